From an optimization exercise on the open Yosys and OpenROAD flow, aimed at small area and a short achievable clock period; shortcuts taken in it are not production practice. The RTL was checked by simulation tests, not by an equivalence proof against the original design. The runs stand in the order in which they began. Some may have run side by side, so a run need not build on the results above it, and the first need not be the original design. Not every run is shown, and edits may drop behaviour that the tests do not exercise. Power and IR drop assume default switching activity.

**config.mk**
```make
export PLATFORM = sky130hd
export DESIGN_NAME = sdramCtrlTop
export DESIGN_NICKNAME = sdramCtrlTop
export VERILOG_FILES = /design/flow/design.v
export SDC_FILE = /design/flow/constraint.sdc
export NUM_CORES = 4
export LEC_CHECK = 0
export CAP_MARGIN = 20
export CORE_MARGIN = 2
export CORE_UTILIZATION = 40
export SLEW_MARGIN = 20
```
**constraint.sdc**
```tcl
create_clock -name core_clock -period 10.0 [get_ports {CLK}]
set_input_delay 2.0000 -clock core_clock [delete_from_list [all_inputs] [get_ports {CLK}]]
set_output_delay 2.0000 -clock core_clock [all_outputs]
set_load 0.01 [all_outputs]
```
**design.v**
```verilog
package sdramPkg;
    typedef logic [21:0] wordAddrT;
    typedef logic [15:0] dataT;      
    typedef logic [7:0]  lengthT;    
    typedef logic [6:0]  countT;     
    typedef enum logic [2:0] {
        nop         = 3'b111,
        active      = 3'b011,
        read        = 3'b101,
        write       = 3'b100,
        burstTerm   = 3'b110,
        precharge   = 3'b010,
        autoRefresh = 3'b001,
        loadMode    = 3'b000
    } sdrCmdT;
    localparam int casLatency = 2;
    localparam int tRcd       = 2;    
    localparam int tRp        = 2;    
    localparam int tRfc       = 7;    
    localparam logic [11:0] modeWord = 12'b00_0_00_010_0_111;
endpackage
`timescale 1ns/10ps
module burstFifo
#(
    parameter int fifoDepth = 64
)
(
    input  logic  CLK,
    input  logic  RESET_N,
    input  logic  clear,       
    input  logic  push,
    input  sdramPkg::dataT  pushData,
    input  logic  pop,
    output sdramPkg::dataT  headData,    
    output sdramPkg::countT count,
    output logic  full,
    output logic  empty
);
    localparam int ptrW = $clog2(fifoDepth);
    sdramPkg::dataT           mem [fifoDepth];
    logic [ptrW-1:0] wrPtr;
    logic [ptrW-1:0] rdPtr;
    logic           doPush;
    logic           doPop;
    assign doPush = push && !full;     
    assign doPop  = pop && !empty;     
    always_ff @(posedge CLK or negedge RESET_N)
    begin
        if (!RESET_N)
        begin
            wrPtr <= '0;
            rdPtr <= '0;
            count <= '0;
        end
        else if (clear)
        begin
            wrPtr <= '0;
            rdPtr <= '0;
            count <= '0;
        end
        else
        begin
            if (doPush)
                wrPtr <= (wrPtr == ptrW'(fifoDepth - 1)) ? '0 : wrPtr + 1'b1;
            if (doPop)
                rdPtr <= (rdPtr == ptrW'(fifoDepth - 1)) ? '0 : rdPtr + 1'b1;
            case ({doPush, doPop})
                2'b10:   count <= count + 1'b1;
                2'b01:   count <= count - 1'b1;
                default: count <= count;    
            endcase
        end
    end
    always_ff @(posedge CLK)
    begin
        if (doPush)
            mem[wrPtr] <= pushData;
    end
    assign headData = mem[rdPtr];    
    assign full     = (count == sdramPkg::countT'(fifoDepth));
    assign empty    = (count == '0);
endmodule
`timescale 1ns/10ps
module burstScheduler
#(
    parameter int fifoDepth = 64
)
(
    input  logic     CLK,
    input  logic     RESET_N,
    input  logic     wrLoad,
    input  sdramPkg::wordAddrT wrStartAddr,
    input  sdramPkg::wordAddrT wrMaxAddr,
    input  sdramPkg::lengthT   wrLength,
    input  logic     rdLoad,
    input  sdramPkg::wordAddrT rdStartAddr,
    input  sdramPkg::wordAddrT rdMaxAddr,
    input  sdramPkg::lengthT   rdLength,
    input  sdramPkg::countT    wrCount,
    input  sdramPkg::countT    rdCount,
    output logic     burstReq,
    output logic     burstWrite,
    output sdramPkg::wordAddrT burstAddr,
    output sdramPkg::lengthT   burstLen,
    input  logic     burstAck,
    input  logic     burstDone
);
    sdramPkg::wordAddrT wrOfs;        
    sdramPkg::wordAddrT rdOfs;        
    logic     holding;      
    logic     wrStale;      
    logic     rdStale;
    logic     wrReady;
    logic     rdReady;
    function automatic sdramPkg::wordAddrT advanceOfs(sdramPkg::wordAddrT startAddr, sdramPkg::wordAddrT maxAddr,
                                            sdramPkg::wordAddrT ofs, sdramPkg::lengthT len);
        logic [22:0] nextEnd;
        nextEnd = 23'(startAddr) + 23'(ofs) + 23'(len) + 23'(len) - 23'd1;
        if (nextEnd > 23'(maxAddr))
            advanceOfs = '0;
        else
            advanceOfs = ofs + sdramPkg::wordAddrT'(len);
    endfunction
    assign wrReady = (wrLength != '0) && (wrCount >= wrLength);    
    assign rdReady = (rdLength != '0)
                     && ((int'(rdCount) + int'(rdLength)) <= fifoDepth);    
    always_ff @(posedge CLK or negedge RESET_N)
    begin
        if (!RESET_N)
        begin
            wrOfs      <= '0;
            rdOfs      <= '0;
            holding    <= 1'b0;
            burstReq   <= 1'b0;
            burstWrite <= 1'b0;
            wrStale    <= 1'b0;
            rdStale    <= 1'b0;
        end
        else
        begin
            if (burstAck)
                burstReq <= 1'b0;
            if (!holding && !wrLoad && !rdLoad && (wrReady || rdReady))
            begin
                holding    <= 1'b1;
                burstReq   <= 1'b1;
                burstWrite <= wrReady;
            end
            if (burstDone)
                holding <= 1'b0;
            if (wrLoad)
            begin
                wrOfs   <= '0;
                wrStale <= holding && burstWrite && !burstDone;
            end
            else if (burstDone && burstWrite)
            begin
                wrOfs   <= wrStale ? '0 : advanceOfs(wrStartAddr, wrMaxAddr, wrOfs, burstLen);
                wrStale <= 1'b0;
            end
            if (rdLoad)
            begin
                rdOfs   <= '0;
                rdStale <= holding && !burstWrite && !burstDone;
            end
            else if (burstDone && !burstWrite)
            begin
                rdOfs   <= rdStale ? '0 : advanceOfs(rdStartAddr, rdMaxAddr, rdOfs, burstLen);
                rdStale <= 1'b0;
            end
        end
    end
    always_ff @(posedge CLK)
    begin
        if (!holding)
        begin
            burstAddr <= wrReady ? wrStartAddr + wrOfs : rdStartAddr + rdOfs;
            burstLen  <= wrReady ? wrLength : rdLength;
        end
    end
endmodule
`timescale 1ns/10ps
module sdramSequencer
#(
    parameter int refreshInterval = 390,
    parameter int initDelay       = 100
)
(
    input  logic        CLK,
    input  logic        RESET_N,
    input  logic        burstReq,
    input  logic        burstWrite,
    input  sdramPkg::wordAddrT    burstAddr,
    input  sdramPkg::lengthT      burstLen,
    output logic        burstAck,
    output logic        burstDone,
    output logic        wrPop,
    input  sdramPkg::dataT        wrHead,
    output logic        rdPush,
    output sdramPkg::dataT        rdPushData,
    output logic [11:0] sdrAddr,
    output logic [1:0]  sdrBank,
    output logic        sdrCsN,
    output logic        sdrCke,
    output logic        sdrRasN,
    output logic        sdrCasN,
    output logic        sdrWeN,
    output logic [1:0]  sdrDqm,
    output sdramPkg::dataT        sdrDqOut,
    output logic        sdrDqOe,
    input  sdramPkg::dataT        sdrDqIn
);
    typedef enum logic [2:0] {
        stInit,
        stIdle,
        stRefresh,
        stActivate,
        stData,
        stTerminate,
        stPrecharge
    } seqStateT;
    localparam logic [15:0] preAllAt = 16'(initDelay - 1);
    localparam logic [15:0] refAt1   = preAllAt + 16'(sdramPkg::tRp);
    localparam logic [15:0] refAt2   = refAt1 + 16'(sdramPkg::tRfc);
    localparam logic [15:0] modeAt   = refAt2 + 16'(sdramPkg::tRfc);
    localparam logic [15:0] initEnd  = modeAt + 16'd2;    
    seqStateT    state;
    sdramPkg::sdrCmdT      cmd;
    logic [15:0] cnt;           
    logic [15:0] refTimer;
    logic [15:0] nextCyc;       
    logic [15:0] lenW;
    logic [15:0] preAt;         
    logic        refPending;
    logic        isWrite;
    sdramPkg::lengthT      lenReg;
    logic [7:0]  colReg;
    logic        inBurst;
    logic        dataNext;
    logic        pushNext;
    logic        dqOe;
    assign {sdrRasN, sdrCasN, sdrWeN} = cmd;
    assign sdrDqOut = wrHead;    
    assign sdrDqOe  = dqOe;
    assign wrPop    = dqOe;
    always_comb
    begin
        inBurst  = (state == stActivate) || (state == stData) || (state == stTerminate) || (state == stPrecharge);
        nextCyc  = cnt + 16'd1;
        lenW     = 16'(lenReg);
        preAt    = isWrite ? 16'(sdramPkg::tRcd) + lenW + 16'd1 : 16'(sdramPkg::tRcd + sdramPkg::casLatency) + lenW;
        dataNext = inBurst && (nextCyc >= 16'(sdramPkg::tRcd)) && (nextCyc < 16'(sdramPkg::tRcd) + lenW);
        pushNext = inBurst && !isWrite && (nextCyc > 16'(sdramPkg::tRcd + sdramPkg::casLatency))
                   && (nextCyc <= 16'(sdramPkg::tRcd + sdramPkg::casLatency) + lenW);
    end
    always_ff @(posedge CLK or negedge RESET_N)
    begin
        if (!RESET_N)
        begin
            state      <= stInit;
            cmd        <= sdramPkg::nop;
            cnt        <= '0;
            refTimer   <= '0;
            refPending <= 1'b0;
            sdrCke     <= 1'b0;
            sdrCsN     <= 1'b1;    
            sdrAddr    <= '0;
            sdrBank    <= '0;
            sdrDqm     <= 2'b11;
            dqOe       <= 1'b0;
            rdPush     <= 1'b0;
            burstAck   <= 1'b0;
            burstDone  <= 1'b0;
            isWrite    <= 1'b0;
            lenReg     <= '0;
            colReg     <= '0;
        end
        else
        begin
            sdrCke    <= 1'b1;
            cmd       <= sdramPkg::nop;      
            burstAck  <= 1'b0;
            burstDone <= 1'b0;
            sdrDqm    <= dataNext ? 2'b00 : 2'b11;
            dqOe      <= dataNext && isWrite;
            rdPush    <= pushNext;
            case (state)
                stInit:
                begin
                    cnt <= cnt + 16'd1;
                    if (cnt == preAllAt)
                    begin
                        sdrCsN  <= 1'b0;
                        cmd     <= sdramPkg::precharge;
                        sdrAddr <= 12'h400;    
                    end
                    else if ((cnt == refAt1) || (cnt == refAt2))
                        cmd <= sdramPkg::autoRefresh;
                    else if (cnt == modeAt)
                    begin
                        cmd     <= sdramPkg::loadMode;
                        sdrAddr <= sdramPkg::modeWord;
                        sdrBank <= '0;
                    end
                    else if (cnt == initEnd)
                        state <= stIdle;
                end
                stIdle:
                begin
                    cnt <= '0;
                    if (refPending)    
                    begin
                        cmd        <= sdramPkg::autoRefresh;
                        refPending <= 1'b0;
                        state      <= stRefresh;
                    end
                    else if (burstReq)
                    begin
                        cmd      <= sdramPkg::active;
                        sdrBank  <= burstAddr[21:20];
                        sdrAddr  <= burstAddr[19:8];    
                        colReg   <= burstAddr[7:0];
                        lenReg   <= burstLen;
                        isWrite  <= burstWrite;
                        burstAck <= 1'b1;
                        state    <= stActivate;
                    end
                end
                stRefresh:
                begin
                    cnt <= cnt + 16'd1;
                    if (nextCyc == 16'(sdramPkg::tRfc))
                        state <= stIdle;
                end
                stActivate:
                begin
                    cnt <= cnt + 16'd1;
                    if (nextCyc == 16'(sdramPkg::tRcd))
                    begin
                        cmd     <= isWrite ? sdramPkg::write : sdramPkg::read;
                        sdrAddr <= {4'b0000, colReg};    
                        state   <= stData;
                    end
                end
                stData:
                begin
                    cnt <= cnt + 16'd1;
                    if (nextCyc == 16'(sdramPkg::tRcd) + lenW)
                    begin
                        cmd   <= sdramPkg::burstTerm;    
                        state <= stTerminate;
                    end
                end
                stTerminate:
                begin
                    cnt <= cnt + 16'd1;
                    if (nextCyc == preAt)
                    begin
                        cmd     <= sdramPkg::precharge;
                        sdrAddr <= 12'h400;
                        state   <= stPrecharge;
                    end
                end
                stPrecharge:
                begin
                    cnt <= cnt + 16'd1;
                    if (nextCyc == preAt + 16'(sdramPkg::tRp))
                    begin
                        burstDone <= 1'b1;
                        state     <= stIdle;
                    end
                end
                default: state <= stIdle;
            endcase
            if (state != stInit)
            begin
                if (refTimer == 16'(refreshInterval - 1))
                begin
                    refTimer   <= '0;
                    refPending <= 1'b1;
                end
                else
                    refTimer <= refTimer + 16'd1;
            end
        end
    end
    always_ff @(posedge CLK)
    begin
        rdPushData <= sdrDqIn;
    end
endmodule
`timescale 1ns/10ps
module sdramCtrlTop
#(
    parameter int fifoDepth       = 64,
    parameter int refreshInterval = 390,
    parameter int initDelay       = 100
)
(
    input  logic        CLK,
    input  logic        RESET_N,
    input  sdramPkg::dataT        wrData,
    input  logic        wrValid,
    output logic        wrFull,
    input  logic        wrLoad,         
    input  sdramPkg::wordAddrT    wrStartAddr,
    input  sdramPkg::wordAddrT    wrMaxAddr,
    input  sdramPkg::lengthT      wrLength,
    output sdramPkg::dataT        rdData,
    input  logic        rdPop,
    output logic        rdEmpty,
    input  logic        rdLoad,
    input  sdramPkg::wordAddrT    rdStartAddr,
    input  sdramPkg::wordAddrT    rdMaxAddr,
    input  sdramPkg::lengthT      rdLength,
    output logic [11:0] sdrAddr,
    output logic [1:0]  sdrBank,
    output logic        sdrCsN,
    output logic        sdrCke,
    output logic        sdrRasN,
    output logic        sdrCasN,
    output logic        sdrWeN,
    output logic [1:0]  sdrDqm,
    output sdramPkg::dataT        sdrDqOut,
    output logic        sdrDqOe,
    input  sdramPkg::dataT        sdrDqIn
);
    sdramPkg::countT    wrCount;
    sdramPkg::countT    rdCount;
    sdramPkg::dataT     wrHead;
    logic     wrPop;
    logic     rdPush;
    sdramPkg::dataT     rdPushData;
    logic     burstReq;
    logic     burstWrite;
    sdramPkg::wordAddrT burstAddr;
    sdramPkg::lengthT   burstLen;
    logic     burstAck;
    logic     burstDone;
    burstFifo #(.fifoDepth(fifoDepth)) wrFifo (
        .CLK      (CLK),
        .RESET_N  (RESET_N),
        .clear    (wrLoad),
        .push     (wrValid),
        .pushData (wrData),
        .pop      (wrPop),
        .headData (wrHead),
        .count    (wrCount),
        .full     (wrFull),
        .empty    ()
    );
    burstFifo #(.fifoDepth(fifoDepth)) rdFifo (
        .CLK      (CLK),
        .RESET_N  (RESET_N),
        .clear    (rdLoad),
        .push     (rdPush),
        .pushData (rdPushData),
        .pop      (rdPop),
        .headData (rdData),
        .count    (rdCount),
        .full     (),
        .empty    (rdEmpty)
    );
    burstScheduler #(.fifoDepth(fifoDepth)) scheduler (
        .CLK         (CLK),
        .RESET_N     (RESET_N),
        .wrLoad      (wrLoad),
        .wrStartAddr (wrStartAddr),
        .wrMaxAddr   (wrMaxAddr),
        .wrLength    (wrLength),
        .rdLoad      (rdLoad),
        .rdStartAddr (rdStartAddr),
        .rdMaxAddr   (rdMaxAddr),
        .rdLength    (rdLength),
        .wrCount     (wrCount),
        .rdCount     (rdCount),
        .burstReq    (burstReq),
        .burstWrite  (burstWrite),
        .burstAddr   (burstAddr),
        .burstLen    (burstLen),
        .burstAck    (burstAck),
        .burstDone   (burstDone)
    );
    sdramSequencer #(
        .refreshInterval (refreshInterval),
        .initDelay       (initDelay)
    ) sequencer (
        .CLK        (CLK),
        .RESET_N    (RESET_N),
        .burstReq   (burstReq),
        .burstWrite (burstWrite),
        .burstAddr  (burstAddr),
        .burstLen   (burstLen),
        .burstAck   (burstAck),
        .burstDone  (burstDone),
        .wrPop      (wrPop),
        .wrHead     (wrHead),
        .rdPush     (rdPush),
        .rdPushData (rdPushData),
        .sdrAddr    (sdrAddr),
        .sdrBank    (sdrBank),
        .sdrCsN     (sdrCsN),
        .sdrCke     (sdrCke),
        .sdrRasN    (sdrRasN),
        .sdrCasN    (sdrCasN),
        .sdrWeN     (sdrWeN),
        .sdrDqm     (sdrDqm),
        .sdrDqOut   (sdrDqOut),
        .sdrDqOe    (sdrDqOe),
        .sdrDqIn    (sdrDqIn)
    );
endmodule
```
**run.sh**
```bash
#!/bin/bash
# synth_recipe.tcl (not shown) runs the flow's synth.tcl, then flattens the netlist and writes it again
# the make line also repeats each setting of config.mk as NAME=value (left out here)
make -C /OpenROAD-flow-scripts/flow DESIGN_CONFIG=/design/flow/config.mk WORK_HOME=/design/flow/orfs CLKGATE_MAP_FILE= SYNTH_SCRIPT=/design/flow/synth_recipe.tcl finish
```
==> flow_summary.yaml, run 1 <==
floorplan:
  fp.dieH_um: 497
  die_outline_area_sq_mm: 0.247
  coreArea_sq_mm: 0.241
  die_w_um: 497
  initial_core_util_pct: 40.3
  placementRows: 180
  io-pin-count: 198
worst_setup_path:
  critical_path_peak_fanout: 21
  timing.reg2reg.setup_slack_ns: 3.56
  regToRegEndpoint: "scheduler.rdOfs[13]"
  critPathRequiredTime_ns: 10.76
  cp-start-kind: "input pin"
  endpoint_kind: "flop"
  ff2ff_path_depth: 27
  reg2reg_from: "scheduler.rdOfs[1]"
  critical_path.max_stage_delay_ns: 0.52
  critPathArrivalTime_ns: 8.29
  worst-setup-path-type: "in2reg"
  critical-path-slowest-cell: "sky130_fd_sc_hd__a211oi_1"
cells_and_area:
  ff_latch_area_sq_mm: 0.0669
  final_core_utilization_pct: 46.0
  final_layout_size_suffix_gt1_share_pct: 23.4
  multi_input_comb_area_sq_mm: 0.0284
  layout.nets: 6078
  summed_area_of_non_filler_cells_in_the_final_layout_sq_mm: 0.111
  fill_cells: 20348
  area_growth_pct: 14.3
synth:
  synthTopCellsByCount: "2078 x sky130_fd_sc_hd__edfxtp_1, 672 x sky130_fd_sc_hd__mux4_2, 293 x sky130_fd_sc_hd__inv_1, 293 x sky130_fd_sc_hd__nor2_1, 269 x sky130_fd_sc_hd__ha_1"
  synth.top_cells.by_area: "sky130_fd_sc_hd__edfxtp_1 64%, sky130_fd_sc_hd__mux4_2 16%, sky130_fd_sc_hd__dfrtp_1 4.1%, sky130_fd_sc_hd__ha_1 3.5%, sky130_fd_sc_hd__inv_1 1.1%"
  asyncSetResetFlopFracSynth_pct: 7.26
  synth.top_cell.area_share_pct: 64.3
  synth.ff_latch_count: 2258
  synth_area_per_cell_sq_um: 18.4
  synth_enable_flop_cells: 2078
  synth-warning-count: 3
  number_of_instances_in_the_synthesized_netlist: 5283
  synth.net_count: 5719
  synth_flop_cell: "sky130_fd_sc_hd__edfxtp_1"
  largest_area_contributor_in_the_synthesized_netlist: "sky130_fd_sc_hd__edfxtp_1"
  synthesis.area_sq_mm: 0.0970
  synth.most_common_cell: "sky130_fd_sc_hd__edfxtp_1"
  seq_area_frac_synth_pct: 68.9
  synthDistinctLibCells: 96
pwr:
  power.ir.vdd_worst_mv: 0.179
  power.density_cell_area_mw_per_mm2: 176
  power.static_leakage_nw: 36.4
  power_mw: 19.6
routing:
  route.detailed.wl_per_inst_um: 26.8
  drt.antenna.violating_nets: 0
  remaining_drc_errors: 0
  drt_iter0_markers: 5268
  route.detailed.vias_per_inst: 5.56
  postRouteWirelength_um: 242000
  detailedRoute.firstPassIterationCount: 6
  vias: 50267
timing:
  worst_slew_pin_slew_ns: 1.23
  post_route_minimum_period_ns: 7.53
  final.setup_skew_ns: 0.0479
  achievable-frequency_mhz: 133
  finalMaxSlewViolations: 0
  post-route-period-util_pct: 75.3
  timing.final.ws_setup_ns: 2.47
  setup_viol: 0
  timing.slew.headroom_pct: 17.9
  timing_hold_violations_final: 0
  grt_setup_unrepaired: "false"
  fin_tns_setup_ns: 0
grt:
  globalRouteTotalUtil_pct: 19.6
  grt_antenna_before_repair: 34
  via_count_of_the_first_global_routing_pass: 50743
  maximum_number_of_pins_on_one_net_before_global_route_repair: 108
  global_route_wire_length_before_repair_um: 352000
  globalRouteOverflowTotal: 0
clock_network:
  postCtsHoldBufs: 0
  cts_made_buffers: 221
  clock_tree_root: "sky130_fd_sc_hd__clkbuf_16"
  tritoncts_num_sinks: 2258
  postCtsResizedCells: 0
  cts_tree: "built"
  cts.htree.levels: 4
  clk_pin_slew_worst_paths_ns: 0.06
  postCtsSetupBuffers: 0
  clkLatencyLatePin_ns: 0.89
  ctsLongestPathBuffers: 3
placement:
  dpl_worst_slack_ns: 1.70
  dpl_cell_area_sq_mm: 0.104
  post-dp-hpwl_um: 147000
  port-buffer-count: 197
  routability_driven_placement_congestion_ratio: 0.881
hold_path:
  hold_path_depth: 2
  min_to: "sequencer.colReg[1]"
  hp-class: "reg2reg"
  hp-start: "scheduler.burstAddr[1]"
flow_run:
  drv_cap: 0
run_status:
  result_of_the_run: "finished clean"
==> layout make-up <==
cell class | instances | share of cell area, %
Antenna cell | 17 | 0.0384
Clock buffer | 273 | 5.28
Clock inverter | 139 | 1.18
Inverter | 296 | 1.00
Multi-Input combinational cell | 2497 | 25.6
Sequential cell | 2258 | 60.3
Tap cell | 3185 | 3.59
Timing Repair Buffer | 368 | 2.98
==> stage by stage <==
stage,instances,hold slack (ns)
CTS,9016,0.444
global placement,8604,0.427
finish,9033,0.445
global route,9019,0.469
floorplan,5283,0.410
detailed placement,8604,0.429
==> state kept, by name, indices dropped and copies added (netlist names), 16 cells and up <==
| signal | cells |
|---|---|
| wrFifo.mem | 1024 |
| scheduler.wrOfs | 22 |
| sequencer.cnt | 16 |
| scheduler.rdOfs | 22 |
| sequencer.rdPushData | 16 |
| rdFifo.mem | 1024 |
| sequencer.refTimer | 16 |
| scheduler.burstAddr | 22 |
==> layer usage <==
metal	wire (um)	GRT usage [%]	vias to the layer above
li1	-	-	21825
met2	115000	31.2	1578
met4	4740	4.58	12
met5	77	0	-
met3	14700	3.12	288
met1	107000	28.5	26564
==> cell families (layout without fill, tap and decap cells) <==
family | Yosys count | after routing | synth area share [%]
adders and majority gates | 294 | 294 | 3.98
muxes | 713 | 713 | 16.1
xor gates and xnor gates | 155 | 155 | 1.45
DFF | 2258 | 2258 | 68.9
buffers and inverters | 528 | 1076 | 2.16
AOI/OAI and AO/OA | 534 | 534 | 3.55
and+or+nand+nor | 800 | 800 | 3.91
other | 1 | 18 | 0.00386
==> cell usage in the layout, fill, tap and decap left out, types with 24 or more instances in the layout <==
| cell type | count |
|---|---|
| sky130_fd_sc_hd__a21o_1 | 59 |
| sky130_fd_sc_hd__a21oi_1 | 134 |
| sky130_fd_sc_hd__buf_4 | 177 |
| sky130_fd_sc_hd__clkbuf_1 | 44 |
| sky130_fd_sc_hd__clkbuf_16 | 225 |
| sky130_fd_sc_hd__clkdlybuf4s50_1 | 180 |
| sky130_fd_sc_hd__clkinv_1 | 63 |
| sky130_fd_sc_hd__clkinv_2 | 33 |
| sky130_fd_sc_hd__dfrtp_1 | 151 |
| sky130_fd_sc_hd__edfxtp_1 | 2078 |
| sky130_fd_sc_hd__fa_1 | 25 |
| sky130_fd_sc_hd__ha_1 | 269 |
| sky130_fd_sc_hd__inv_1 | 293 |
| sky130_fd_sc_hd__mux2i_1 | 26 |
| sky130_fd_sc_hd__mux4_2 | 672 |
| sky130_fd_sc_hd__nand2_1 | 182 |
| sky130_fd_sc_hd__nand3_1 | 71 |
| sky130_fd_sc_hd__nand4_1 | 26 |
| sky130_fd_sc_hd__nor2_1 | 194 |
| sky130_fd_sc_hd__nor2_2 | 94 |
| sky130_fd_sc_hd__nor2b_1 | 31 |
| sky130_fd_sc_hd__nor3_1 | 46 |
| sky130_fd_sc_hd__o21a_1 | 24 |
| sky130_fd_sc_hd__o21ai_0 | 146 |
| sky130_fd_sc_hd__o31ai_1 | 29 |
| sky130_fd_sc_hd__xnor2_1 | 118 |
| sky130_fd_sc_hd__xor2_1 | 32 |
==> worst max path at each step <==
stage,startpoint,endpoint,cells after the start
4_1_cts,rdStartAddr[2],scheduler.rdOfs[13],28
3_3_place_gp,rdStartAddr[2],scheduler.rdOfs[13],28
5_1_grt,rdStartAddr[2],scheduler.rdOfs[17],28
3_5_place_dp,rdStartAddr[2],scheduler.rdOfs[13],28
2_1_floorplan,wrStartAddr[3],scheduler.wrOfs[14],27
6_report,rdStartAddr[2],scheduler.rdOfs[13],28
==> critical path: cells and delay by family <==
family | cells | cell delay, ns
and+or+nand+nor | 7 | 1.28
AOI/OAI and AO/OA | 10 | 2.34
adders and majority gates | 5 | 1.42
buffers and inverters | 5 | 1.11
xor gates and xnor gates | 1 | 0.13
==> power breakdown <==
group | switching, mW | internal (mW)
logic | 0.586 | 0.378
clock network | 3.59 | 4.62
registers | 0.0545 | 10.3
==> inputs of run 2 (changes only) <==
==> design.v (replaced) <==
package sdramPkg;
    typedef logic [21:0] wordAddrT;
    typedef logic [15:0] dataT;      
    typedef logic [7:0]  lengthT;    
    typedef logic [6:0]  countT;     
    localparam logic [2:0] cmdNop         = 3'b111;
    localparam logic [2:0] cmdActive      = 3'b011;
    localparam logic [2:0] cmdRead        = 3'b101;
    localparam logic [2:0] cmdWrite       = 3'b100;
    localparam logic [2:0] cmdBurstTerm   = 3'b110;
    localparam logic [2:0] cmdPrecharge   = 3'b010;
    localparam logic [2:0] cmdAutoRefresh = 3'b001;
    localparam logic [2:0] cmdLoadMode    = 3'b000;
    localparam logic [11:0] modeWord = 12'b00_0_00_010_0_111;
endpackage
`timescale 1ns/10ps
module burstFifo
(
    input  logic  CLK,
    input  logic  RESET_N,
    input  logic  clear,       
    input  logic  push,
    input  sdramPkg::dataT  pushData,
    input  logic  pop,
    output sdramPkg::dataT  headData,    
    output sdramPkg::countT count,
    output logic  full,
    output logic  empty
);
    logic [63:0][15:0] mem;
    logic [5:0]  wrPtr;
    logic [5:0]  rdPtrN;      
    logic        doPush;
    logic        doPop;
    logic [63:0] wrSel;
    logic [63:0] rdSel;
    sdramPkg::dataT nextWord;
    assign doPush = push && !full;     
    assign doPop  = pop && !empty;     
    always_ff @(posedge CLK or negedge RESET_N)
    begin
        if (!RESET_N)
        begin
            wrPtr  <= '0;
            rdPtrN <= 6'd1;
            count  <= '0;
            full   <= 1'b0;
            empty  <= 1'b1;
        end
        else if (clear)
        begin
            wrPtr  <= '0;
            rdPtrN <= 6'd1;
            count  <= '0;
            full   <= 1'b0;
            empty  <= 1'b1;
        end
        else
        begin
            if (doPush)
                wrPtr <= wrPtr + 1'b1;
            if (doPop)
                rdPtrN <= rdPtrN + 1'b1;
            case ({doPush, doPop})
                2'b10:   count <= count + 1'b1;
                2'b01:   count <= count - 1'b1;
                default: count <= count;
            endcase
            full  <= (count == 7'd64 && !doPop) || (count == 7'd63 && doPush && !doPop);
            empty <= (count == 7'd0 && !doPush) || (count == 7'd1 && doPop && !doPush);
        end
    end
    always_comb
    begin
        for (int i = 0; i < 64; i++)
        begin
            wrSel[i] = (wrPtr == 6'(i));
            rdSel[i] = (rdPtrN == 6'(i));
        end
    end
    always_ff @(posedge CLK)
    begin
        for (int i = 0; i < 64; i++)
            if (doPush && wrSel[i])
                mem[i] <= pushData;
    end
    always_comb
    begin
        nextWord = '0;
        for (int i = 0; i < 64; i++)
            nextWord = nextWord | (mem[i] & {16{rdSel[i]}});
    end
    always_ff @(posedge CLK)
    begin
        if ((count == 7'd0) || (count == 7'd1 && doPop))
            headData <= pushData;
        else if (doPop)
            headData <= nextWord;
    end
endmodule
`timescale 1ns/10ps
module burstScheduler
(
    input  logic     CLK,
    input  logic     RESET_N,
    input  logic     wrLoad,
    input  sdramPkg::wordAddrT wrStartAddr,
    input  sdramPkg::wordAddrT wrMaxAddr,
    input  sdramPkg::lengthT   wrLength,
    input  logic     rdLoad,
    input  sdramPkg::wordAddrT rdStartAddr,
    input  sdramPkg::wordAddrT rdMaxAddr,
    input  sdramPkg::lengthT   rdLength,
    input  sdramPkg::countT    wrCount,
    input  sdramPkg::countT    rdCount,
    output logic     holding,
    output logic     burstWrite,
    output sdramPkg::wordAddrT burstAddr,
    output logic [6:0]         burstLen,     
    input  logic     burstDone
);
    sdramPkg::wordAddrT wrOfs;        
    sdramPkg::wordAddrT rdOfs;        
    logic     wrStale;      
    logic     rdStale;
    logic     wrReady;
    logic     rdReady;
    sdramPkg::wordAddrT sStart;
    sdramPkg::wordAddrT sMax;
    sdramPkg::wordAddrT sOfs;
    logic [22:0]        nextEnd;
    sdramPkg::wordAddrT advOfs;
    assign wrReady = (wrLength != '0) && ({1'b0, wrCount} >= wrLength);    
    assign rdReady = (rdLength != '0) && (rdLength <= (8'd64 - {1'b0, rdCount}));    
    always_comb
    begin
        sStart  = burstWrite ? wrStartAddr : rdStartAddr;
        sMax    = burstWrite ? wrMaxAddr : rdMaxAddr;
        sOfs    = burstWrite ? wrOfs : rdOfs;
        nextEnd = 23'(sStart) + 23'(sOfs) + 23'({burstLen, 1'b0}) - 23'd1;
        advOfs  = (nextEnd > 23'(sMax)) ? '0 : sOfs + 22'(burstLen);
    end
    always_ff @(posedge CLK or negedge RESET_N)
    begin
        if (!RESET_N)
        begin
            wrOfs      <= '0;
            rdOfs      <= '0;
            holding    <= 1'b0;
            burstWrite <= 1'b0;
            wrStale    <= 1'b0;
            rdStale    <= 1'b0;
        end
        else
        begin
            if (!holding && !wrLoad && !rdLoad && (wrReady || rdReady))
            begin
                holding    <= 1'b1;
                burstWrite <= wrReady;
            end
            if (burstDone)
                holding <= 1'b0;
            if (wrLoad)
            begin
                wrOfs   <= '0;
                wrStale <= holding && burstWrite && !burstDone;
            end
            else if (burstDone && burstWrite)
            begin
                wrOfs   <= wrStale ? '0 : advOfs;
                wrStale <= 1'b0;
            end
            if (rdLoad)
            begin
                rdOfs   <= '0;
                rdStale <= holding && !burstWrite && !burstDone;
            end
            else if (burstDone && !burstWrite)
            begin
                rdOfs   <= rdStale ? '0 : advOfs;
                rdStale <= 1'b0;
            end
        end
    end
    always_ff @(posedge CLK)
    begin
        if (!holding)
        begin
            burstAddr <= wrReady ? wrStartAddr + wrOfs : rdStartAddr + rdOfs;
            burstLen  <= wrReady ? wrLength[6:0] : rdLength[6:0];
        end
    end
endmodule
`timescale 1ns/10ps
module sdramSequencer
(
    input  logic        CLK,
    input  logic        RESET_N,
    input  logic        holding,
    input  logic        burstWrite,
    input  sdramPkg::wordAddrT    burstAddr,
    input  logic [6:0]  burstLen,
    output logic        burstDone,
    output logic        wrPop,
    output logic        rdPush,
    output sdramPkg::dataT        rdPushData,
    output logic [11:0] sdrAddr,
    output logic [1:0]  sdrBank,
    output logic        sdrCsN,
    output logic        sdrCke,
    output logic        sdrRasN,
    output logic        sdrCasN,
    output logic        sdrWeN,
    output logic [1:0]  sdrDqm,
    output logic        sdrDqOe,
    input  sdramPkg::dataT        sdrDqIn
);
    typedef enum logic [2:0] {
        stInit,
        stIdle,
        stRefresh,
        stActivate,
        stData,
        stTerminate,
        stPrecharge
    } seqStateT;
    seqStateT    state;
    logic [2:0]  cmd;
    logic [5:0]  cnt;           
    logic [8:0]  tmr;           
    logic        refPending;
    logic        dataNext;      
    logic        dqmLow;
    logic        dqOe;
    logic        rdWin2;        
    logic        rdWin3;
    assign {sdrRasN, sdrCasN, sdrWeN} = cmd;
    assign sdrDqm   = {2{~dqmLow}};
    assign sdrDqOe  = dqOe;
    assign wrPop    = dqOe;
    assign dataNext = ((state == stActivate) && (cnt == 6'd0)) || ((state == stData) && (cnt != 6'd0));
    always_ff @(posedge CLK or negedge RESET_N)
    begin
        if (!RESET_N)
        begin
            state      <= stInit;
            cmd        <= sdramPkg::cmdNop;
            cnt        <= '0;
            tmr        <= '0;
            refPending <= 1'b0;
            sdrCke     <= 1'b0;
            sdrCsN     <= 1'b1;    
            sdrAddr    <= '0;
            sdrBank    <= '0;
            dqmLow     <= 1'b0;
            dqOe       <= 1'b0;
            rdWin2     <= 1'b0;
            rdWin3     <= 1'b0;
            rdPush     <= 1'b0;
            burstDone  <= 1'b0;
        end
        else
        begin
            sdrCke    <= 1'b1;
            cmd       <= sdramPkg::cmdNop;      
            burstDone <= 1'b0;
            dqmLow    <= dataNext;
            dqOe      <= dataNext && burstWrite;
            rdWin2    <= dqmLow && !burstWrite;
            rdWin3    <= rdWin2;
            rdPush    <= rdWin3;
            cnt       <= cnt - 6'd1;
            case (state)
                stInit:
                begin
                    tmr <= tmr + 9'd1;
                    if (tmr == 9'd99)
                    begin
                        sdrCsN  <= 1'b0;
                        cmd     <= sdramPkg::cmdPrecharge;
                        sdrAddr <= 12'h400;    
                    end
                    else if ((tmr == 9'd101) || (tmr == 9'd108))
                        cmd <= sdramPkg::cmdAutoRefresh;
                    else if (tmr == 9'd115)
                    begin
                        cmd     <= sdramPkg::cmdLoadMode;
                        sdrAddr <= sdramPkg::modeWord;
                        sdrBank <= '0;
                    end
                    else if (tmr == 9'd117)
                    begin
                        state <= stIdle;
                        tmr   <= '0;
                    end
                end
                stIdle:
                begin
                    if (refPending)    
                    begin
                        cmd        <= sdramPkg::cmdAutoRefresh;
                        refPending <= 1'b0;
                        cnt        <= 6'd6;
                        state      <= stRefresh;
                    end
                    else if (holding && !burstDone)
                    begin
                        cmd      <= sdramPkg::cmdActive;
                        sdrBank  <= burstAddr[21:20];
                        sdrAddr  <= burstAddr[19:8];    
                        cnt      <= 6'd1;
                        state    <= stActivate;
                    end
                end
                stRefresh:
                begin
                    if (cnt == 6'd0)
                        state <= stIdle;
                end
                stActivate:
                begin
                    if (cnt == 6'd0)
                    begin
                        cmd     <= burstWrite ? sdramPkg::cmdWrite : sdramPkg::cmdRead;
                        sdrAddr <= {4'b0000, burstAddr[7:0]};    
                        cnt     <= 6'(burstLen - 7'd1);
                        state   <= stData;
                    end
                end
                stData:
                begin
                    if (cnt == 6'd0)
                    begin
                        cmd   <= sdramPkg::cmdBurstTerm;    
                        cnt   <= burstWrite ? 6'd0 : 6'd1;
                        state <= stTerminate;
                    end
                end
                stTerminate:
                begin
                    if (cnt == 6'd0)
                    begin
                        cmd     <= sdramPkg::cmdPrecharge;
                        sdrAddr <= 12'h400;
                        cnt     <= 6'd1;
                        state   <= stPrecharge;
                    end
                end
                stPrecharge:
                begin
                    if (cnt == 6'd0)
                    begin
                        burstDone <= 1'b1;
                        state     <= stIdle;
                    end
                end
                default: state <= stIdle;
            endcase
            if (state != stInit)
            begin
                if (tmr == 9'd389)
                begin
                    tmr        <= '0;
                    refPending <= 1'b1;
                end
                else
                    tmr <= tmr + 9'd1;
            end
        end
    end
    always_ff @(posedge CLK)
    begin
        rdPushData <= sdrDqIn;
    end
endmodule
`timescale 1ns/10ps
module sdramCtrlTop
(
    input  logic        CLK,
    input  logic        RESET_N,
    input  sdramPkg::dataT        wrData,
    input  logic        wrValid,
    output logic        wrFull,
    input  logic        wrLoad,         
    input  sdramPkg::wordAddrT    wrStartAddr,
    input  sdramPkg::wordAddrT    wrMaxAddr,
    input  sdramPkg::lengthT      wrLength,
    output sdramPkg::dataT        rdData,
    input  logic        rdPop,
    output logic        rdEmpty,
    input  logic        rdLoad,
    input  sdramPkg::wordAddrT    rdStartAddr,
    input  sdramPkg::wordAddrT    rdMaxAddr,
    input  sdramPkg::lengthT      rdLength,
    output logic [11:0] sdrAddr,
    output logic [1:0]  sdrBank,
    output logic        sdrCsN,
    output logic        sdrCke,
    output logic        sdrRasN,
    output logic        sdrCasN,
    output logic        sdrWeN,
    output logic [1:0]  sdrDqm,
    output sdramPkg::dataT        sdrDqOut,
    output logic        sdrDqOe,
    input  sdramPkg::dataT        sdrDqIn
);
    sdramPkg::countT    wrCount;
    sdramPkg::countT    rdCount;
    logic     wrPop;
    logic     rdPush;
    sdramPkg::dataT     rdPushData;
    logic     holding;
    logic     burstWrite;
    sdramPkg::wordAddrT burstAddr;
    logic [6:0]         burstLen;
    logic     burstDone;
    burstFifo wrFifo (
        .CLK      (CLK),
        .RESET_N  (RESET_N),
        .clear    (wrLoad),
        .push     (wrValid),
        .pushData (wrData),
        .pop      (wrPop),
        .headData (sdrDqOut),
        .count    (wrCount),
        .full     (wrFull),
        .empty    ()
    );
    burstFifo rdFifo (
        .CLK      (CLK),
        .RESET_N  (RESET_N),
        .clear    (rdLoad),
        .push     (rdPush),
        .pushData (rdPushData),
        .pop      (rdPop),
        .headData (rdData),
        .count    (rdCount),
        .full     (),
        .empty    (rdEmpty)
    );
    burstScheduler scheduler (
        .CLK         (CLK),
        .RESET_N     (RESET_N),
        .wrLoad      (wrLoad),
        .wrStartAddr (wrStartAddr),
        .wrMaxAddr   (wrMaxAddr),
        .wrLength    (wrLength),
        .rdLoad      (rdLoad),
        .rdStartAddr (rdStartAddr),
        .rdMaxAddr   (rdMaxAddr),
        .rdLength    (rdLength),
        .wrCount     (wrCount),
        .rdCount     (rdCount),
        .holding     (holding),
        .burstWrite  (burstWrite),
        .burstAddr   (burstAddr),
        .burstLen    (burstLen),
        .burstDone   (burstDone)
    );
    sdramSequencer sequencer (
        .CLK        (CLK),
        .RESET_N    (RESET_N),
        .holding    (holding),
        .burstWrite (burstWrite),
        .burstAddr  (burstAddr),
        .burstLen   (burstLen),
        .burstDone  (burstDone),
        .wrPop      (wrPop),
        .rdPush     (rdPush),
        .rdPushData (rdPushData),
        .sdrAddr    (sdrAddr),
        .sdrBank    (sdrBank),
        .sdrCsN     (sdrCsN),
        .sdrCke     (sdrCke),
        .sdrRasN    (sdrRasN),
        .sdrCasN    (sdrCasN),
        .sdrWeN     (sdrWeN),
        .sdrDqm     (sdrDqm),
        .sdrDqOe    (sdrDqOe),
        .sdrDqIn    (sdrDqIn)
    );
endmodule
==> flow_summary.yaml, run 2 <==
routing:
  wl_met2_um: 152000
  drt_iter0_markers: 10900
  postRouteWirelength_um: 349000
  dr_wl_met3_um: 49000
  highest-signal-layer: "met5"
  met1_length_um: 123000
  route.detailed.vias_per_inst: 6.58
  vias: 59086
  detailedRoute.firstPassIterationCount: 8
  remaining_drc_errors: 0
  drt.antenna.violating_nets: 0
  route.detailed.wl_per_inst_um: 38.8
synth:
  synth-xor-area-share_pct: 1.15
  synthDistinctLibCells: 77
  post_synth_and_or_nand_nor_area_fraction_pct: 5.62
  largest_family_of_logic_cells_by_synthesized_area: "compound AO/OA/AOI/OAI gates"
  post_synth_fa_ha_maj_area_fraction_pct: 2.65
  seq_area_frac_synth_pct: 75.8
  synth.most_common_cell: "sky130_fd_sc_hd__edfxtp_1"
  synth.top_cell.area_share_pct: 71.6
  synthTopCellsByCount: "2109 x sky130_fd_sc_hd__edfxtp_1, 393 x sky130_fd_sc_hd__nor2_1, 365 x sky130_fd_sc_hd__a22oi_1, 334 x sky130_fd_sc_hd__a221oi_1, 326 x sky130_fd_sc_hd__a22o_1"
  synth-warning-count: 3
  synth.top_cells.by_area: "sky130_fd_sc_hd__edfxtp_1 72%, sky130_fd_sc_hd__dfrtp_1 3.6%, sky130_fd_sc_hd__a221oi_1 3.3%, sky130_fd_sc_hd__a22o_1 3.2%, sky130_fd_sc_hd__a22oi_1 3.1%"
  post_synth_mux_area_share_pct: 0.918
  number_of_instances_in_the_synthesized_netlist: 5417
  synth_enable_flop_cells: 2109
  synthesis.area_sq_mm: 0.0885
  synth_area_per_cell_sq_um: 16.3
  asyncSetResetFlopFracSynth_pct: 5.93
  largest_area_contributor_in_the_synthesized_netlist: "sky130_fd_sc_hd__edfxtp_1"
  synth.net_count: 5740
  synth_compound_gate_area_share_pct: 12.5
  synth_flop_cell: "sky130_fd_sc_hd__edfxtp_1"
  synth.ff_latch_count: 2259
clock_network:
  postCtsSetupBuffers: 0
  cts_tree: "built"
  clk_pin_slew_worst_paths_ns: 0.06
  cts_made_buffers: 219
  ctsLongestPathBuffers: 3
  postCtsHoldBufs: 0
  clkLatencyLatePin_ns: 0.92
  cts.htree.levels: 4
  tritoncts_num_sinks: 2259
  clock_tree_root: "sky130_fd_sc_hd__clkbuf_16"
  postCtsResizedCells: 0
pwr:
  power.density_cell_area_mw_per_mm2: 195
  power.static_leakage_nw: 33.3
  power.ir.vdd_worst_mv: 0.203
floorplan:
  fp.dieH_um: 474
  initial_core_util_pct: 40.3
  die_outline_area_sq_mm: 0.225
  die_w_um: 474
  placementRows: 172
  io-pin-count: 198
  coreArea_sq_mm: 0.220
timing:
  post-route-period-util_pct: 75.9
  timing.slew.headroom_pct: 7.44
  timing_hold_violations_final: 0
  worst_slew_pin_slew_ns: 1.38
  achievable-frequency_mhz: 132
  post_route_minimum_period_ns: 7.59
  finalMaxSlewViolations: 0
  setup_viol: 0
  grt_setup_unrepaired: "false"
  final.setup_skew_ns: 0.0902
  fin_tns_setup_ns: 0
cells_and_area:
  layout.nets: 6157
  layout_common_cells: "2109 x sky130_fd_sc_hd__edfxtp_1, 365 x sky130_fd_sc_hd__a22oi_1, 334 x sky130_fd_sc_hd__a221oi_1"
  instances_no_fill: 8980
  final_layout_size_suffix_gt1_share_pct: 13.3
  fill_cells: 18672
  area_growth_pct: 16.6
  layout_top_registers: "rdFifo.mem: 1024 flops, wrFifo.mem: 1024 flops"
  layout.cells.most_common: "sky130_fd_sc_hd__edfxtp_1"
placement:
  port-buffer-count: 197
  placed_cells: 8567
  post-dp-hpwl_um: 205000
  routability_driven_placement_congestion_ratio: 0.929
worst_setup_path:
  cp_cell_sequence: "clkdlybuf4s50_1 -> mux2i_1 -> ha_1 -> inv_1 -> fa_1 -> ha_1 -> fa_1 -> a21o_1 -> a21oi_2 -> o21ai_2 -> a2111o_1 -> nand3_1 -> o21ai_0 -> a31oi_1 -> xnor2_1 -> ha_1 -> a21o_1 -> a21oi_1 -> o21ai_0 -> o21ai_2 -> nand3_1 -> o21ai_0"
  critPathArrivalTime_ns: 8.35
  worst-setup-path-type: "in2reg"
  startpoint: "rdStartAddr[2]"
  endpoint_kind: "flop"
  critical_path.max_stage_delay_ns: 0.85
  critPathRequiredTime_ns: 10.75
  ff2ff_path_depth: 21
  timing.reg2reg.setup_slack_ns: 2.59
  reg2reg_from: "scheduler.burstWrite"
  cp_num_buf_inv: 2
  critical_path_s_top_delay_family: "compound AO/OA/AOI/OAI gates"
  critical-path-slowest-cell: "sky130_fd_sc_hd__o21ai_2"
  cp-start-kind: "input pin"
  critical_path_peak_fanout: 17
  regToRegEndpoint: "scheduler.wrOfs[18]"
grt:
  via_count_of_the_first_global_routing_pass: 54646
  grt_antenna_before_repair: 14
  global_route_wire_length_before_repair_um: 465000
  globalRouteOverflowTotal: 0
  maximum_number_of_pins_on_one_net_before_global_route_repair: 77
  globalRouteTotalUtil_pct: 30.4
hold_path:
  hp-start: "sequencer.rdWin3"
  hp-class: "reg2reg"
  hold_path_depth: 0
  min_to: "sequencer.rdPush"
flow_run:
  drv_cap: 0
run_status:
  result_of_the_run: "finished clean"
[run 2: cell types whose count changed after synthesis, sizes merged, moves of 98 or more]
cell	delta
nor2	+98
a22oi	+364
inv	-194
ha	-99
a221oi	+334
a22o	+315
nand4	+137
mux4	-672
[run 2: worst max-delay path by stage]
| stage | cells past startpoint | slack (ns) | end |
|---|---|---|---|
| 2_1_floorplan | 23 | 3.48 | scheduler.rdOfs[15] |
| 3_3_place_gp | 22 | 1.67 | scheduler.rdOfs[20] |
| 3_5_place_dp | 22 | 1.66 | scheduler.wrOfs[20] |
| 4_1_cts | 22 | 2.53 | scheduler.rdOfs[18] |
| 5_1_grt | 21 | 2.01 | scheduler.wrOfs[17] |
| 6_report | 22 | 2.41 | scheduler.wrOfs[18] |
[run 2: final cells by class]
cell class	instances	area, sq um	area share, %
clock buffers	272	5720	5.55
repair buffers	414	3580	3.48
flip-flops and latches	2259	67000	65.0
well taps	2958	3700	3.59
diodes	6	15.0	0.0146
inverters	101	379	0.368
clock inverters	131	1110	1.08
multi-input cells	2839	21600	20.9
[run 2: power by group]
group	switching (mW)	total, mW	internal [mW]
Sequential	0.0407	10.5	10.5
Combinational	1.08	1.55	0.469
Clock	3.72	8.03	4.31
[run 2: logic make-up (layout without fill, tap and decap cells)]
kind of cell    count (synthesis)  count (layout)
buf+inv                       319             918
mux                            80              80
compound gates               1419            1419
xor+xnor                      115             115
fa+ha+maj                     181             181
simple gates                 1043            1043
other cells                     1               7
flops                        2259            2259
[run 2: metal layers]
| metal | GRT usage [%] | up-vias |
|---|---|---|
| met5 | 0.130 | - |
| met4 | 18.3 | 18 |
| met3 | 9.40 | 1178 |
| met2 | 45.4 | 5251 |
| met1 | 38.7 | 29608 |
| li1 | - | 23031 |
[run 2: stage by stage]
step / hold slack (ns) / power, mW / utilization, % / setup WS [ns] / instance area (sq um)
2_1_floorplan: 0.331 / 11.4 / - / 3.48 / 88500
3_3_place_gp: 0.341 / 12.2 / 43.8 / 1.67 / 96100
3_5_place_dp: 0.347 / 12.2 / 43.8 / 1.66 / 96200
4_1_cts: 0.355 / 20.0 / 46.9 / 2.53 / 103000
5_1_grt: 0.369 / 20.5 / 46.9 / 2.01 / 103000
6_report: 0.351 / 20.1 / 46.9 / 2.41 / 103000
==> inputs of run 3 (changes only) <==
--- a/design.v
+++ b/design.v
@@ -117,4 +117,4 @@
     output logic     burstWrite,
-    output sdramPkg::wordAddrT burstAddr,
-    output logic [6:0]         burstLen,     
+    output sdramPkg::wordAddrT burstAddr,    
+    output logic [5:0]         burstLenM1,   
     input  logic     burstDone
@@ -127,9 +127,31 @@
     logic     rdReady;
+    logic     request;
+    sdramPkg::wordAddrT burstStart;   
+    sdramPkg::wordAddrT burstOfs;     
     sdramPkg::wordAddrT sStart;
     sdramPkg::wordAddrT sMax;
-    sdramPkg::wordAddrT sOfs;
-    logic [22:0]        nextEnd;
+    logic [22:0]        lastOfs;     
+    logic [22:0]        csaSum;      
+    logic [23:0]        csaCarry;
+    logic               cmpCarry;    
+    logic               endCarry;    
+    logic               pastMax;
     sdramPkg::wordAddrT advOfs;
+    function automatic logic carryOut(input logic [31:0] a, input logic [31:0] b);
+        logic [31:0] g;
+        logic [31:0] p;
+        g = a & b;
+        p = a | b;
+        for (int l = 0; l < 5; l++)
+            for (int i = 0; i < 32; i++)
+                if ((i % (2 << l)) == (2 << l) - 1)
+                begin
+                    g[i] = g[i] | (p[i] & g[i - (1 << l)]);
+                    p[i] = p[i] & p[i - (1 << l)];
+                end
+        carryOut = g[31];
+    endfunction
     assign wrReady = (wrLength != '0) && ({1'b0, wrCount} >= wrLength);    
     assign rdReady = (rdLength != '0) && (rdLength <= (8'd64 - {1'b0, rdCount}));    
+    assign request = !holding && !wrLoad && !rdLoad && (wrReady || rdReady);
     always_comb
@@ -138,6 +160,19 @@
         sMax    = burstWrite ? wrMaxAddr : rdMaxAddr;
-        sOfs    = burstWrite ? wrOfs : rdOfs;
-        nextEnd = 23'(sStart) + 23'(sOfs) + 23'({burstLen, 1'b0}) - 23'd1;
-        advOfs  = (nextEnd > 23'(sMax)) ? '0 : sOfs + 22'(burstLen);
+        lastOfs = 23'(burstOfs) + 23'({burstLenM1, 1'b1});
+        for (int i = 0; i < 23; i++)
+        begin
+            logic s, k, n;
+            s = (i < 22) ? sStart[i % 22] : 1'b0;
+            k = lastOfs[i];
+            n = (i < 22) ? !sMax[i % 22] : 1'b1;
+            csaSum[i]       = s ^ k ^ n;
+            csaCarry[i + 1] = (s & k) | (s & n) | (k & n);
+        end
+        csaCarry[0] = 1'b0;
+        cmpCarry = carryOut({csaSum, 9'd0}, {csaCarry[22:0], 9'd0});
+        endCarry = carryOut({sStart, 10'd0}, {lastOfs[21:0], 10'd0});
+        pastMax  = lastOfs[22] ? (!endCarry || cmpCarry) : cmpCarry;
+        advOfs   = pastMax ? '0 : burstOfs + 22'(burstLenM1) + 22'd1;
     end
+    assign burstAddr = burstStart + burstOfs;
     always_ff @(posedge CLK or negedge RESET_N)
@@ -155,3 +190,3 @@
         begin
-            if (!holding && !wrLoad && !rdLoad && (wrReady || rdReady))
+            if (request)
             begin
@@ -188,4 +223,5 @@
         begin
-            burstAddr <= wrReady ? wrStartAddr + wrOfs : rdStartAddr + rdOfs;
-            burstLen  <= wrReady ? wrLength[6:0] : rdLength[6:0];
+            burstStart <= wrReady ? wrStartAddr : rdStartAddr;
+            burstOfs   <= wrReady ? wrOfs : rdOfs;
+            burstLenM1 <= wrReady ? 6'(wrLength - 8'd1) : 6'(rdLength - 8'd1);
         end
@@ -201,3 +237,3 @@
     input  sdramPkg::wordAddrT    burstAddr,
-    input  logic [6:0]  burstLen,
+    input  logic [5:0]  burstLenM1,
     output logic        burstDone,
@@ -232,3 +268,3 @@
     logic        dataNext;      
-    logic        dqmLow;
+    logic        dqmHigh;
     logic        dqOe;
@@ -237,3 +273,3 @@
     assign {sdrRasN, sdrCasN, sdrWeN} = cmd;
-    assign sdrDqm   = {2{~dqmLow}};
+    assign sdrDqm   = {2{dqmHigh}};
     assign sdrDqOe  = dqOe;
@@ -254,3 +290,3 @@
             sdrBank    <= '0;
-            dqmLow     <= 1'b0;
+            dqmHigh    <= 1'b1;
             dqOe       <= 1'b0;
@@ -266,5 +302,5 @@
             burstDone <= 1'b0;
-            dqmLow    <= dataNext;
+            dqmHigh   <= !dataNext;
             dqOe      <= dataNext && burstWrite;
-            rdWin2    <= dqmLow && !burstWrite;
+            rdWin2    <= !dqmHigh && !burstWrite;
             rdWin3    <= rdWin2;
@@ -325,3 +361,3 @@
                         sdrAddr <= {4'b0000, burstAddr[7:0]};    
-                        cnt     <= 6'(burstLen - 7'd1);
+                        cnt     <= burstLenM1;
                         state   <= stData;
@@ -414,3 +450,3 @@
     sdramPkg::wordAddrT burstAddr;
-    logic [6:0]         burstLen;
+    logic [5:0]         burstLenM1;
     logic     burstDone;
@@ -456,3 +492,3 @@
         .burstAddr   (burstAddr),
-        .burstLen    (burstLen),
+        .burstLenM1  (burstLenM1),
         .burstDone   (burstDone)
@@ -465,3 +501,3 @@
         .burstAddr  (burstAddr),
-        .burstLen   (burstLen),
+        .burstLenM1 (burstLenM1),
         .burstDone  (burstDone),
==> flow_summary.yaml, run 3 <==
run_status:
  result_of_the_run: "finished clean"
cells_and_area:
  layout.nets: 6009
  ff_latch_area_sq_mm: 0.0677
  final_core_utilization_pct: 47.1
  layout.cells.most_common: "sky130_fd_sc_hd__edfxtp_1"
  multi_input_comb_area_sq_mm: 0.0204
  instances_no_fill: 8797
  area_growth_pct: 17.1
  layout_top_registers: "rdFifo.mem: 1024 flops, wrFifo.mem: 1024 flops"
  summed_area_of_non_filler_cells_in_the_final_layout_sq_mm: 0.103
  final_layout_size_suffix_gt1_share_pct: 14.7
  layout_common_cells: "2130 x sky130_fd_sc_hd__edfxtp_1, 383 x sky130_fd_sc_hd__a221oi_1, 382 x sky130_fd_sc_hd__a22o_1"
  fill_cells: 18487
grt:
  via_count_of_the_first_global_routing_pass: 54361
  global_route_wire_length_before_repair_um: 461000
  globalRouteOverflowTotal: 0
  maximum_number_of_pins_on_one_net_before_global_route_repair: 74
  grt_antenna_before_repair: 16
  globalRouteTotalUtil_pct: 30.1
routing:
  postRouteWirelength_um: 344000
  remaining_drc_errors: 0
  drt.antenna.violating_nets: 0
  route.detailed.wl_per_inst_um: 39.1
  detailedRoute.firstPassIterationCount: 6
  route.detailed.vias_per_inst: 6.58
  drt_iter0_markers: 10382
  vias: 57866
hold_path:
  hp-class: "reg2reg"
placement:
  post-dp-hpwl_um: 204000
  port-buffer-count: 197
  dpl_worst_slack_ns: 3.37
  dpl_cell_area_sq_mm: 0.0958
  placed_cells: 8365
  routability_driven_placement_congestion_ratio: 0.934
synth:
  synth.top_cell.area_share_pct: 72.6
  synth-warning-count: 3
  seq_area_frac_synth_pct: 76.8
  synth.ff_latch_count: 2280
  synth_area_per_cell_sq_um: 16.7
  synth.top_cells.by_area: "sky130_fd_sc_hd__edfxtp_1 73%, sky130_fd_sc_hd__a221oi_1 3.8%, sky130_fd_sc_hd__a22o_1 3.8%, sky130_fd_sc_hd__dfrtp_1 3.6%, sky130_fd_sc_hd__a22oi_1 2.3%"
  synthesis.area_sq_mm: 0.0881
  number_of_instances_in_the_synthesized_netlist: 5284
  asyncSetResetFlopFracSynth_pct: 5.88
  synth_enable_flop_cells: 2130
  synth.net_count: 5568
  largest_area_contributor_in_the_synthesized_netlist: "sky130_fd_sc_hd__edfxtp_1"
  synthDistinctLibCells: 74
  synthTopCellsByCount: "2130 x sky130_fd_sc_hd__edfxtp_1, 409 x sky130_fd_sc_hd__nor2_1, 383 x sky130_fd_sc_hd__a221oi_1, 382 x sky130_fd_sc_hd__a22o_1, 275 x sky130_fd_sc_hd__a22oi_1"
  synth_flop_cell: "sky130_fd_sc_hd__edfxtp_1"
  synth.most_common_cell: "sky130_fd_sc_hd__edfxtp_1"
floorplan:
  io-pin-count: 198
  initial_core_util_pct: 40.2
  die_w_um: 473
  fp.dieH_um: 473
  die_outline_area_sq_mm: 0.224
  placementRows: 172
  coreArea_sq_mm: 0.219
clock_network:
  cts_made_buffers: 225
  tritoncts_num_sinks: 2280
  cts_tree: "built"
  clock_tree_root: "sky130_fd_sc_hd__clkbuf_16"
  postCtsHoldBufs: 0
  ctsLongestPathBuffers: 3
  clkLatencyLatePin_ns: 0.92
  postCtsResizedCells: 0
  clk_pin_slew_worst_paths_ns: 0.06
  postCtsSetupBuffers: 0
  cts.htree.levels: 4
worst_setup_path:
  worst-setup-path-type: "reg2reg"
  endpoint_kind: "flop"
  critPathArrivalTime_ns: 6.22
  critical_path_peak_fanout: 22
  cp-start-kind: "flop"
  critPathRequiredTime_ns: 10.69
timing:
  finalMaxSlewViolations: 0
  fin_worst_hold_slack_ns: 0.355
  final.setup_skew_ns: 0.0975
  fin_tns_setup_ns: 0
  timing.slew.headroom_pct: 8.92
  post-route-period-util_pct: 55.3
  post_route_minimum_period_ns: 5.53
  grt_setup_unrepaired: "false"
  timing.final.ws_setup_ns: 4.47
  setup_viol: 0
  worst_slew_pin_slew_ns: 1.37
  timing_hold_violations_final: 0
  achievable-frequency_mhz: 181
pwr:
  power.density_cell_area_mw_per_mm2: 194
  power.static_leakage_nw: 33.3
  power_mw: 20.0
  power.ir.vdd_worst_mv: 0.198
flow_run:
  drv_cap: 0
run 3: cell types whose count changed after synthesis, moves of 33 or more:
cell / previous run / this run
sky130_fd_sc_hd__mux2_2: 9 / 53
sky130_fd_sc_hd__o21ai_1: 1 / 40
sky130_fd_sc_hd__a22o_1: 326 / 382
sky130_fd_sc_hd__a22oi_1: 365 / 275
sky130_fd_sc_hd__ha_1: 170 / 118
sky130_fd_sc_hd__o21ai_0: 103 / 42
sky130_fd_sc_hd__a221oi_1: 334 / 383
sky130_fd_sc_hd__a21oi_1: 114 / 81
run 3: cell type report:
| cell class | instances | share of cell area [%] |
|---|---|---|
| diodes | 5 | 0.0121 |
| clock buffers | 296 | 5.77 |
| clock inverters | 127 | 1.29 |
| inverters | 100 | 0.364 |
| multi-input cells | 2681 | 19.8 |
| flip-flops and latches | 2280 | 65.6 |
| well taps | 2871 | 3.48 |
| repair buffers | 437 | 3.73 |
run 3: power breakdown:
group          internal (mW)  switching, mW  leakage (nW)
registers               10.5         0.0375          21.2
logic                  0.317          0.724          8.69
clock network           4.64           3.77          3.50
total                   15.5           4.53          33.3
run 3: kinds of logic (layout without fill, tap and decap cells):
kind of cell / count (synthesis) / after routing / synth area share, %
AOI/OAI and AO/OA: 1318 / 1318 / 11.9
xor gates and xnor gates: 109 / 109 / 1.08
adders and majority gates: 147 / 147 / 2.28
buffers and inverters: 323 / 960 / 1.44
DFF: 2280 / 2280 / 76.8
muxes: 92 / 92 / 1.12
other: 1 / 6 / 0.00426
and+or+nand+nor: 1014 / 1014 / 5.39
run 3: worst max-delay path, stage by stage, from the launching register on:
cell                       delay, ns
sky130_fd_sc_hd__edfxtp_1       0.51
sky130_fd_sc_hd__ha_1           0.32
sky130_fd_sc_hd__a21o_1         0.17
sky130_fd_sc_hd__a21oi_1        0.22
sky130_fd_sc_hd__o21bai_1       0.09
sky130_fd_sc_hd__a21oi_1        0.24
sky130_fd_sc_hd__o21bai_1       0.09
sky130_fd_sc_hd__a21oi_1        0.41
sky130_fd_sc_hd__nor2_1         0.12
sky130_fd_sc_hd__xor2_1         0.20
sky130_fd_sc_hd__inv_1          0.12
sky130_fd_sc_hd__fa_1           0.47
sky130_fd_sc_hd__nand2b_1       0.16
sky130_fd_sc_hd__maj3_2         0.31
sky130_fd_sc_hd__maj3_2         0.32
sky130_fd_sc_hd__a21o_1         0.18
sky130_fd_sc_hd__a32oi_1        0.21
sky130_fd_sc_hd__maj3_2         0.25
sky130_fd_sc_hd__a311oi_2       0.06
sky130_fd_sc_hd__o211ai_4       0.65
sky130_fd_sc_hd__o21ai_0        0.19
run 3: worst paths after layout:
check	from	endpoint	slack, ns	cells past startpoint
setup / recovery	scheduler.burstOfs[1]	scheduler.rdOfs[21]	4.47	20
hold / removal	sequencer.rdWin2	sequencer.rdWin3	0.35	0
setup reg to reg	scheduler.burstOfs[1]	scheduler.rdOfs[21]	4.47	20
hold reg to reg	sequencer.rdWin2	sequencer.rdWin3	0.35	0
max in group asynchronous	RESET_N	scheduler.rdOfs[7]	7.37	2
min in group asynchronous	RESET_N	wrFifo.wrPtr[5]	1.13	1
run 3: metal layers:
layer	track usage [%]	up-vias	share of wire [%]	wire length, um
met4	18.5	24	7.3	25000
met3	9.13	1164	14	47300
li1	-	22496	-	-
met1	37.9	29301	35	120000
met5	0.260	-	0.073	252
met2	45.6	4881	44	152000
==> inputs of run 4 (changes only) <==
--- a/design.v
+++ b/design.v
@@ -31,10 +31,16 @@
     logic [5:0]  wrPtr;
-    logic [5:0]  rdPtrN;      
+    logic [5:0]  rdPtrX;      
+    logic [5:0]  rdPtrN;
+    logic        fullR;
+    logic        notEmpty;
     logic        doPush;
     logic        doPop;
-    logic [63:0] wrSel;
+    logic [63:0] wrSlot;      
+    logic [63:0] wrEn;
     logic [63:0] rdSel;
+    logic        headTake;    
     sdramPkg::dataT nextWord;
-    assign doPush = push && !full;     
-    assign doPop  = pop && !empty;     
+    assign doPush = push && !fullR;       
+    assign doPop  = pop && notEmpty;      
+    assign rdPtrN = rdPtrX ^ 6'd1;
     always_ff @(posedge CLK or negedge RESET_N)
@@ -43,7 +49,7 @@
         begin
-            wrPtr  <= '0;
-            rdPtrN <= 6'd1;
-            count  <= '0;
-            full   <= 1'b0;
-            empty  <= 1'b1;
+            wrPtr    <= '0;
+            rdPtrX   <= '0;
+            count    <= '0;
+            fullR    <= 1'b0;
+            notEmpty <= 1'b0;
         end
@@ -51,7 +57,7 @@
         begin
-            wrPtr  <= '0;
-            rdPtrN <= 6'd1;
-            count  <= '0;
-            full   <= 1'b0;
-            empty  <= 1'b1;
+            wrPtr    <= '0;
+            rdPtrX   <= '0;
+            count    <= '0;
+            fullR    <= 1'b0;
+            notEmpty <= 1'b0;
         end
@@ -62,3 +68,3 @@
             if (doPop)
-                rdPtrN <= rdPtrN + 1'b1;
+                rdPtrX <= (rdPtrN + 1'b1) ^ 6'd1;
             case ({doPush, doPop})
@@ -68,6 +74,22 @@
             endcase
-            full  <= (count == 7'd64 && !doPop) || (count == 7'd63 && doPush && !doPop);
-            empty <= (count == 7'd0 && !doPush) || (count == 7'd1 && doPop && !doPush);
+            fullR    <= (count == 7'd64 && !doPop) || (count == 7'd63 && doPush && !doPop);
+            notEmpty <= !((count == 7'd0 && !doPush) || (count == 7'd1 && doPop && !doPush));
         end
     end
+    always_ff @(posedge CLK or negedge RESET_N)
+    begin
+        if (!RESET_N)
+            full <= 1'b0;
+        else
+            full <= !clear && !doPop && (count[6] || (count == 7'd63 && doPush));
+    end
+    logic emptyOutN;
+    always_ff @(posedge CLK or negedge RESET_N)
+    begin
+        if (!RESET_N)
+            emptyOutN <= 1'b0;
+        else
+            emptyOutN <= !clear && (doPush || (count > 7'd1) || (count[0] && !doPop));
+    end
+    assign empty = !emptyOutN;
     always_comb
@@ -76,4 +98,5 @@
         begin
-            wrSel[i] = (wrPtr == 6'(i));
-            rdSel[i] = (rdPtrN == 6'(i));
+            wrSlot[i] = (wrPtr == 6'(i)) && !fullR;
+            wrEn[i]   = push && wrSlot[i];
+            rdSel[i]  = (rdPtrN == 6'(i));
         end
@@ -83,3 +106,3 @@
         for (int i = 0; i < 64; i++)
-            if (doPush && wrSel[i])
+            if (wrEn[i])
                 mem[i] <= pushData;
@@ -92,5 +115,6 @@
     end
+    assign headTake = (count == 7'd0) || (count == 7'd1 && doPop);
     always_ff @(posedge CLK)
     begin
-        if ((count == 7'd0) || (count == 7'd1 && doPop))
+        if (headTake)
             headData <= pushData;
@@ -133,2 +157,5 @@
     logic [22:0]        lastOfs;     
+    logic [7:0]         lastLow;
+    logic [6:0]         nextLow;
+    sdramPkg::wordAddrT nextOfs;     
     logic [22:0]        csaSum;      
@@ -153,2 +180,19 @@
     endfunction
+    function automatic logic [15:0] incr15(input logic [14:0] x, input logic cin);
+        logic [15:0] xs;
+        xs = {1'b0, x};
+        for (int i = 0; i < 16; i++)
+            incr15[i] = xs[i] ^ (cin && ((x | ~((15'd1 << i) - 15'd1)) == 15'h7fff));
+    endfunction
+    function automatic logic [15:0] incr16(input logic [15:0] x, input logic cin);
+        for (int i = 0; i < 16; i++)
+            incr16[i] = x[i] ^ (cin && ((x | ~((16'd1 << i) - 16'd1)) == 16'hffff));
+    endfunction
+    assign lastLow = {1'b0, burstOfs[6:0]} + {1'b0, burstLenM1, 1'b1};
+    assign nextLow = {1'b0, burstOfs[5:0]} + {1'b0, burstLenM1} + 7'd1;
+    assign nextOfs = {incr16(burstOfs[21:6], nextLow[6]), nextLow[5:0]};
+    always_ff @(posedge CLK)
+    begin
+        lastOfs <= {incr15(burstOfs[21:7], lastLow[7]), lastLow[6:0]};
+    end
     assign wrReady = (wrLength != '0) && ({1'b0, wrCount} >= wrLength);    
@@ -160,3 +204,2 @@
         sMax    = burstWrite ? wrMaxAddr : rdMaxAddr;
-        lastOfs = 23'(burstOfs) + 23'({burstLenM1, 1'b1});
         for (int i = 0; i < 23; i++)
@@ -174,3 +217,3 @@
         pastMax  = lastOfs[22] ? (!endCarry || cmpCarry) : cmpCarry;
-        advOfs   = pastMax ? '0 : burstOfs + 22'(burstLenM1) + 22'd1;
+        advOfs   = pastMax ? '0 : nextOfs;
     end
@@ -263,3 +306,4 @@
     seqStateT    state;
-    logic [2:0]  cmd;
+    logic [2:0]  cmdN;          
+    logic        csOn;          
     logic [5:0]  cnt;           
@@ -268,10 +312,13 @@
     logic        dataNext;      
-    logic        dqmHigh;
-    logic        dqOe;
+    logic        dqmLow;
+    logic        dqOe;          
+    logic        popNext;       
+    logic        rdWin1;
     logic        rdWin2;        
     logic        rdWin3;
-    assign {sdrRasN, sdrCasN, sdrWeN} = cmd;
-    assign sdrDqm   = {2{dqmHigh}};
+    assign {sdrRasN, sdrCasN, sdrWeN} = ~cmdN;
+    assign sdrCsN   = !csOn;
+    assign sdrDqm   = {2{!dqmLow}};
     assign sdrDqOe  = dqOe;
-    assign wrPop    = dqOe;
+    assign wrPop    = popNext;
     assign dataNext = ((state == stActivate) && (cnt == 6'd0)) || ((state == stData) && (cnt != 6'd0));
@@ -282,3 +329,3 @@
             state      <= stInit;
-            cmd        <= sdramPkg::cmdNop;
+            cmdN       <= ~sdramPkg::cmdNop;
             cnt        <= '0;
@@ -287,7 +334,9 @@
             sdrCke     <= 1'b0;
-            sdrCsN     <= 1'b1;    
+            csOn       <= 1'b0;    
             sdrAddr    <= '0;
             sdrBank    <= '0;
-            dqmHigh    <= 1'b1;
+            dqmLow     <= 1'b0;
             dqOe       <= 1'b0;
+            popNext    <= 1'b0;
+            rdWin1     <= 1'b0;
             rdWin2     <= 1'b0;
@@ -300,7 +349,9 @@
             sdrCke    <= 1'b1;
-            cmd       <= sdramPkg::cmdNop;      
+            cmdN      <= ~sdramPkg::cmdNop;      
             burstDone <= 1'b0;
-            dqmHigh   <= !dataNext;
-            dqOe      <= dataNext && burstWrite;
-            rdWin2    <= !dqmHigh && !burstWrite;
+            dqmLow    <= dataNext;
+            dqOe      <= burstWrite && (((state == stData) && (cnt != 6'd0)) || ((state == stActivate) && (cnt == 6'd0)));
+            popNext   <= dataNext && burstWrite;
+            rdWin1    <= dataNext && !burstWrite;
+            rdWin2    <= rdWin1;
             rdWin3    <= rdWin2;
@@ -314,4 +365,4 @@
                     begin
-                        sdrCsN  <= 1'b0;
-                        cmd     <= sdramPkg::cmdPrecharge;
+                        csOn    <= 1'b1;
+                        cmdN     <= ~(sdramPkg::cmdPrecharge);
                         sdrAddr <= 12'h400;    
@@ -319,6 +370,6 @@
                     else if ((tmr == 9'd101) || (tmr == 9'd108))
-                        cmd <= sdramPkg::cmdAutoRefresh;
+                        cmdN <= ~(sdramPkg::cmdAutoRefresh);
                     else if (tmr == 9'd115)
                     begin
-                        cmd     <= sdramPkg::cmdLoadMode;
+                        cmdN     <= ~(sdramPkg::cmdLoadMode);
                         sdrAddr <= sdramPkg::modeWord;
@@ -336,3 +387,3 @@
                     begin
-                        cmd        <= sdramPkg::cmdAutoRefresh;
+                        cmdN        <= ~(sdramPkg::cmdAutoRefresh);
                         refPending <= 1'b0;
@@ -343,3 +394,3 @@
                     begin
-                        cmd      <= sdramPkg::cmdActive;
+                        cmdN      <= ~(sdramPkg::cmdActive);
                         sdrBank  <= burstAddr[21:20];
@@ -359,3 +410,3 @@
                     begin
-                        cmd     <= burstWrite ? sdramPkg::cmdWrite : sdramPkg::cmdRead;
+                        cmdN     <= ~(burstWrite ? sdramPkg::cmdWrite : sdramPkg::cmdRead);
                         sdrAddr <= {4'b0000, burstAddr[7:0]};    
@@ -369,3 +420,3 @@
                     begin
-                        cmd   <= sdramPkg::cmdBurstTerm;    
+                        cmdN   <= ~(sdramPkg::cmdBurstTerm);    
                         cnt   <= burstWrite ? 6'd0 : 6'd1;
@@ -378,3 +429,3 @@
                     begin
-                        cmd     <= sdramPkg::cmdPrecharge;
+                        cmdN     <= ~(sdramPkg::cmdPrecharge);
                         sdrAddr <= 12'h400;
==> flow/run.sh (new file) <==
#!/bin/bash
export SETUP_SLACK_MARGIN=${FLOW_SETUP_MARGIN:-6.5}
export BUFFER_PORTS_ARGS="-buffer_cell sky130_fd_sc_hd__buf_2"
bash standard.sh > standard.log 2>&1
==> standard.sh (new file) <==
#!/bin/bash
# synth_recipe.tcl (not shown) runs the flow's synth.tcl, then flattens the netlist and writes it again
# the make line also repeats each setting of config.mk as NAME=value (left out here)
make -C /OpenROAD-flow-scripts/flow DESIGN_CONFIG=/design/flow/config.mk WORK_HOME=/design/flow/orfs CLKGATE_MAP_FILE= SYNTH_SCRIPT=/design/flow/synth_recipe.tcl "${@:-finish}"
removed: run.sh
==> flow_summary.yaml, run 4 <==
timing:
  fin_worst_hold_slack_ns: 0.336
  timing.slew.headroom_pct: 9.11
  setup_viol: 0
  post_route_minimum_period_ns: 4.01
  achievable-frequency_mhz: 249
  timing_hold_violations_final: 0
  grt_setup_unrepaired: "true"
  final.setup_skew_ns: 0.115
  fin_tns_setup_ns: 0
  post-route-period-util_pct: 40.1
  finalMaxSlewViolations: 0
  worst_slew_pin_slew_ns: 1.36
  timing.final.ws_setup_ns: 5.99
routing:
  drt_iter0_markers: 11373
  route.detailed.wl_per_inst_um: 38.0
  postRouteWirelength_um: 354000
  route.detailed.vias_per_inst: 6.46
  vias: 60131
  remaining_drc_errors: 0
  detailedRoute.firstPassIterationCount: 6
  drt.antenna.violating_nets: 0
placement:
  placed_cells: 8774
  port-buffer-count: 197
  post-dp-hpwl_um: 207000
  dpl_worst_slack_ns: 4.64
  routability_driven_placement_congestion_ratio: 0.941
  dpl_cell_area_sq_mm: 0.0964
synth:
  largest_area_contributor_in_the_synthesized_netlist: "sky130_fd_sc_hd__edfxtp_1"
  synth.top_cell.area_share_pct: 71.4
  synth.most_common_cell: "sky130_fd_sc_hd__edfxtp_1"
  seq_area_frac_synth_pct: 76.1
  synthesis.area_sq_mm: 0.0896
  synth-warning-count: 3
  synth.ff_latch_count: 2306
  number_of_instances_in_the_synthesized_netlist: 5615
  synth_area_per_cell_sq_um: 16.0
  synthTopCellsByCount: "2130 x sky130_fd_sc_hd__edfxtp_1, 965 x sky130_fd_sc_hd__a22oi_1, 428 x sky130_fd_sc_hd__nand2_1, 352 x sky130_fd_sc_hd__nor2_1, 137 x sky130_fd_sc_hd__dfrtp_1"
  synthDistinctLibCells: 85
  synth_flop_cell: "sky130_fd_sc_hd__edfxtp_1"
  asyncSetResetFlopFracSynth_pct: 5.94
  synth.top_cells.by_area: "sky130_fd_sc_hd__edfxtp_1 71%, sky130_fd_sc_hd__a22oi_1 8.1%, sky130_fd_sc_hd__dfrtp_1 3.8%, sky130_fd_sc_hd__nand2_1 1.8%, sky130_fd_sc_hd__ha_1 1.7%"
  synth_enable_flop_cells: 2130
  synth.net_count: 5900
cells_and_area:
  final_layout_size_suffix_gt1_share_pct: 19.4
  area_growth_pct: 18.3
  layout_top_registers: "rdFifo.mem: 1024 flops, wrFifo.mem: 1024 flops, scheduler.lastOfs: 23 flops"
  fill_cells: 18924
  layout_common_cells: "2130 x sky130_fd_sc_hd__edfxtp_1, 961 x sky130_fd_sc_hd__a22oi_1, 422 x sky130_fd_sc_hd__nand2_1"
  final_core_utilization_pct: 47.6
  layout.cells.most_common: "sky130_fd_sc_hd__edfxtp_1"
  summed_area_of_non_filler_cells_in_the_final_layout_sq_mm: 0.106
  instances_no_fill: 9303
  layout.nets: 6422
grt:
  grt_antenna_before_repair: 26
  globalRouteTotalUtil_pct: 30.2
  globalRouteOverflowTotal: 0
  via_count_of_the_first_global_routing_pass: 55988
  global_route_wire_length_before_repair_um: 473000
  maximum_number_of_pins_on_one_net_before_global_route_repair: 93
worst_setup_path:
  cp-start-kind: "input pin"
  critical_path_peak_fanout: 6
  ff2ff_path_depth: 12
  timing.reg2reg.setup_slack_ns: 6.15
  regToRegEndpoint: "scheduler.rdOfs[4]"
  endpoint_kind: "flop"
  worst-setup-path-type: "in2reg"
  startpoint: "rdMaxAddr[6]"
  cp_cell_sequence: "buf_6 -> mux2_4 -> fa_1 -> o31ai_1 -> nand2_1 -> a211oi_2 -> o21ai_2 -> a311o_1 -> o311a_4 -> buf_6 -> buf_12 -> a32o_1"
  endpoint: "scheduler.rdOfs[4]"
  critPathArrivalTime_ns: 4.73
  critical_path.max_stage_delay_ns: 0.50
  critical-path-slowest-cell: "sky130_fd_sc_hd__fa_1"
  reg2reg_from: "scheduler.burstWrite"
  critPathRequiredTime_ns: 10.73
  critPathMostFrequentCell: "sky130_fd_sc_hd__buf_6"
clock_network:
  clkLatencyLatePin_ns: 0.94
  tritoncts_num_sinks: 2306
  cts_tree: "built"
  ctsLongestPathBuffers: 3
  clock_tree_root: "sky130_fd_sc_hd__clkbuf_16"
  cts_made_buffers: 230
  cts.htree.levels: 4
  clk_pin_slew_worst_paths_ns: 0.06
hold_path:
  hp-class: "reg2reg"
floorplan:
  initial_core_util_pct: 40.3
  die_outline_area_sq_mm: 0.228
  placementRows: 173
  io-pin-count: 198
  die_w_um: 477
  fp.dieH_um: 477
  coreArea_sq_mm: 0.223
pwr:
  power.ir.vdd_worst_mv: 0.171
  power_mw: 21.5
  power.static_leakage_nw: 35.5
  power.density_cell_area_mw_per_mm2: 203
run_status:
  result_of_the_run: "finished clean"
flow_run:
  drv_cap: 0
## run 4: cells by family after synthesis
logic type	Yosys count	share of synthesized area, %
buffers and inverters	349	1.75
adders and majority gates	145	2.22
AOI/OAI and AO/OA	1345	11.1
xor gates and xnor gates	104	1.02
DFF	2306	76.1
muxes	97	1.17
and+or+nand+nor	1268	6.61
other	1	0.00419
## run 4: worst min-delay path by stage
stage / cells after the start / slack (ns) / endpoint / start
after floorplan: 0 / 0.33 / sequencer.rdPush / sequencer.rdWin3
after CTS: 0 / 0.30 / sequencer.rdWin3 / sequencer.rdWin2
after detailed placement: 0 / 0.34 / sequencer.rdWin2 / sequencer.rdWin1
final: 0 / 0.34 / sequencer.rdWin3 / sequencer.rdWin2
after global routing: 0 / 0.32 / sequencer.rdWin3 / sequencer.rdWin2
after global placement: 0 / 0.35 / sequencer.rdPush / sequencer.rdWin3
## run 4: timing repair
item                                    4_1_cts  5_1_grt
setup buffers                                57       34
endpoints found under the setup margin      399      233
gates resized for setup                     110       52
pin swaps                                    32       35
gates cloned                                  8        1
hold buffers                                  0        0
## run 4: cell type report
cell class / instances / area, sq um / area share [%]
multi-input cells: 2960 / 22000 / 20.7
flip-flops and latches: 2306 / 68200 / 64.3
repair buffers: 515 / 4300 / 4.05
clock buffers: 298 / 6040 / 5.70
well taps: 2975 / 3720 / 3.51
diodes: 10 / 25.0 / 0.0236
clock inverters: 115 / 1260 / 1.19
inverters: 124 / 483 / 0.456
## run 4: worst max-delay path, delay by kind of cell
| family | cells | cell delay, ns |
|---|---|---|
| buffers and inverters | 3 | 0.37 |
| AO/OA/AOI/OAI | 6 | 1.46 |
| AND/OR/NAND/NOR | 1 | 0.13 |
| adder cells (fa/ha/maj) | 1 | 0.50 |
| multiplexers | 1 | 0.28 |
## run 4: power breakdown
part / internal [mW] / switching (mW) / leakage, nW
Clock: 4.66 / 3.83 / 3.53
Sequential: 10.7 / 0.151 / 21.4
Combinational: 0.722 / 1.38 / 10.6
## run 4: per-layer routing
| metal | up-vias | track usage (%) | share of wire [%] |
|---|---|---|---|
| met3 | 1152 | 9.62 | 15 |
| met2 | 5250 | 43.9 | 43 |
| met4 | 8 | 17.7 | 7.2 |
| met5 | - | 0 | 0.014 |
| met1 | 30278 | 39.6 | 35 |
| li1 | 23443 | - | - |
==> inputs of run 5 (changes only) <==
--- a/design.v
+++ b/design.v
@@ -152,6 +152,9 @@
     logic     request;
-    sdramPkg::wordAddrT burstStart;   
+    sdramPkg::wordAddrT wrStartHeld;
+    sdramPkg::wordAddrT rdStartHeld;
+    logic [6:0]         wrLenHeld;
+    logic [6:0]         rdLenHeld;
+    sdramPkg::wordAddrT burstStart;
     sdramPkg::wordAddrT burstOfs;     
-    sdramPkg::wordAddrT sStart;
-    sdramPkg::wordAddrT sMax;
+    logic [6:0]         burstLen;
     logic [22:0]        lastOfs;     
@@ -160,2 +163,6 @@
     sdramPkg::wordAddrT nextOfs;     
+    sdramPkg::wordAddrT sStart;      
+    sdramPkg::wordAddrT sMax;
+    logic               wrAdvance;   
+    logic               rdAdvance;
     logic [22:0]        csaSum;      
@@ -180,2 +187,17 @@
     endfunction
+    function automatic logic [21:0] add22(input logic [21:0] a, input logic [21:0] b);
+        logic [21:0] g;
+        logic [21:0] p;
+        logic [21:0] x;
+        x = a ^ b;
+        g = a & b;
+        p = x;
+        for (int l = 0; l < 5; l++)
+            for (int i = 21; i >= (1 << l); i--)
+            begin
+                g[i] = g[i] | (p[i] & g[i - (1 << l)]);
+                p[i] = p[i] & p[i - (1 << l)];
+            end
+        add22 = x ^ {g[20:0], 1'b0};
+    endfunction
     function automatic logic [15:0] incr15(input logic [14:0] x, input logic cin);
@@ -190,2 +212,10 @@
     endfunction
+    assign wrReady = (wrLength != '0) && ({1'b0, wrCount} >= wrLength);    
+    assign rdReady = (rdLength != '0) && (rdLength <= (8'd64 - {1'b0, rdCount}));    
+    assign request = !holding && !wrLoad && !rdLoad && (wrReady || rdReady);
+    assign burstStart = burstWrite ? wrStartHeld : rdStartHeld;
+    assign burstOfs   = burstWrite ? wrOfs : rdOfs;
+    assign burstLen   = burstWrite ? wrLenHeld : rdLenHeld;
+    assign burstLenM1 = 6'(burstLen - 7'd1);
+    assign burstAddr  = add22(burstStart, burstOfs);
     assign lastLow = {1'b0, burstOfs[6:0]} + {1'b0, burstLenM1, 1'b1};
@@ -196,10 +226,7 @@
         lastOfs <= {incr15(burstOfs[21:7], lastLow[7]), lastLow[6:0]};
+        sStart  <= burstWrite ? wrStartAddr : rdStartAddr;
+        sMax    <= burstWrite ? wrMaxAddr : rdMaxAddr;
     end
-    assign wrReady = (wrLength != '0) && ({1'b0, wrCount} >= wrLength);    
-    assign rdReady = (rdLength != '0) && (rdLength <= (8'd64 - {1'b0, rdCount}));    
-    assign request = !holding && !wrLoad && !rdLoad && (wrReady || rdReady);
     always_comb
     begin
-        sStart  = burstWrite ? wrStartAddr : rdStartAddr;
-        sMax    = burstWrite ? wrMaxAddr : rdMaxAddr;
         for (int i = 0; i < 23; i++)
@@ -219,3 +246,2 @@
     end
-    assign burstAddr = burstStart + burstOfs;
     always_ff @(posedge CLK or negedge RESET_N)
@@ -230,2 +256,4 @@
             rdStale    <= 1'b0;
+            wrAdvance  <= 1'b0;
+            rdAdvance  <= 1'b0;
         end
@@ -240,5 +268,8 @@
                 holding <= 1'b0;
+            wrAdvance <= 1'b0;
+            rdAdvance <= 1'b0;
             if (wrLoad)
             begin
-                wrOfs   <= '0;
+                if (!(holding && burstWrite && !burstDone))
+                    wrOfs <= '0;
                 wrStale <= holding && burstWrite && !burstDone;
@@ -247,8 +278,13 @@
             begin
-                wrOfs   <= wrStale ? '0 : advOfs;
-                wrStale <= 1'b0;
+                if (wrStale)
+                    wrOfs <= '0;
+                wrAdvance <= !wrStale;
+                wrStale   <= 1'b0;
             end
+            else if (wrAdvance)
+                wrOfs <= advOfs;
             if (rdLoad)
             begin
-                rdOfs   <= '0;
+                if (!(holding && !burstWrite && !burstDone))
+                    rdOfs <= '0;
                 rdStale <= holding && !burstWrite && !burstDone;
@@ -257,5 +293,9 @@
             begin
-                rdOfs   <= rdStale ? '0 : advOfs;
-                rdStale <= 1'b0;
+                if (rdStale)
+                    rdOfs <= '0;
+                rdAdvance <= !rdStale;
+                rdStale   <= 1'b0;
             end
+            else if (rdAdvance)
+                rdOfs <= advOfs;
         end
@@ -266,5 +306,6 @@
         begin
-            burstStart <= wrReady ? wrStartAddr : rdStartAddr;
-            burstOfs   <= wrReady ? wrOfs : rdOfs;
-            burstLenM1 <= wrReady ? 6'(wrLength - 8'd1) : 6'(rdLength - 8'd1);
+            wrStartHeld <= wrStartAddr;
+            rdStartHeld <= rdStartAddr;
+            wrLenHeld   <= wrLength[6:0];
+            rdLenHeld   <= rdLength[6:0];
         end
==> flow_summary.yaml, run 5 <==
run_status:
  result_of_the_run: "finished clean"
routing:
  remaining_drc_errors: 0
  postRouteWirelength_um: 355000
  detailedRoute.firstPassIterationCount: 7
  drt.antenna.violating_nets: 0
  route.detailed.wl_per_inst_um: 37.9
  vias: 61116
  route.detailed.vias_per_inst: 6.53
  drt_iter0_markers: 12061
clock_network:
  ctsLongestPathBuffers: 3
  cts_made_buffers: 232
  clkLatencyLatePin_ns: 0.97
  clock_tree_root: "sky130_fd_sc_hd__clkbuf_16"
  clk_pin_slew_worst_paths_ns: 0.06
  cts.htree.levels: 4
  cts_tree: "built"
  tritoncts_num_sinks: 2358
placement:
  placed_cells: 8852
  post-dp-hpwl_um: 209000
  port-buffer-count: 197
  routability_driven_placement_congestion_ratio: 0.946
synth:
  synth.net_count: 5940
  synth.top_cells.by_area: "sky130_fd_sc_hd__edfxtp_1 71%, sky130_fd_sc_hd__a22oi_1 7.4%, sky130_fd_sc_hd__dfrtp_1 3.8%, sky130_fd_sc_hd__dfxtp_1 1.8%, sky130_fd_sc_hd__nor2_1 1.7%"
  synthTopCellsByCount: "2136 x sky130_fd_sc_hd__edfxtp_1, 890 x sky130_fd_sc_hd__a22oi_1, 401 x sky130_fd_sc_hd__nor2_1, 327 x sky130_fd_sc_hd__nand2_1, 171 x sky130_fd_sc_hd__clkbuf_1"
  synth.ff_latch_count: 2358
  synth.most_common_cell: "sky130_fd_sc_hd__edfxtp_1"
  asyncSetResetFlopFracSynth_pct: 5.89
  synth_flop_cell: "sky130_fd_sc_hd__edfxtp_1"
  synth.top_cell.area_share_pct: 70.8
  synth_area_per_cell_sq_um: 16.0
  synthesis.area_sq_mm: 0.0906
  seq_area_frac_synth_pct: 76.5
  number_of_instances_in_the_synthesized_netlist: 5655
  synth-warning-count: 3
  synthDistinctLibCells: 85
  largest_area_contributor_in_the_synthesized_netlist: "sky130_fd_sc_hd__edfxtp_1"
  synth_enable_flop_cells: 2136
worst_setup_path:
  cp_cell_sequence: "buf_2"
  critical_path_peak_fanout: 2
  regToRegEndpoint: "wrFifo.headData[1]"
  cp-start-kind: "flop"
  timing.reg2reg.setup_slack_ns: 6.41
  critical_path.max_stage_delay_ns: 0.65
  critPathRequiredTime_ns: 8.00
  endpoint_kind: "output port"
  ff2ff_path_depth: 10
  critical-path-slowest-cell: "sky130_fd_sc_hd__edfxtp_1"
  critPathArrivalTime_ns: 1.85
  critical_path_s_top_delay_family: "flip-flops"
  cp_num_buf_inv: 1
  worst-setup-path-type: "reg2out"
  reg2reg_from: "wrFifo.rdPtrX[0]"
  crit_cells: 1
grt:
  globalRouteTotalUtil_pct: 29.9
  global_route_wire_length_before_repair_um: 472000
  via_count_of_the_first_global_routing_pass: 56073
  grt_antenna_before_repair: 26
  globalRouteOverflowTotal: 0
  maximum_number_of_pins_on_one_net_before_global_route_repair: 80
timing:
  finalMaxSlewViolations: 0
  fin_worst_hold_slack_ns: 0.352
  grt_setup_unrepaired: "true"
  achievable-frequency_mhz: 260
  timing_hold_violations_final: 0
  fin_tns_setup_ns: 0
  setup_viol: 0
  post_route_minimum_period_ns: 3.85
  post-route-period-util_pct: 38.5
  worst_slew_pin_slew_ns: 1.32
  timing.slew.headroom_pct: 11.8
  final.setup_skew_ns: 0.122
floorplan:
  placementRows: 174
  initial_core_util_pct: 40.3
  die_w_um: 480
  die_outline_area_sq_mm: 0.230
  fp.dieH_um: 480
  coreArea_sq_mm: 0.225
  io-pin-count: 198
cells_and_area:
  area_growth_pct: 17.9
  layout.cells.most_common: "sky130_fd_sc_hd__edfxtp_1"
  final_layout_size_suffix_gt1_share_pct: 19.8
  layout_common_cells: "2136 x sky130_fd_sc_hd__edfxtp_1, 888 x sky130_fd_sc_hd__a22oi_1, 326 x sky130_fd_sc_hd__nand2_1"
  instances_no_fill: 9366
  layout_top_registers: "rdFifo.mem: 1024 flops, wrFifo.mem: 1024 flops, scheduler.lastOfs: 23 flops"
  layout.nets: 6450
pwr:
  power.ir.vdd_worst_mv: 0.171
  power.density_cell_area_mw_per_mm2: 210
  power.static_leakage_nw: 35.7
hold_path:
  hold_path_depth: 0
  min_to: "sequencer.rdPush"
  hp-class: "reg2reg"
  hp-start: "sequencer.rdWin3"
flow_run:
  drv_cap: 0
## run 5: cell count changes after synthesis, moves of 44 or more
cell / previous run / this run
sky130_fd_sc_hd__buf_2: 91 / 35
sky130_fd_sc_hd__nor2_1: 352 / 401
sky130_fd_sc_hd__nand2_1: 428 / 327
sky130_fd_sc_hd__a22o_1: 25 / 90
sky130_fd_sc_hd__clkbuf_1: 101 / 171
sky130_fd_sc_hd__a22oi_1: 965 / 890
sky130_fd_sc_hd__dfxtp_1: 39 / 83
## run 5: final cells by class
| class | instances | area, sq um |
|---|---|---|
| antenna | 10 | 25.0 |
| clock buffer | 289 | 6080 |
| clock inverter | 144 | 1750 |
| fill | 19012 | 118000 |
| inverter | 126 | 474 |
| multi-input combinational | 2946 | 21700 |
| sequential | 2358 | 69300 |
| tap | 2992 | 3740 |
| timing repair buffer | 501 | 3780 |
## run 5: repair_timing
item                                    CTS  global route
endpoints found under the setup margin  149           263
gates resized for setup                  63            72
pin swaps                                 4            26
setup buffers                            27            38
hold buffers                              0             0
cloned                                    2             1
## run 5: how the worst max path moves through the flow
stage                    startpoint               endpoint  slack [ns]
3_5_place_dp   scheduler.burstWrite    scheduler.wrOfs[13]        4.90
2_1_floorplan               wrValid       wrFifo.mem[1000]        6.39
3_3_place_gp   scheduler.burstWrite  scheduler.lastOfs[20]        4.94
6_report         wrFifo.headData[3]            sdrDqOut[3]        6.15
5_1_grt          wrFifo.headData[3]            sdrDqOut[3]        6.23
4_1_cts          wrFifo.headData[3]            sdrDqOut[3]        6.22
## run 5: logic make-up after synthesis
logic type	Yosys count	synth area share [%]
flops	2358	76.5
xor+xnor	93	0.899
mux	97	1.18
fa+ha+maj	146	2.21
buf+inv	351	1.57
simple gates	1245	6.50
other cells	1	0.00414
compound gates	1364	11.2
## run 5: per-stage QoR
| stage | setup slack (ns) | power, mW | instance area (sq um) | util [%] |
|---|---|---|---|---|
| global placement | 4.94 | 13.4 | 97300 | 43.2 |
| finish | 6.15 | 22.4 | 107000 | 47.5 |
| detailed placement | 4.90 | 13.4 | 97400 | 43.3 |
| global route | 6.23 | 23.0 | 107000 | 47.5 |
| floorplan | 6.39 | 12.5 | 91100 | - |
| CTS | 6.22 | 22.3 | 106000 | 47.0 |
## run 5: layer usage
layer,part of all wire (%),global-route usage (%)
met5,0.036,0
met4,5.7,13.5
met3,17,11.2
met2,41,42.1
met1,36,41.2
## run 5: where the power goes
group | switching [mW] | leakage [nW] | internal (mW)
sequential | 0.158 | 21.8 | 11.0
clock | 3.92 | 3.79 | 5.06
combinational | 1.46 | 10.1 | 0.809
==> inputs of run 6 (changes only) <==
--- a/design.v
+++ b/design.v
@@ -115,9 +115,10 @@
     end
+    logic headPop;
+    logic headHold;
     assign headTake = (count == 7'd0) || (count == 7'd1 && doPop);
+    assign headPop  = doPop && !headTake;
+    assign headHold = !((count == 7'd0) || (pop && emptyOutN));
     always_ff @(posedge CLK)
     begin
-        if (headTake)
-            headData <= pushData;
-        else if (doPop)
-            headData <= nextWord;
+        headData <= (pushData & {16{headTake}}) | (nextWord & {16{headPop}}) | (headData & {16{headHold}});
     end
==> flow_summary.yaml, run 6 <==
run_status:
  result_of_the_run: "finished clean"
routing:
  postRouteWirelength_um: 380000
  route.detailed.vias_per_inst: 6.55
  vias: 62635
  remaining_drc_errors: 0
  route.detailed.wl_per_inst_um: 39.7
  detailedRoute.firstPassIterationCount: 9
  drt_iter0_markers: 11885
  drt.antenna.violating_nets: 0
timing:
  achievable-frequency_mhz: 265
  finalMaxSlewViolations: 0
  grt_setup_unrepaired: "true"
  worst_slew_pin_slew_ns: 1.31
  fin_tns_setup_ns: 0
  post-route-period-util_pct: 37.7
  timing_hold_violations_final: 0
  setup_viol: 0
  post_route_minimum_period_ns: 3.77
  final.setup_skew_ns: 0.0882
  timing.slew.headroom_pct: 12.5
placement:
  post-dp-hpwl_um: 230000
  port-buffer-count: 197
  routability_driven_placement_congestion_ratio: 1.01
clock_network:
  tritoncts_num_sinks: 2359
  cts.htree.levels: 4
  ctsLongestPathBuffers: 3
  clkLatencyLatePin_ns: 0.93
  clk_pin_slew_worst_paths_ns: 0.06
  cts_tree: "built"
  cts_made_buffers: 237
  postCtsHoldBufs: 0
  clock_tree_root: "sky130_fd_sc_hd__clkbuf_16"
pwr:
  power_switching_share_pct: 23.2
  power.ir.vdd_worst_mv: 0.171
  internal-power_mw: 16.0
  power.static_leakage_nw: 36.7
  power_mw: 20.9
  pwr-share-clk_pct: 42.3
  power_frac_seq_pct: 52.5
  power.density_cell_area_mw_per_mm2: 194
  power.net_switching_mw: 4.85
  comb_power_share_pct: 5.3
grt:
  grt_use_met3_pct: 10.6
  globalRouteOverflowTotal: 0
  globalRouteTotalUtil_pct: 31.7
  grt_antenna_before_repair: 18
  via_count_of_the_first_global_routing_pass: 58923
  grt-busiest-layer: "met2"
  global_route_wire_length_before_repair_um: 506000
  grt.met2_usage_pct: 46.6
  maximum_number_of_pins_on_one_net_before_global_route_repair: 93
  grtUsageMet1_pct: 39.6
synth:
  asyncSetResetFlopFracSynth_pct: 5.93
  synthTopCellsByCount: "2104 x sky130_fd_sc_hd__edfxtp_1, 783 x sky130_fd_sc_hd__a22oi_1, 313 x sky130_fd_sc_hd__nand2_1, 290 x sky130_fd_sc_hd__nor2_1, 263 x sky130_fd_sc_hd__clkbuf_1"
  synth.ff_latch_count: 2359
  number_of_instances_in_the_synthesized_netlist: 5928
  synth_area_per_cell_sq_um: 15.5
  largest_area_contributor_in_the_synthesized_netlist: "sky130_fd_sc_hd__edfxtp_1"
  synth.top_cells.by_area: "sky130_fd_sc_hd__edfxtp_1 69%, sky130_fd_sc_hd__a22oi_1 6.4%, sky130_fd_sc_hd__dfrtp_1 3.8%, sky130_fd_sc_hd__dfxtp_1 2.5%, sky130_fd_sc_hd__ha_1 1.6%"
  synth.most_common_cell: "sky130_fd_sc_hd__edfxtp_1"
  synth_enable_flop_cells: 2104
  synthDistinctLibCells: 79
  synth.net_count: 6213
  synthesis.area_sq_mm: 0.0919
  synth.top_cell.area_share_pct: 68.8
  synth-warning-count: 3
  seq_area_frac_synth_pct: 75.1
  synth_flop_cell: "sky130_fd_sc_hd__edfxtp_1"
worst_setup_path:
  critical_path_peak_fanout: 16
  worst-setup-path-type: "in2reg"
  endpoint_kind: "flop"
  critical-path-slowest-cell: "sky130_fd_sc_hd__nor2_2"
  critPathRequiredTime_ns: 10.50
  critPathArrivalTime_ns: 4.28
  critical_path.max_stage_delay_ns: 1.14
  cp-start-kind: "input pin"
  cp_cell_sequence: "buf_2 -> nand2b_1 -> nor2_1 -> nand2_2 -> nor2_2"
cells_and_area:
  layout_common_cells: "2104 x sky130_fd_sc_hd__edfxtp_1, 763 x sky130_fd_sc_hd__a22oi_1, 312 x sky130_fd_sc_hd__nand2_1"
  layout.nets: 6614
  layout_top_registers: "rdFifo.mem: 1024 flops, wrFifo.mem: 1024 flops, scheduler.lastOfs: 23 flops"
  final_layout_size_suffix_gt1_share_pct: 19.3
  area_growth_pct: 17.1
  layout.cells.most_common: "sky130_fd_sc_hd__edfxtp_1"
floorplan:
  initial_core_util_pct: 40.3
  io-pin-count: 198
  fp.dieH_um: 483
  placementRows: 175
  die_outline_area_sq_mm: 0.234
  coreArea_sq_mm: 0.228
  die_w_um: 483
hold_path:
  hp-class: "reg2reg"
flow_run:
  drv_cap: 0
## run 6: cell count changes after synthesis, moves of 28 or more
cell,change
sky130_fd_sc_hd__and3_1,+187
sky130_fd_sc_hd__nor2_1,-111
sky130_fd_sc_hd__a22oi_1,-107
sky130_fd_sc_hd__clkbuf_1,+92
sky130_fd_sc_hd__and2_1,+59
sky130_fd_sc_hd__a32oi_1,+58
sky130_fd_sc_hd__nand3_1,+55
sky130_fd_sc_hd__a2111oi_0,+49
sky130_fd_sc_hd__a22o_1,-49
sky130_fd_sc_hd__o21ai_0,+49
sky130_fd_sc_hd__dfxtp_1,+32
sky130_fd_sc_hd__edfxtp_1,-32
sky130_fd_sc_hd__a221oi_1,-28
## run 6: cells by family after synthesis
group	count (synthesis)	share of synthesized area, %
flip-flops	2359	75.1
AND/OR/NAND/NOR	1474	8.28
AO/OA/AOI/OAI	1307	10.5
buffers and inverters	454	1.98
adder cells (fa/ha/maj)	147	2.19
multiplexers	97	1.16
XOR/XNOR	89	0.848
other	1	0.00408
## run 6: power by group through the flow
| stage | combinational (mW) | clock, mW | sequential, mW |
|---|---|---|---|
| 3_5_place_dp | 1.03 | 0 | 11.1 |
| 3_3_place_gp | 1.00 | 0 | 11.1 |
| 4_1_cts | 1.06 | 8.85 | 10.9 |
| 2_1_floorplan | 0.445 | 0 | 11.1 |
| 6_report | 1.10 | 8.82 | 10.9 |
| 5_1_grt | 1.15 | 9.24 | 10.9 |
## run 6: worst max-delay path, delay by kind of cell
family | cells | cell delay [ns]
buf+inv | 1 | 0.08
simple gates | 4 | 2.15
## run 6: final timing paths
check                                      to             start  depth (start not counted)  slack, ns
hold reg to reg              sequencer.rdWin2  sequencer.rdWin1                          0       0.35
min in group asynchronous         wrFifo.full           RESET_N                          1       1.23
max in group asynchronous  scheduler.wrOfs[6]           RESET_N                          2       7.48
setup / recovery              wrFifo.mem[664]           wrValid                          5       6.23
hold / removal               sequencer.rdWin2  sequencer.rdWin1                          0       0.35
setup reg to reg           wrFifo.headData[1]  wrFifo.rdPtrX[1]                          9       6.33
## run 6: per-stage QoR
stage               setup WS [ns]  instance area (sq um)  instances  hold slack, ns  util, %
floorplan                    6.36                  92200       5928           0.331        -
global placement             5.18                  98000       9031           0.343     43.0
detailed placement           5.19                  98200       9038           0.341     43.1
CTS                          6.33                 107000       9510           0.355     46.8
global route                 6.29                 108000       9549           0.367     47.2
finish                       6.23                 108000       9559           0.351     47.2
## run 6: repair_timing
| item | in CTS | in global routing |
|---|---|---|
| hold endpoints to repair | 0 | 0 |
| pin swaps | 12 | 27 |
| cloned | 4 | 0 |
| setup buffers | 19 | 31 |
| setup endpoints to repair | 257 | 255 |
| gates resized for setup | 150 | 113 |
## run 6: layout make-up
| type | instances | area (sq um) |
|---|---|---|
| inverter | 125 | 473 |
| clock buffer | 315 | 6400 |
| antenna | 11 | 27.5 |
| tap | 3009 | 3760 |
| multi-input combinational | 3117 | 22900 |
| timing repair buffer | 489 | 3610 |
| fill | 19431 | 120000 |
| clock inverter | 134 | 1290 |
| sequential | 2359 | 69100 |
## run 6: per-layer routing
layer / part of all wire, % / routed length (um)
met5: 0.060 / 228
met4: 8.4 / 31900
met3: 14 / 54600
met2: 43 / 164000
met1: 34 / 130000
==> inputs of run 7 (changes only) <==
--- a/config.mk
+++ b/config.mk
@@ -10,2 +10,4 @@
 export CORE_UTILIZATION = 40
+export CTS_CLUSTER_DIAMETER = 80
+export CTS_CLUSTER_SIZE = 20
 export SLEW_MARGIN = 20
==> flow_summary.yaml, run 7 <==
worst_setup_path:
  cp_cell_sequence: "buf_2 -> nand2b_1 -> nor2_1 -> nand2_2 -> nor2_2"
  regToRegEndpoint: "wrFifo.headData[9]"
  ff2ff_path_depth: 10
  critical_path_peak_fanout: 16
  critPathRequiredTime_ns: 10.46
  critical-path-slowest-cell: "sky130_fd_sc_hd__nor2_2"
  cp-start-kind: "input pin"
  reg2reg_from: "wrFifo.rdPtrX[1]"
  worst-setup-path-type: "in2reg"
  endpoint_kind: "flop"
  endpoint: "wrFifo.mem[714]"
  startpoint: "wrValid"
  timing.reg2reg.setup_slack_ns: 6.14
  critical_path.max_stage_delay_ns: 1.16
  critPathArrivalTime_ns: 4.34
timing:
  setup_viol: 0
  final.setup_skew_ns: 0.0745
  achievable-frequency_mhz: 258
  post-route-period-util_pct: 38.8
  grt_setup_unrepaired: "true"
  timing_hold_violations_final: 0
  fin_tns_setup_ns: 0
  worst_slew_pin_slew_ns: 1.34
  timing.slew.headroom_pct: 10.7
  post_route_minimum_period_ns: 3.88
  finalMaxSlewViolations: 0
pwr:
  power.static_leakage_nw: 35.1
  power_mw: 18.6
  power.density_cell_area_mw_per_mm2: 177
  power.ir.vdd_worst_mv: 0.205
synth:
  synth_area_per_cell_sq_um: 15.5
  synth.most_common_cell: "sky130_fd_sc_hd__edfxtp_1"
  synth_enable_flop_cells: 2104
  synth.top_cell.area_share_pct: 68.8
  seq_area_frac_synth_pct: 75.1
  synth-warning-count: 3
  asyncSetResetFlopFracSynth_pct: 5.93
  synth.top_cells.by_area: "sky130_fd_sc_hd__edfxtp_1 69%, sky130_fd_sc_hd__a22oi_1 6.4%, sky130_fd_sc_hd__dfrtp_1 3.8%, sky130_fd_sc_hd__dfxtp_1 2.5%, sky130_fd_sc_hd__ha_1 1.6%"
  synth.net_count: 6213
  largest_area_contributor_in_the_synthesized_netlist: "sky130_fd_sc_hd__edfxtp_1"
  synthTopCellsByCount: "2104 x sky130_fd_sc_hd__edfxtp_1, 783 x sky130_fd_sc_hd__a22oi_1, 313 x sky130_fd_sc_hd__nand2_1, 290 x sky130_fd_sc_hd__nor2_1, 263 x sky130_fd_sc_hd__clkbuf_1"
  synthDistinctLibCells: 79
  number_of_instances_in_the_synthesized_netlist: 5928
  synth.ff_latch_count: 2359
  synthesis.area_sq_mm: 0.0919
  synth_flop_cell: "sky130_fd_sc_hd__edfxtp_1"
floorplan:
  coreArea_sq_mm: 0.228
  initial_core_util_pct: 40.3
  fp.dieH_um: 483
  die_w_um: 483
  placementRows: 175
  die_outline_area_sq_mm: 0.234
  io-pin-count: 198
cells_and_area:
  layout.cells.most_common: "sky130_fd_sc_hd__edfxtp_1"
  layout_common_cells: "2104 x sky130_fd_sc_hd__edfxtp_1, 769 x sky130_fd_sc_hd__a22oi_1, 312 x sky130_fd_sc_hd__nand2_1"
  area_growth_pct: 13.8
  fill_cells: 19684
  layout.nets: 6522
  final_layout_size_suffix_gt1_share_pct: 17.5
  layout_top_registers: "rdFifo.mem: 1024 flops, wrFifo.mem: 1024 flops, scheduler.lastOfs: 23 flops"
grt:
  via_count_of_the_first_global_routing_pass: 57923
  global_route_wire_length_before_repair_um: 502000
  globalRouteOverflowTotal: 0
  globalRouteTotalUtil_pct: 31.5
  maximum_number_of_pins_on_one_net_before_global_route_repair: 93
  grt_antenna_before_repair: 17
placement:
  port-buffer-count: 197
  routability_driven_placement_congestion_ratio: 1.01
  post-dp-hpwl_um: 230000
hold_path:
  hp-class: "reg2reg"
clock_network:
  postCtsHoldBufs: 0
  tritoncts_num_sinks: 2359
  clk_pin_slew_worst_paths_ns: 0.08
  cts_made_buffers: 149
  cts_tree: "built"
  ctsLongestPathBuffers: 3
  cts.htree.levels: 4
  clock_tree_root: "sky130_fd_sc_hd__clkbuf_16"
  clkLatencyLatePin_ns: 0.89
routing:
  remaining_drc_errors: 0
  drt.antenna.violating_nets: 0
  vias: 61923
  postRouteWirelength_um: 378000
  drt_iter0_markers: 11998
  route.detailed.vias_per_inst: 6.62
  detailedRoute.firstPassIterationCount: 6
  route.detailed.wl_per_inst_um: 40.4
run_status:
  result_of_the_run: "finished clean"
flow_run:
  drv_cap: 0
run 7: layout make-up:
cell class / count / area, sq um / area share [%]
Tap cell: 3009 / 3760 / 3.60
Clock inverter: 46 / 776 / 0.742
Inverter: 125 / 473 / 0.452
Multi-Input combinational cell: 3117 / 22900 / 21.9
Clock buffer: 212 / 4020 / 3.84
Sequential cell: 2359 / 69100 / 66.1
Antenna cell: 3 / 7.51 / 0.00718
Timing Repair Buffer: 485 / 3540 / 3.38
run 7: timing repair:
item / CTS / global route
setup buffers: 13 / 35
pin swaps: 9 / 39
endpoints found under the setup margin: 282 / 271
gates resized for setup: 129 / 105
gates cloned: 4 / 1
run 7: layer usage:
metal	GRT usage (%)	part of all wire, %	vias up
li1	-	-	24014
met1	40.0	34	31215
met2	46.8	43	5457
met3	9.40	14	1229
met4	20.7	8.2	8
met5	0	0.014	-
run 7: worst min path at each step:
stage / startpoint / endpoint / slack (ns) / cells after the start
after floorplan: sequencer.rdWin3 / sequencer.rdPush / 0.33 / 0
after CTS: sequencer.rdWin2 / sequencer.rdWin3 / 0.33 / 0
after global placement: sequencer.rdWin1 / sequencer.rdWin2 / 0.34 / 0
after global routing: sequencer.rdWin2 / sequencer.rdWin3 / 0.36 / 0
final: sequencer.rdWin2 / sequencer.rdWin3 / 0.33 / 0
after detailed placement: sequencer.rdWin1 / sequencer.rdWin2 / 0.34 / 0
run 7: cells by family after synthesis:
logic type	after synthesis	synth area share (%)
AND/OR/NAND/NOR	1474	8.28
AO/OA/AOI/OAI	1307	10.5
XOR/XNOR	89	0.848
adder cells (fa/ha/maj)	147	2.19
buffers and inverters	454	1.98
other	1	0.00408
flip-flops	2359	75.1
multiplexers	97	1.16
run 7: worst max-delay path: cells and delay by family:
kind / cells / cell delay, ns
and+or+nand+nor: 4 / 2.21
buffers and inverters: 1 / 0.09
run 7: power breakdown:
part	leakage [nW]	total (mW)	internal (mW)	switching, mW
clock	2.28	6.55	2.99	3.57
sequential	21.8	10.9	10.8	0.112
combinational	11.1	1.08	0.320	0.761
total	35.1	18.6	14.1	4.44
run 7: metrics by stage:
stage                     cells  cell area, sq um  worst slack, ns  hold slack [ns]  utilization [%]
final                      9356            105000             6.12            0.334             45.9
after global routing       9354            105000             6.26            0.357             45.9
after CTS                  9313            104000             6.37            0.329             45.5
after detailed placement   9038             98200             5.19            0.341             43.1
after global placement     9031             98000             5.18            0.343             43.0
after floorplan            5928             92200             6.36            0.331                -

## what the ideal ports hide
The results above use ideal ports. As a check the final layouts listed here were re-extracted and re-timed, cells and wires unchanged. Step 1 sets driving cells, clkbuf_16 on the clock port and buf_2 on the other inputs (assumed; they add their load-dependent delay and slew). Step 2 also shifts input and output timing later by t, the mid clock arrival at the registers, as if the neighbouring blocks saw the same clock. Three values: ideal, step 1, step 2; two values: the first two.
run	t (ns)	setup WS [ns]	clock arrival spread, ns	worst data-port slew with drivers (ns)	pins driven straight from the clock port
run 1	0.951	2.468 / 2.529 / 1.578	0.054 / 0.053	0.21	1
run 2	0.956	2.405 / 2.456 / 1.500	0.091 / 0.092	0.12	1
run 3	0.969	4.471 / 4.471 / 3.855	0.098 / 0.098	0.07	1
run 4	0.976	5.991 / 6.047 / 5.071	0.117 / 0.117	0.25	1
run 5	0.993	6.151 / 6.067 / 5.373	0.126 / 0.127	0.16	1
run 6	0.978	6.227 / 6.276 / 5.298	0.097 / 0.096	0.12	1
run 7	0.950	6.123 / 6.137 / 5.221	0.079 / 0.079	0.11	1
After both steps setup and hold are still met in every run listed. For run 6, which loses most, drivers alone change the setup slack by +0.049 ns; drivers and shift together by -0.929 ns.
